This design comes from an exercise in tuning for a short achievable clock period and few clock cycles per item on the open sky130 flow, not from production work.
Where RTL was checked, it was by simulation tests only, not by an equivalence proof against the original.
The runs stand in the order in which they began. Some may have run side by side, so a run need not build on the results above it, and the first need not be the original design.
Not every run is shown, and edits may drop behaviour that the tests do not exercise.
For run 3, only the layout was checked, not whether the RTL still works.
Power figures rest on the tool's default switching activity, not on a simulated workload.

===== design/flow/design.v =====
package ncgr_pkg;
  localparam int WINDOW_POSITIONS = 36;
  localparam int LABEL_BITS       = 20;
  localparam int CNT_W            = 6;
  localparam int KCNT_W           = 7;
  localparam int CFG_DATA_W       = 20;
  localparam int CFG_INDEX_W      = 3;
  localparam int RATE_W           = 24;
  localparam int OUT_RATE_W       = 32;
  localparam int DVD_W            = 49;
  localparam logic [CFG_INDEX_W-1:0] REG_GROUP_A  = 3'd0;
  localparam logic [CFG_INDEX_W-1:0] REG_GROUP_B  = 3'd1;
  localparam logic [CFG_INDEX_W-1:0] REG_R_LIMIT  = 3'd2;
  localparam logic [CFG_INDEX_W-1:0] REG_K_LIMIT  = 3'd3;
  localparam logic [CFG_INDEX_W-1:0] REG_ALPHA    = 3'd4;
  localparam logic [CFG_INDEX_W-1:0] REG_BETA     = 3'd5;
  localparam logic [CFG_INDEX_W-1:0] REG_CAP_R    = 3'd6;
  localparam logic [CFG_INDEX_W-1:0] REG_CAP_K    = 3'd7;
  localparam logic [1:0] TYPE_R  = 2'd1;
  localparam logic [1:0] TYPE_K  = 2'd2;
  localparam logic [1:0] STAGE_K = 2'd2;
  typedef enum logic [3:0] {
    ST_IDLE,
    ST_SCAN,
    ST_UPD,
    ST_MUL0,
    ST_CROWD,
    ST_MULLO,
    ST_MULHI,
    ST_DIV,
    ST_SUM,
    ST_FIN
  } state_t;
endpackage
import ncgr_pkg::*;
module neighborhood_crowding_growth_rate_unit (
  input  logic                   clk,
  input  logic                   rst,
  input  logic                   cfg_we,
  input  logic [2:0]             cfg_index,
  input  logic [19:0]            cfg_data,
  input  logic                   item_valid,
  output logic                   item_ready,
  input  logic [19:0]            item_density_code,
  input  logic [19:0]            item_occupant_label,
  input  logic [1:0]             item_position_stage,
  input  logic [1:0]             item_center_type,
  input  logic signed [23:0]     item_inherent_rate,
  input  logic                   item_last_position,
  output logic                   result_valid,
  input  logic                   result_ready,
  output logic signed [31:0]     result_adjusted_rate,
  output logic [5:0]             result_r_neighbors,
  output logic [6:0]             result_k_neighbors,
  output logic [6:0]             result_total_neighbors
);
  logic [19:0] group_a;
  logic [19:0] group_b;
  logic [14:0] r_limit;
  logic [14:0] k_limit;
  logic [15:0] alpha;
  logic [15:0] beta;
  logic [15:0] cap_r;
  logic [15:0] cap_k;
  always_ff @(posedge clk) begin
    if (rst) begin
      group_a <= '0;
      group_b <= '0;
      r_limit <= '0;
      k_limit <= '0;
      alpha   <= '0;
      beta    <= '0;
      cap_r   <= 16'd256;
      cap_k   <= 16'd256;
    end else if (cfg_we) begin
      unique case (cfg_index)
        REG_GROUP_A: group_a <= cfg_data[19:0];
        REG_GROUP_B: group_b <= cfg_data[19:0];
        REG_R_LIMIT: r_limit <= cfg_data[14:0];
        REG_K_LIMIT: k_limit <= cfg_data[14:0];
        REG_ALPHA:   alpha   <= cfg_data[15:0];
        REG_BETA:    beta    <= cfg_data[15:0];
        REG_CAP_R:   cap_r   <= cfg_data[15:0];
        REG_CAP_K:   cap_k   <= cfg_data[15:0];
        default: ;
      endcase
    end
  end
  ncgr_pkg::state_t state;
  ncgr_pkg::state_t state_next;
  logic [LABEL_BITS-1:0] lab;
  logic                  sel_r;
  logic [1:0]            stage;
  logic [1:0]            ctype;
  logic signed [23:0]    rate;
  logic                  last;
  logic [LABEL_BITS-1:0] r_mem [WINDOW_POSITIONS];
  logic [LABEL_BITS-1:0] k_mem [WINDOW_POSITIONS];
  logic [LABEL_BITS-1:0] r_rdata;
  logic [LABEL_BITS-1:0] k_rdata;
  logic [CNT_W-1:0]      r_cnt;
  logic [CNT_W-1:0]      k_cnt;
  logic [CNT_W-1:0]      s2_cnt;
  logic [CNT_W-1:0]      idx;
  logic                  rd_pend;
  logic                  found;
  logic [CNT_W-1:0]   rc;
  logic [KCNT_W-1:0]  kc;
  logic               crowded;
  logic [22:0]        prod;
  logic [14:0]        lim;
  logic [15:0]        cap;
  logic [31:0]        crowd;
  logic [55:0]        mag;
  logic [DVD_W-1:0]   dvd;
  logic [15:0]        rem;
  logic [5:0]         div_cnt;
  logic signed [31:0] res;
  logic               out_valid;
  logic signed [31:0] out_rate;
  logic [5:0]         out_r;
  logic [6:0]         out_k;
  logic [6:0]         out_n;
  logic                  in_range_r;
  logic [20:0]           b_top;
  logic [CNT_W-1:0]      sel_cnt;
  logic [LABEL_BITS-1:0] rdata;
  logic                  hit;
  logic                  found_any;
  logic                  issue;
  logic                  scan_done;
  logic                  add_new;
  logic [CNT_W-1:0]      r_upd;
  logic [CNT_W-1:0]      k_upd;
  logic [CNT_W-1:0]      s2_upd;
  logic [KCNT_W-1:0]     n;
  logic [23:0]           arate;
  logic [39:0]           hi_prod;
  logic [55:0]           mag_sum;
  logic [16:0]           rem_sh;
  logic                  rem_ge;
  logic signed [50:0]    wide;
  logic                  load_out;
  assign b_top = {1'b0, group_a} + {2'b0, group_b[19:1]};
  assign in_range_r =
      (item_density_code != '0 && item_density_code <= {1'b0, group_a[19:1]}) ||
      (item_density_code > group_a && {1'b0, item_density_code} <= b_top);
  assign sel_cnt   = sel_r ? r_cnt : k_cnt;
  assign rdata     = sel_r ? r_rdata : k_rdata;
  assign hit       = rd_pend && rdata == lab;
  assign found_any = found || hit;
  assign issue     = state == ST_SCAN && !found_any && idx < sel_cnt;
  assign scan_done = found_any || (idx == sel_cnt && !rd_pend);
  assign add_new = lab != '0 && !found && sel_cnt < CNT_W'(WINDOW_POSITIONS);
  assign r_upd   = r_cnt + CNT_W'(add_new && sel_r);
  assign k_upd   = k_cnt + CNT_W'(add_new && !sel_r);
  assign s2_upd  = s2_cnt +
                   CNT_W'(stage == STAGE_K && s2_cnt < CNT_W'(WINDOW_POSITIONS));
  assign n       = {1'b0, rc} + kc;
  assign arate   = rate[23] ? 24'(-rate) : 24'(rate);
  assign hi_prod = {16'b0, arate} * {24'b0, crowd[31:16]};
  assign mag_sum = mag + {hi_prod, 16'b0};
  assign rem_sh  = {rem, dvd[DVD_W-1]};
  assign rem_ge  = rem_sh >= {1'b0, cap};
  assign wide    = rate[23] ? (51'(rate) + {2'b0, dvd}) : (51'(rate) - {2'b0, dvd});
  assign load_out = state == ST_FIN && (!out_valid || result_ready);
  always_ff @(posedge clk) begin
    if (rst) state <= ST_IDLE;
    else     state <= state_next;
  end
  always_comb begin
    state_next = state;
    unique case (state)
      ST_IDLE: begin
        if (item_valid) state_next = (item_occupant_label != '0) ? ST_SCAN : ST_UPD;
      end
      ST_SCAN:  if (scan_done) state_next = ST_UPD;
      ST_UPD:   state_next = last ? ST_MUL0 : ST_IDLE;
      ST_MUL0:  state_next = ST_CROWD;
      ST_CROWD: state_next = crowded ? ST_MULLO : ST_FIN;
      ST_MULLO: state_next = ST_MULHI;
      ST_MULHI: state_next = ST_DIV;
      ST_DIV:   if (div_cnt == 6'(DVD_W - 1)) state_next = ST_SUM;
      ST_SUM:   state_next = ST_FIN;
      ST_FIN:   if (load_out) state_next = ST_IDLE;
      default:  state_next = ST_IDLE;
    endcase
  end
  assign item_ready = state == ST_IDLE;
  always_ff @(posedge clk) begin
    r_rdata <= r_mem[idx];
    k_rdata <= k_mem[idx];
    if (state == ST_UPD && add_new) begin
      if (sel_r) r_mem[r_cnt] <= lab;
      else       k_mem[k_cnt] <= lab;
    end
  end
  always_ff @(posedge clk) begin
    if (rst) begin
      r_cnt  <= '0;
      k_cnt  <= '0;
      s2_cnt <= '0;
    end else if (state == ST_UPD) begin
      if (last) begin
        r_cnt  <= '0;
        k_cnt  <= '0;
        s2_cnt <= '0;
      end else begin
        r_cnt  <= r_upd;
        k_cnt  <= k_upd;
        s2_cnt <= s2_upd;
      end
    end
  end
  always_ff @(posedge clk) begin
    if (rst) begin
      rd_pend <= 1'b0;
      found   <= 1'b0;
      idx     <= '0;
    end else begin
      unique case (state)
        ST_IDLE: begin
          rd_pend <= 1'b0;
          found   <= 1'b0;
          idx     <= '0;
          if (item_valid) begin
            lab   <= item_occupant_label;
            sel_r <= in_range_r;
            stage <= item_position_stage;
            ctype <= item_center_type;
            rate  <= item_inherent_rate;
            last  <= item_last_position;
          end
        end
        ST_SCAN: begin
          rd_pend <= issue;
          found   <= found_any;
          if (issue) idx <= idx + 1'b1;
        end
        default: ;
      endcase
    end
  end
  always_ff @(posedge clk) begin
    unique case (state)
      ST_UPD: begin
        rc <= r_upd;
        kc <= {1'b0, k_upd} + {1'b0, s2_upd};
      end
      ST_MUL0: begin
        if (ctype == TYPE_R) begin
          crowded <= {n, 8'b0} >= r_limit;
          prod    <= {7'b0, alpha} * {16'b0, kc};
          lim     <= r_limit;
          cap     <= (cap_r == '0) ? 16'd1 : cap_r;
        end else begin
          crowded <= ctype == TYPE_K && {n, 8'b0} >= k_limit;
          prod    <= {7'b0, beta} * {17'b0, rc};
          lim     <= k_limit;
          cap     <= (cap_k == '0) ? 16'd1 : cap_k;
        end
      end
      ST_CROWD: begin
        crowd <= 32'({n, 16'b0}) + {1'b0, prod, 8'b0} - {9'b0, lim, 8'b0};
        res   <= 32'(rate);
      end
      ST_MULLO: mag <= 56'({16'b0, arate} * {24'b0, crowd[15:0]});
      ST_MULHI: begin
        dvd     <= mag_sum[55:7];
        rem     <= '0;
        div_cnt <= '0;
      end
      ST_DIV: begin
        rem     <= rem_ge ? 16'(rem_sh - {1'b0, cap}) : rem_sh[15:0];
        dvd     <= {dvd[DVD_W-2:0], rem_ge};
        div_cnt <= div_cnt + 1'b1;
      end
      ST_SUM: begin
        if (wide[50:31] != {20{wide[50]}})
          res <= wide[50] ? 32'sh8000_0000 : 32'sh7fff_ffff;
        else
          res <= wide[31:0];
      end
      default: ;
    endcase
  end
  always_ff @(posedge clk) begin
    if (rst) begin
      out_valid <= 1'b0;
    end else if (load_out) begin
      out_valid <= 1'b1;
    end else if (result_ready) begin
      out_valid <= 1'b0;
    end
  end
  always_ff @(posedge clk) begin
    if (load_out) begin
      out_rate <= res;
      out_r    <= rc;
      out_k    <= kc;
      out_n    <= n;
    end
  end
  assign result_valid           = out_valid;
  assign result_adjusted_rate   = out_rate;
  assign result_r_neighbors     = out_r;
  assign result_k_neighbors     = out_k;
  assign result_total_neighbors = out_n;
endmodule

===== design/flow/run.sh =====
#!/bin/bash
# synth_recipe.tcl (not shown) runs the flow's synth.tcl, then flattens the netlist and writes it again
# the make line also repeats each setting of config.mk as NAME=value (left out here)
make -C /OpenROAD-flow-scripts/flow DESIGN_CONFIG=/design/flow/config.mk WORK_HOME=/design/flow/orfs CLKGATE_MAP_FILE= SYNTH_SCRIPT=/design/flow/synth_recipe.tcl finish

===== design/flow/config.mk =====
export PLATFORM = sky130hd
export DESIGN_NAME = neighborhood_crowding_growth_rate_unit
export DESIGN_NICKNAME = neighborhood_crowding_growth_rate_unit
export VERILOG_FILES = /design/flow/design.v
export SDC_FILE = /design/flow/constraint.sdc
export NUM_CORES = 4
export LEC_CHECK = 0
export CAP_MARGIN = 20
export CORE_MARGIN = 2
export CORE_UTILIZATION = 40
export SLEW_MARGIN = 20

===== design/flow/constraint.sdc =====
create_clock -name core_clock -period 11.0 [get_ports {clk}]
set_input_delay 2.2000 -clock core_clock [delete_from_list [all_inputs] [get_ports {clk}]]
set_output_delay 2.2000 -clock core_clock [all_outputs]
set_load 0.01 [all_outputs]

==> flow_metrics.env, run 1 <==
export IMPL_endpoint_kind="flop"
export IMPL_netlist_area_leader_share_pct=48.47
export IMPL_drv_slew=0
export IMPL_synth_cells=8199
export IMPL_syn_area_um2=109600
export IMPL_n_fill_cell=24146
export IMPL_rows=192
export IMPL_overflow=0
export IMPL_p_leak_uw=0.04382
export IMPL_synth_warnings=1
export IMPL_post_place_ws_ns=0.8129
export IMPL_drc=0
export IMPL_cts_root_buf="clkbuf_16"
export IMPL_crit_path_top_delay_cell="a2111oi_0"
export IMPL_grt_pass1_wl_um=425600
export IMPL_place_gp_congestion=0.8882
export IMPL_setup_slack_ns=0.9225
export IMPL_drtIter0Drc=5411
export IMPL_finalSetupViolations=0
export IMPL_max_cap_violations=0
export IMPL_cts_tree="done"
export IMPL_rsz0062_at_grt="false"
export IMPL_htreeDepth=4
export IMPL_initial_core_util_pct=40.13
export IMPL_cts_inserted_buffers=209
export IMPL_drive_above_1_share_pct=12.68
export IMPL_syn2layout_area_growth_pct=12.00
export IMPL_max_freq_ghz=0.09923
export IMPL_ys_seq_elements=1973
export IMPL_synth_top_area_cell="edfxtp_1"
export IMPL_nets=9524
export IMPL_coreArea_um2=273100
export IMPL_ctsHoldBuffers=0
export IMPL_finalCritPeriodShare_pct=91.61
export IMPL_relSlewSlack_pct=26.05
export IMPL_crit_type="flop to flop"
export IMPL_io_pins=151
export IMPL_synth_cell_type_count=88
export IMPL_critPathTopFamily="adder cells"
export IMPL_critPathMaxStageDelay_ns=0.91
export IMPL_cp_num_buf_inv=6
export IMPL_synth_ff_type="edfxtp_1"
export IMPL_insertion_delay_ns=0.93
export IMPL_synth_edff_count=1769
export IMPL_grtUsageTotal_pct=20.09
export IMPL_cp_data_arrival_time_ns=10.61
export IMPL_final_hold_viol_count=0
export IMPL_clock_sinks=1973
export IMPL_path_max_fanout=24
export IMPL_cp_common_cell="fa_1"
export IMPL_hold_path_class="flop to flop"
export IMPL_worst_setup_path_start_kind="flop"
export IMPL_synth_area_leaders="edfxtp_1, fa_1, mux4_2, ha_1, dfxtp_1"
export IMPL_dieArea_um2=278200
export IMPL_post_drt_wl_per_cell_um=23.19
export IMPL_drt_pass1_iterations=5
export IMPL_antenna_found_initial=9
export IMPL_cts_setup_buffers=0
export IMPL_fin_crit_ns=10.08
export IMPL_clockBufferDepth=4
export IMPL_powerDensity_nw_per_um2=284.0
export IMPL_dpl_hpwl_um=185300
export IMPL_async_flop_share_pct=0
export IMPL_finalSetupTns_ns=0
export IMPL_syn_nets=9395
export IMPL_status="timing/DRC/antenna clean"
export IMPL_grt_max_degree=99
export IMPL_ir_worst_vdd_mv=1.164
export IMPL_routed_wl_um=280500
export IMPL_clk_pin_slew_worst_paths_ns=0.06
export IMPL_dieWidth_um=527.4
export IMPL_grt_pass1_vias=67772
export IMPL_multi_input_area_um2=48770
export IMPL_cts_resized_gates=0
export IMPL_skew_ns=0.1292
export IMPL_synth_area_per_cell_um2=13.37
export IMPL_die_h_um=527.4
export IMPL_num_vias=66076
export IMPL_required_ns=11.53
export IMPL_ant_nets=0
export IMPL_worst_pin_slew_ns=1.081
export IMPL_io_buffers=150
export IMPL_register_area_um2=57220
export IMPL_avgViaCountPerCell=5.463
export IMPL_seq_area_frac_synth_pct=52.19
## final cells by class
cell class	count	area share, %
sequential	1973	46.62
antenna	5	0.01019
multi-input combinational	5080	39.73
inverter	772	2.361
timing repair buffer	292	2.100
tap	3589	3.658
clock buffer	264	4.572
clock inverter	120	0.9500
## metrics by stage
step                      cells  hold WS (ns)  instance area (um2)  utilization (%)  total power [uW]
after floorplan            8199        0.4003               109600                -             23880
after global placement    11706        0.4031               115900            42.45             27630
after detailed placement  11706        0.4045               115900            42.45             27880
after CTS                 12090        0.4181               122700            44.93             35100
after global routing      12094        0.4239               122700            44.94             37830
final                     12095        0.4138               122700            44.94             34860
## layout by cell type (no fill, tap or decap), drive strengths merged, types with 22 or more instances in the layout
cell              n
xnor2           207
and2            340
dfxtp           204
o21bai           41
a211oi           23
clkdlybuf4s50   149
nor3             90
o21a             45
buf             143
a31oi            27
nor4             66
fa              579
and3             23
nand2          1005
nand2b           41
nand4            47
o211ai           33
xor2            114
mux2             28
nor2b            38
a21oi           377
or3              22
o21ai           200
nand3            85
nor2            306
mux2i            71
edfxtp         1769
a21o             59
mux4            440
clkinv           81
inv             780
ha              520
clkbuf          264
## sequential cells by signal, summed over array words and instances, names as in the netlist, 19 cells and up
register / count
r_rdata: 20
k_mem: 720
group_a: 20
rate: 24
out_rate: 32
mag: 32
r_mem: 720
dvd: 49
prod: 23
k_rdata: 20
lab: 20
crowd: 24
group_b: 19
res: 32
## report_power, final
group / leakage [uW] / internal [uW] / switching [uW] / total, uW
clock network: 0.00330 / 4080 / 2980 / 7060
logic: 0.0229 / 8070 / 10500 / 18600
registers: 0.0176 / 9080 / 110 / 9190
## final timing paths
kind / startpoint / to / slack [ns] / cells after the start
worst min register to register: res[23] / out_rate[23] / 0.41 / 0
worst max-delay path: rate[5] / dvd[48] / 0.92 / 36
worst max register to register: rate[5] / dvd[48] / 0.92 / 36
worst min-delay path: res[23] / out_rate[23] / 0.41 / 0
## routing by layer
metal,global-route usage (%),wire (um),vias to the layer above
met1,27.25,119900,34002
li1,-,-,29702
met2,33.89,137400,1949
met5,0,27,-
met4,5.838,8387,4
met3,2.440,14710,419
## cells in the mapped netlist (16+ instances only)
cell type  number
a211oi_1       23
a21o_1         59
a21oi_1       376
a31oi_1        27
and2_1        340
and3_1         23
buf_1          53
clkbuf_1      300
dfxtp_1       204
edfxtp_1     1769
fa_1          579
ha_1          520
inv_1         771
mux2_2         28
mux2i_1        71
mux4_2        440
nand2_1      1005
nand2b_1       41
nand3_1        85
nand4_1        47
nor2_1        306
nor2b_1        38
nor3_1         90
nor4_1         62
o211ai_1       31
o21a_1         45
o21ai_0       198
o21bai_1       41
o31ai_1        16
or2_2          19
or3_1          22
xnor2_1       207
xor2_1        114
## cells by family after synthesis
group / share of synthesized area [%]
buffers and inverters: 3.983
adders and majority gates: 16.51
xor gates and xnor gates: 2.565
AOI/OAI and AO/OA: 5.480
DFF: 52.19
and+or+nand+nor: 9.287
muxes: 9.978
Testbench counts, summed over its fixed seeds: cycles 218,332, positions 24,091.
==> run 2: changes to the inputs <==
==> design/flow/design.v (replaced) <==
package ncgr_pkg;
  localparam int WINDOW_POSITIONS = 36;
  localparam int LABEL_BITS       = 20;
  localparam int CNT_W            = 6;
  localparam int KCNT_W           = 7;
  localparam int CFG_DATA_W       = 20;
  localparam int CFG_INDEX_W      = 3;
  localparam int RATE_W           = 24;
  localparam int OUT_RATE_W       = 32;
  localparam int DVD_W            = 49;
  localparam logic [CFG_INDEX_W-1:0] REG_GROUP_A  = 3'd0;
  localparam logic [CFG_INDEX_W-1:0] REG_GROUP_B  = 3'd1;
  localparam logic [CFG_INDEX_W-1:0] REG_R_LIMIT  = 3'd2;
  localparam logic [CFG_INDEX_W-1:0] REG_K_LIMIT  = 3'd3;
  localparam logic [CFG_INDEX_W-1:0] REG_ALPHA    = 3'd4;
  localparam logic [CFG_INDEX_W-1:0] REG_BETA     = 3'd5;
  localparam logic [CFG_INDEX_W-1:0] REG_CAP_R    = 3'd6;
  localparam logic [CFG_INDEX_W-1:0] REG_CAP_K    = 3'd7;
  localparam logic [1:0] TYPE_R  = 2'd1;
  localparam logic [1:0] TYPE_K  = 2'd2;
  localparam logic [1:0] STAGE_K = 2'd2;
  typedef enum logic [3:0] {
    ST_IDLE,
    ST_SCAN,
    ST_UPD,
    ST_MUL0,
    ST_CROWD,
    ST_MULLO,
    ST_MULHI,
    ST_DIV,
    ST_SUM,
    ST_FIN
  } state_t;
endpackage
import ncgr_pkg::*;
module neighborhood_crowding_growth_rate_unit (
  input  logic                   clk,
  input  logic                   rst,
  input  logic                   cfg_we,
  input  logic [2:0]             cfg_index,
  input  logic [19:0]            cfg_data,
  input  logic                   item_valid,
  output logic                   item_ready,
  input  logic [19:0]            item_density_code,
  input  logic [19:0]            item_occupant_label,
  input  logic [1:0]             item_position_stage,
  input  logic [1:0]             item_center_type,
  input  logic signed [23:0]     item_inherent_rate,
  input  logic                   item_last_position,
  output logic                   result_valid,
  input  logic                   result_ready,
  output logic signed [31:0]     result_adjusted_rate,
  output logic [5:0]             result_r_neighbors,
  output logic [6:0]             result_k_neighbors,
  output logic [6:0]             result_total_neighbors
);
  localparam int NW      = WINDOW_POSITIONS;
  localparam int FDEPTH  = 8;             
  localparam int FAW     = 3;
  localparam int CAP     = FDEPTH + 1;    
  localparam int QSTAGES = 16;            
  logic [19:0] group_a;
  logic [19:0] group_b;
  logic [14:0] r_limit;
  logic [14:0] k_limit;
  logic [15:0] alpha;
  logic [15:0] beta;
  logic [15:0] cap_r;
  logic [15:0] cap_k;
  always_ff @(posedge clk) begin
    if (rst) begin
      group_a <= '0;
      group_b <= '0;
      r_limit <= '0;
      k_limit <= '0;
      alpha   <= '0;
      beta    <= '0;
      cap_r   <= 16'd256;
      cap_k   <= 16'd256;
    end else if (cfg_we) begin
      unique case (cfg_index)
        REG_GROUP_A: group_a <= cfg_data[19:0];
        REG_GROUP_B: group_b <= cfg_data[19:0];
        REG_R_LIMIT: r_limit <= cfg_data[14:0];
        REG_K_LIMIT: k_limit <= cfg_data[14:0];
        REG_ALPHA:   alpha   <= cfg_data[15:0];
        REG_BETA:    beta    <= cfg_data[15:0];
        REG_CAP_R:   cap_r   <= cfg_data[15:0];
        REG_CAP_K:   cap_k   <= cfg_data[15:0];
        default: ;
      endcase
    end
  end
  logic [19:0] ga_d;
  logic [20:0] top_d;
  logic [17:0] cr1, cr2, cr3, ck1, ck2, ck3;
  logic [15:0] cr_e, ck_e;
  assign cr_e = (cap_r == '0) ? 16'd1 : cap_r;
  assign ck_e = (cap_k == '0) ? 16'd1 : cap_k;
  always_ff @(posedge clk) begin
    ga_d  <= group_a;
    top_d <= {1'b0, group_a} + {2'b0, group_b[19:1]};
    cr1   <= {2'b0, cr_e};
    cr2   <= {1'b0, cr_e, 1'b0};
    cr3   <= {2'b0, cr_e} + {1'b0, cr_e, 1'b0};
    ck1   <= {2'b0, ck_e};
    ck2   <= {1'b0, ck_e, 1'b0};
    ck3   <= {2'b0, ck_e} + {1'b0, ck_e, 1'b0};
  end
  logic        ready_q;
  logic        s0_v;
  logic [19:0] s0_dens;
  logic [19:0] s0_lab;
  logic [1:0]  s0_stage;
  logic [1:0]  s0_ctype;
  logic [23:0] s0_rate;
  logic        s0_last;
  always_ff @(posedge clk) begin
    s0_v     <= !rst && item_valid && ready_q;
    s0_dens  <= item_density_code;
    s0_lab   <= item_occupant_label;
    s0_stage <= item_position_stage;
    s0_ctype <= item_center_type;
    s0_rate  <= item_inherent_rate;
    s0_last  <= item_last_position;
  end
  assign item_ready = ready_q;
  logic [LABEL_BITS-1:0] r_mem [NW];
  logic [LABEL_BITS-1:0] k_mem [NW];
  logic [NW-1:0]         r_th;       
  logic [NW-1:0]         k_th;
  logic [NW-1:0]         eq_r, eq_k;
  logic        a_sel;
  logic        b_v, b_sel, b_nz, b_s2, b_last, b_mr, b_mk, b_eqp;
  logic [19:0] b_lab;
  logic [1:0]  b_ctype;
  logic [23:0] b_rate;
  logic        p_v, p_last, p_sel;
  assign a_sel = (s0_dens != '0 && s0_dens <= ga_d[19:1]) ||
                 (s0_dens > ga_d && {1'b0, s0_dens} <= top_d);
  for (genvar j = 0; j < NW; j++) begin : g_cmp
    assign eq_r[j] = r_th[j] && r_mem[j] == s0_lab;
    assign eq_k[j] = k_th[j] && k_mem[j] == s0_lab;
  end
  always_ff @(posedge clk) begin
    b_v     <= !rst && s0_v;
    b_lab   <= s0_lab;
    b_sel   <= a_sel;
    b_nz    <= s0_lab != '0;
    b_s2    <= s0_stage == STAGE_K;
    b_last  <= s0_last;
    b_ctype <= s0_ctype;
    b_rate  <= s0_rate;
    b_mr    <= |eq_r;
    b_mk    <= |eq_k;
    b_eqp   <= s0_lab == b_lab;
    p_v     <= !rst && b_v;
    p_last  <= b_last;
    p_sel   <= b_sel;
  end
  logic          b_hit, b_new;
  logic          inc_r, inc_k, inc_s;
  logic [5:0]    r_cnt, k_cnt, s2_cnt;
  logic [5:0]    r_cnt_n, k_cnt_n, s2_cnt_n;
  logic [NW-1:0] r_slot, k_slot;
  assign b_hit = (p_v && p_last) ? 1'b0 :
                 ((b_sel ? b_mr : b_mk) || (b_eqp && p_v && p_sel == b_sel));
  assign b_new = b_v && b_nz && !b_hit;
  assign inc_r = b_new && b_sel && !r_th[NW-1];
  assign inc_k = b_new && !b_sel && !k_th[NW-1];
  assign inc_s = b_v && b_s2 && s2_cnt != 6'(NW);
  assign r_cnt_n  = r_cnt + 6'(inc_r);
  assign k_cnt_n  = k_cnt + 6'(inc_k);
  assign s2_cnt_n = s2_cnt + 6'(inc_s);
  assign r_slot = ~r_th & {r_th[NW-2:0], 1'b1};
  assign k_slot = ~k_th & {k_th[NW-2:0], 1'b1};
  always_ff @(posedge clk) begin
    if (rst || (b_v && b_last)) begin
      r_th   <= '0;
      k_th   <= '0;
      r_cnt  <= '0;
      k_cnt  <= '0;
      s2_cnt <= '0;
    end else begin
      if (inc_r) r_th <= {r_th[NW-2:0], 1'b1};
      if (inc_k) k_th <= {k_th[NW-2:0], 1'b1};
      r_cnt  <= r_cnt_n;
      k_cnt  <= k_cnt_n;
      s2_cnt <= s2_cnt_n;
    end
  end
  for (genvar j = 0; j < NW; j++) begin : g_wr
    always_ff @(posedge clk) begin
      if (b_sel && r_slot[j])  r_mem[j] <= b_lab;
      if (!b_sel && k_slot[j]) k_mem[j] <= b_lab;
    end
  end
  logic        w1_v;
  logic [5:0]  w1_r, w1_k, w1_s;
  logic [1:0]  w1_ctype;
  logic [23:0] w1_rate;
  always_ff @(posedge clk) begin
    w1_v     <= !rst && b_v && b_last;
    w1_r     <= r_cnt_n;
    w1_k     <= k_cnt_n;
    w1_s     <= s2_cnt_n;
    w1_ctype <= b_ctype;
    w1_rate  <= b_rate;
  end
  logic        w2_v;
  logic [5:0]  w2_rc;
  logic [6:0]  w2_kc, w2_n;
  logic [1:0]  w2_ctype;
  logic [23:0] w2_rate, w2_arate;
  always_ff @(posedge clk) begin
    w2_v     <= !rst && w1_v;
    w2_rc    <= w1_r;
    w2_kc    <= {1'b0, w1_k} + {1'b0, w1_s};
    w2_n     <= {1'b0, w1_r} + {1'b0, w1_k} + {1'b0, w1_s};
    w2_ctype <= w1_ctype;
    w2_rate  <= w1_rate;
    w2_arate <= w1_rate[23] ? 24'(-w1_rate) : w1_rate;
  end
  logic        w2_use_r;
  logic [15:0] w2_ma;
  logic [6:0]  w2_mb;
  assign w2_use_r = w2_ctype == TYPE_R;
  assign w2_ma    = w2_use_r ? alpha : beta;
  assign w2_mb    = w2_use_r ? w2_kc : {1'b0, w2_rc};
  logic        w3_v, w3_use_r, w3_crowd;
  logic [19:0] w3_pa;
  logic [18:0] w3_pb;
  logic [14:0] w3_lim;
  logic [5:0]  w3_rc;
  logic [6:0]  w3_kc, w3_n;
  logic [23:0] w3_rate, w3_arate;
  always_ff @(posedge clk) begin
    w3_v     <= !rst && w2_v;
    w3_use_r <= w2_use_r;
    w3_crowd <= (w2_ctype == TYPE_R && {w2_n, 8'b0} >= r_limit) ||
                (w2_ctype == TYPE_K && {w2_n, 8'b0} >= k_limit);
    w3_pa    <= {4'b0, w2_ma} * {16'b0, w2_mb[3:0]};
    w3_pb    <= {3'b0, w2_ma} * {16'b0, w2_mb[6:4]};
    w3_lim   <= w2_use_r ? r_limit : k_limit;
    w3_rc    <= w2_rc;
    w3_kc    <= w2_kc;
    w3_n     <= w2_n;
    w3_rate  <= w2_rate;
    w3_arate <= w2_arate;
  end
  logic        w4_v, w4_use_r, w4_crowd;
  logic [22:0] w4_c;
  logic [5:0]  w4_rc;
  logic [6:0]  w4_kc, w4_n;
  logic [23:0] w4_rate, w4_arate;
  always_ff @(posedge clk) begin
    w4_v     <= !rst && w3_v;
    w4_use_r <= w3_use_r;
    w4_crowd <= w3_crowd;
    w4_c     <= 23'({w3_n, 8'b0}) + 23'(w3_pa) + 23'({w3_pb, 4'b0}) - 23'(w3_lim);
    w4_rc    <= w3_rc;
    w4_kc    <= w3_kc;
    w4_n     <= w3_n;
    w4_rate  <= w3_rate;
    w4_arate <= w3_arate;
  end
  logic        w5_v, w5_use_r, w5_crowd;
  logic [27:0] w5_pp [6];
  logic [5:0]  w5_rc;
  logic [6:0]  w5_kc, w5_n;
  logic [23:0] w5_rate;
  always_ff @(posedge clk) begin
    w5_v     <= !rst && w4_v;
    w5_use_r <= w4_use_r;
    w5_crowd <= w4_crowd;
    for (int i = 0; i < 6; i++)
      w5_pp[i] <= {4'b0, w4_arate} * {24'b0, 4'(w4_c >> (4 * i))};
    w5_rc    <= w4_rc;
    w5_kc    <= w4_kc;
    w5_n     <= w4_n;
    w5_rate  <= w4_rate;
  end
  logic        w6_v, w6_use_r, w6_crowd;
  logic [35:0] w6_g0, w6_g1;
  logic [5:0]  w6_rc;
  logic [6:0]  w6_kc, w6_n;
  logic [23:0] w6_rate;
  always_ff @(posedge clk) begin
    w6_v     <= !rst && w5_v;
    w6_use_r <= w5_use_r;
    w6_crowd <= w5_crowd;
    w6_g0    <= 36'(w5_pp[0]) + {4'b0, w5_pp[1], 4'b0} + {w5_pp[2], 8'b0};
    w6_g1    <= 36'(w5_pp[3]) + {4'b0, w5_pp[4], 4'b0} + {w5_pp[5], 8'b0};
    w6_rc    <= w5_rc;
    w6_kc    <= w5_kc;
    w6_n     <= w5_n;
    w6_rate  <= w5_rate;
  end
  logic        w7_v, w7_use_r, w7_crowd;
  logic [45:0] w7_a;
  logic [5:0]  w7_rc;
  logic [6:0]  w7_kc, w7_n;
  logic [23:0] w7_rate;
  always_ff @(posedge clk) begin
    w7_v     <= !rst && w6_v;
    w7_use_r <= w6_use_r;
    w7_crowd <= w6_crowd;
    w7_a     <= 46'(w6_g0) + {w6_g1[33:0], 12'b0};
    w7_rc    <= w6_rc;
    w7_kc    <= w6_kc;
    w7_n     <= w6_n;
    w7_rate  <= w6_rate;
  end
  logic [15:0] w7_cap;
  logic        w7_big;
  assign w7_cap = w7_use_r ? cr1[15:0] : ck1[15:0];
  assign w7_big = {1'b0, w7_a[45:31]} >= w7_cap;
  logic        dv_v    [QSTAGES+1];
  logic        dv_use_r[QSTAGES+1];
  logic        dv_crowd[QSTAGES+1];
  logic        dv_big  [QSTAGES+1];
  logic [15:0] dv_rem  [QSTAGES+1];
  logic [31:0] dv_dq   [QSTAGES+1];    
  logic [5:0]  dv_rc   [QSTAGES+1];
  logic [6:0]  dv_kc   [QSTAGES+1];
  logic [6:0]  dv_n    [QSTAGES+1];
  logic [23:0] dv_rate [QSTAGES+1];
  always_ff @(posedge clk) begin
    dv_v[0]     <= !rst && w7_v;
    dv_use_r[0] <= w7_use_r;
    dv_crowd[0] <= w7_crowd;
    dv_big[0]   <= w7_big;
    dv_rem[0]   <= w7_big ? 16'd0 : {1'b0, w7_a[45:31]};
    dv_dq[0]    <= {w7_a[30:0], 1'b0};
    dv_rc[0]    <= w7_rc;
    dv_kc[0]    <= w7_kc;
    dv_n[0]     <= w7_n;
    dv_rate[0]  <= w7_rate;
  end
  for (genvar i = 0; i < QSTAGES; i++) begin : g_div
    logic [17:0] c1, c2, c3;
    logic [17:0] r4;
    logic [18:0] t1, t2, t3;
    logic [1:0]  q;
    logic [17:0] rn;
    assign c1 = dv_use_r[i] ? cr1 : ck1;
    assign c2 = dv_use_r[i] ? cr2 : ck2;
    assign c3 = dv_use_r[i] ? cr3 : ck3;
    assign r4 = {dv_rem[i], dv_dq[i][31:30]};
    assign t1 = {1'b0, r4} - {1'b0, c1};
    assign t2 = {1'b0, r4} - {1'b0, c2};
    assign t3 = {1'b0, r4} - {1'b0, c3};
    always_comb begin
      if (!t3[18])      begin q = 2'd3; rn = t3[17:0]; end
      else if (!t2[18]) begin q = 2'd2; rn = t2[17:0]; end
      else if (!t1[18]) begin q = 2'd1; rn = t1[17:0]; end
      else              begin q = 2'd0; rn = r4;       end
    end
    always_ff @(posedge clk) begin
      dv_v[i+1]     <= !rst && dv_v[i];
      dv_use_r[i+1] <= dv_use_r[i];
      dv_crowd[i+1] <= dv_crowd[i];
      dv_big[i+1]   <= dv_big[i];
      dv_rem[i+1]   <= rn[15:0];
      dv_dq[i+1]    <= {dv_dq[i][29:0], q};
      dv_rc[i+1]    <= dv_rc[i];
      dv_kc[i+1]    <= dv_kc[i];
      dv_n[i+1]     <= dv_n[i];
      dv_rate[i+1]  <= dv_rate[i];
    end
  end
  logic        f1_v, f1_crowd, f1_big, f1_neg;
  logic [33:0] f1_wide;
  logic [5:0]  f1_rc;
  logic [6:0]  f1_kc, f1_n;
  logic [23:0] f1_rate;
  logic [23:0] fq_rate;
  assign fq_rate = dv_rate[QSTAGES];
  always_ff @(posedge clk) begin
    f1_v     <= !rst && dv_v[QSTAGES];
    f1_crowd <= dv_crowd[QSTAGES];
    f1_big   <= dv_big[QSTAGES];
    f1_neg   <= fq_rate[23];
    f1_wide  <= fq_rate[23] ? {{10{fq_rate[23]}}, fq_rate} + {2'b0, dv_dq[QSTAGES]}
                            : {{10{fq_rate[23]}}, fq_rate} - {2'b0, dv_dq[QSTAGES]};
    f1_rc    <= dv_rc[QSTAGES];
    f1_kc    <= dv_kc[QSTAGES];
    f1_n     <= dv_n[QSTAGES];
    f1_rate  <= fq_rate;
  end
  logic        f2_v;
  logic [51:0] f2_data;
  logic [31:0] f1_res;
  always_comb begin
    if (!f1_crowd)
      f1_res = {{8{f1_rate[23]}}, f1_rate};
    else if (f1_big || f1_wide[33:31] != {3{f1_wide[33]}})
      f1_res = f1_neg ? 32'h7fff_ffff : 32'h8000_0000;
    else
      f1_res = f1_wide[31:0];
  end
  always_ff @(posedge clk) begin
    f2_v    <= !rst && f1_v;
    f2_data <= {f1_res, f1_rc, f1_kc, f1_n};
  end
  logic [51:0]    fm [FDEPTH];
  logic [FAW-1:0] f_rd, f_wr;
  logic [FAW:0]   f_cnt;
  logic           out_valid;
  logic [51:0]    out_data;
  logic           load, from_mem, push_mem;
  logic [4:0]     owed;
  assign load     = !out_valid || result_ready;
  assign from_mem = load && f_cnt != '0;
  assign push_mem = f2_v && !(load && f_cnt == '0);
  always_ff @(posedge clk) begin
    if (rst) begin
      out_valid <= 1'b0;
      f_rd      <= '0;
      f_wr      <= '0;
      f_cnt     <= '0;
    end else begin
      if (load) out_valid <= f_cnt != '0 || f2_v;
      if (from_mem) f_rd <= f_rd + 1'b1;
      if (push_mem) f_wr <= f_wr + 1'b1;
      f_cnt <= f_cnt + (FAW+1)'(push_mem) - (FAW+1)'(from_mem);
    end
  end
  always_ff @(posedge clk) begin
    if (from_mem)   out_data <= fm[f_rd];
    else if (load)  out_data <= f2_data;
    if (push_mem) fm[f_wr] <= f2_data;
  end
  always_ff @(posedge clk) begin
    if (rst) begin
      owed    <= '0;
      ready_q <= 1'b0;
    end else begin
      owed    <= owed + 5'(s0_v && s0_last) - 5'(out_valid && result_ready);
      ready_q <= 6'(owed) + 6'(s0_v && s0_last) <= 6'(CAP - 2);
    end
  end
  assign result_valid           = out_valid;
  assign result_adjusted_rate   = out_data[51:20];
  assign result_r_neighbors     = out_data[19:14];
  assign result_k_neighbors     = out_data[13:7];
  assign result_total_neighbors = out_data[6:0];
endmodule
==> run 2 against run 1 <==
  * Maximum frequency increased by 93%
  * Global-route usage is 1.3 points higher
  * Worst hold slack got worse by 0.15 ns
  * Core utilization rose by 0.39 points
  * Critical path depth is 22 lower
==> flow_metrics.env, run 2 <==
export IMPL_synth_edff_count=1908
export IMPL_multi_input_area_um2=97520
export IMPL_clockBufferDepth=4
export IMPL_netlist_area_leader_share_pct=26.92
export IMPL_ir_worst_vdd_mv=0.1872
export IMPL_post_drt_wl_per_cell_um=22.71
export IMPL_grt_pass1_wl_um=905000
export IMPL_cts_inserted_buffers=518
export IMPL_r2r_start="dv_use_r[8]"
export IMPL_drive_above_1_share_pct=7.985
export IMPL_htreeDepth=6
export IMPL_powerDensity_nw_per_um2=267.9
export IMPL_skew_ns=0.09325
export IMPL_insertion_delay_ns=1.10
export IMPL_grt_max_degree=94
export IMPL_max_cap_violations=0
export IMPL_p_clk_share_pct=26.5
export IMPL_antenna_found_initial=56
export IMPL_crit_type="flop to flop"
export IMPL_top_regs="k_mem (720), r_mem (720), dv_dq (528)"
export IMPL_crit_path_end="dv_rem[9][4]"
export IMPL_seqPwrFrac_pct=35.5
export IMPL_worst_setup_path_start_kind="flop"
export IMPL_finalSetupTns_ns=0
export IMPL_rows=272
export IMPL_synth_most_common_cell="dfxtp_1"
export IMPL_path_max_fanout=34
export IMPL_p_leak_uw=0.09595
export IMPL_p_sw_uw=24000
export IMPL_coreArea_um2=548600
export IMPL_hold_path_class="flop to flop"
export IMPL_layout_commonest_cell="dfxtp_1"
export IMPL_finalCritPeriodShare_pct=47.59
export IMPL_num_vias=142734
export IMPL_fin_crit_ns=5.235
export IMPL_final_cell_mix="dfxtp_1, edfxtp_1, xnor2_1, ha_1, nand2_1"
export IMPL_p_comb_share_pct=38.1
export IMPL_syn_area_um2=220400
export IMPL_register_area_um2=116800
export IMPL_r2r_end="dv_rem[9][4]"
export IMPL_synth_commonest_cells="dfxtp_1, edfxtp_1, xnor2_1, ha_1, nand2_1"
export IMPL_seq_area_frac_synth_pct=52.92
export IMPL_cts_root_buf="clkbuf_16"
export IMPL_dieArea_um2=556900
export IMPL_drtIter0Drc=11638
export IMPL_grt_pass1_vias=138585
export IMPL_clk_pin_slew_worst_paths_ns=0.07
export IMPL_relSlewSlack_pct=23.13
export IMPL_drt_pass1_iterations=8
export IMPL_io_pins=151
export IMPL_reg2regPathDepth=14
export IMPL_worst_pin_slew_ns=1.153
export IMPL_finalSetupViolations=0
export IMPL_synth_warnings=14
export IMPL_synth_area_per_cell_um2=11.62
export IMPL_initial_core_util_pct=40.17
export IMPL_setup_slack_ns=5.765
export IMPL_final_hold_viol_count=0
export IMPL_drv_slew=0
export IMPL_synth_ff_type="dfxtp_1"
export IMPL_switching_share_pct=36.03
export IMPL_nets=21103
export IMPL_cts_setup_buffers=0
export IMPL_ant_nets=0
export IMPL_endpoint_kind="flop"
export IMPL_status="timing/DRC/antenna clean"
export IMPL_dieWidth_um=746.3
export IMPL_syn_nets=20831
export IMPL_overflow=0
export IMPL_drc=0
export IMPL_syn2layout_area_growth_pct=12.84
export IMPL_crit_start="dv_use_r[8]"
export IMPL_avgViaCountPerCell=5.296
export IMPL_synth_top_area_cell="dfxtp_1"
export IMPL_post_place_ws_ns=5.614
export IMPL_rsz0062_at_grt="false"
export IMPL_internal_power_uw=42620
export IMPL_routed_wl_um=612200
export IMPL_rrSetupSlack_ns=5.77
export IMPL_n_fill_cell=49783
export IMPL_max_freq_ghz=0.1910
export IMPL_required_ns=11.95
export IMPL_io_buffers=150
export IMPL_die_h_um=746.3
export IMPL_clock_sinks=4872
export IMPL_grtUsageTotal_pct=21.36
export IMPL_cts_tree="done"
export IMPL_cp_data_arrival_time_ns=6.19
export IMPL_dpl_hpwl_um=388600
export IMPL_synth_cell_type_count=108
export IMPL_place_gp_congestion=0.8752
export IMPL_async_flop_share_pct=0
export IMPL_synth_area_leaders="dfxtp_1, edfxtp_1, ha_1, xnor2_1, fa_1"
export IMPL_ctsHoldBuffers=0
export IMPL_cts_resized_gates=0
export IMPL_ys_seq_elements=4872
export IMPL_synth_cells=18968
## run 2: layout make-up
class | instances | area share (%)
flip-flops and latches | 4872 | 46.98
multi-input cells | 12349 | 39.22
clock buffers | 708 | 5.923
well taps | 7261 | 3.653
inverters | 1048 | 1.582
repair buffers | 451 | 1.543
clock inverters | 222 | 1.058
diodes | 42 | 0.04227
## run 2: kinds of logic (layout without fill, tap and decap cells)
kind of cell,Yosys count,after routing,share of synthesized area (%)
compound gates,3186,3186,9.205
fa+ha+maj,1766,1766,11.41
flops,4872,4872,52.92
other cells,0,42,0
mux,886,886,4.648
xor+xnor,2356,2356,9.363
buf+inv,1747,2429,3.065
simple gates,4155,4155,9.383
## run 2: worst max-delay path, stage by stage (launching register included)
cell	delay [ns]
dfxtp_2	0.31
buf_4	0.49
mux2_2	0.42
ha_1	0.25
fa_1	0.45
nor2b_1	0.14
o21a_1	0.14
o21ai_1	0.15
a2111oi_0	0.81
o41ai_1	0.18
a21oi_1	0.15
or2_1	0.60
nand2b_1	0.63
a211oi_1	0.09
a221o_1	0.29
## run 2: metal layers
metal  GRT usage, %  vias up  wire length (um)
li1               -    67177                 -
met3          2.598     1053             36410
met2          33.77     4395            272600
met5              0        -                82
met1          29.99    70095            277600
met4          8.145       14             25450
## run 2: worst min path at each step
stage,startpoint,to,slack [ns],depth (start not counted)
6_report,b_rate[19],w1_rate[19],0.26,0
5_1_grt,b_rate[19],w1_rate[19],0.27,0
4_1_cts,b_rate[19],w1_rate[19],0.27,0
3_5_place_dp,s0_rate[10],b_rate[10],0.31,0
3_3_place_gp,dv_dq[3][2],dv_dq[4][4],0.31,0
2_1_floorplan,s0_ctype[0],b_ctype[0],0.31,0
## run 2: power by group through the flow
stage / clock [uW] / sequential (uW) / combinational (uW)
floorplan: 0 / 22700 / 19400
global placement: 0 / 24000 / 24700
detailed placement: 0 / 24000 / 25000
CTS: 18000 / 23600 / 25200
global route: 18700 / 23800 / 28400
finish: 17600 / 23600 / 25400
## run 2: per-stage QoR
stage                     total power (uW)  hold slack (ns)  util (%)  std cells  instance area (um2)
after global routing                 70930           0.2670     45.32      26946               248700
after CTS                            66830           0.2721     45.30      26910               248500
after floorplan                      42080           0.3096         -      18968               220400
after detailed placement             48980           0.3121     42.14      25980               231200
after global placement               48700           0.3097     42.14      25980               231200
final                                66630           0.2626     45.33      26953               248700
Testbench counts for the RTL of run 2, summed over its fixed seeds: cycles 24,329, positions 24,091.
==> run 3: changes to the inputs <==
--- a/design/flow/design.v
+++ b/design/flow/design.v
@@ -57,7 +57,7 @@
   localparam int NW      = WINDOW_POSITIONS;
   localparam int FDEPTH  = 8;             
   localparam int FAW     = 3;
-  localparam int CAP     = FDEPTH + 1;    
+  localparam int CAP     = FDEPTH;        
   localparam int QSTAGES = 16;            
   logic [19:0] group_a;
   logic [19:0] group_b;
@@ -93,19 +93,30 @@
   end
   logic [19:0] ga_d;
   logic [20:0] top_d;
-  logic [17:0] cr1, cr2, cr3, ck1, ck2, ck3;
-  logic [15:0] cr_e, ck_e;
-  assign cr_e = (cap_r == '0) ? 16'd1 : cap_r;
-  assign ck_e = (cap_k == '0) ? 16'd1 : cap_k;
-  always_ff @(posedge clk) begin
-    ga_d  <= group_a;
-    top_d <= {1'b0, group_a} + {2'b0, group_b[19:1]};
-    cr1   <= {2'b0, cr_e};
-    cr2   <= {1'b0, cr_e, 1'b0};
-    cr3   <= {2'b0, cr_e} + {1'b0, cr_e, 1'b0};
-    ck1   <= {2'b0, ck_e};
-    ck2   <= {1'b0, ck_e, 1'b0};
-    ck3   <= {2'b0, ck_e} + {1'b0, ck_e, 1'b0};
+  localparam int DGROUPS = 4;             
+  logic [15:0] cr_q, ck_q;
+  logic [17:0] alpha3, beta3;
+  logic [15:0] dcr1 [DGROUPS];
+  logic [17:0] dcr3 [DGROUPS];
+  logic [15:0] dck1 [DGROUPS];
+  logic [17:0] dck3 [DGROUPS];
+  always_ff @(posedge clk) begin
+    ga_d    <= group_a;
+    top_d   <= {1'b0, group_a} + {2'b0, group_b[19:1]};
+    cr_q    <= (cap_r == '0) ? 16'd1 : cap_r;
+    ck_q    <= (cap_k == '0) ? 16'd1 : cap_k;
+    alpha3  <= {2'b0, alpha} + {1'b0, alpha, 1'b0};
+    beta3   <= {2'b0, beta} + {1'b0, beta, 1'b0};
+    dcr1[0] <= cr_q;
+    dcr3[0] <= {2'b0, cr_q} + {1'b0, cr_q, 1'b0};
+    dck1[0] <= ck_q;
+    dck3[0] <= {2'b0, ck_q} + {1'b0, ck_q, 1'b0};
+    for (int g = 1; g < DGROUPS; g++) begin
+      dcr1[g] <= dcr1[g-1];
+      dcr3[g] <= dcr3[g-1];
+      dck1[g] <= dck1[g-1];
+      dck3[g] <= dck3[g-1];
+    end
   end
   logic        ready_q;
   logic        s0_v;
@@ -207,124 +218,123 @@
     w1_ctype <= b_ctype;
     w1_rate  <= b_rate;
   end
-  logic        w2_v;
+  logic        w1_use_r;
+  logic [6:0]  w1_kc;
+  assign w1_use_r = w1_ctype == TYPE_R;
+  assign w1_kc    = {1'b0, w1_k} + {1'b0, w1_s};
+  logic        w2_v, w2_use_r, w2_elig;
   logic [5:0]  w2_rc;
-  logic [6:0]  w2_kc, w2_n;
-  logic [1:0]  w2_ctype;
+  logic [6:0]  w2_kc, w2_n, w2_mb;
+  logic [15:0] w2_ma;
+  logic [17:0] w2_ma3;
+  logic [14:0] w2_lim;
   logic [23:0] w2_rate, w2_arate;
   always_ff @(posedge clk) begin
     w2_v     <= !rst && w1_v;
+    w2_use_r <= w1_use_r;
+    w2_elig  <= w1_ctype == TYPE_R || w1_ctype == TYPE_K;
     w2_rc    <= w1_r;
-    w2_kc    <= {1'b0, w1_k} + {1'b0, w1_s};
+    w2_kc    <= w1_kc;
     w2_n     <= {1'b0, w1_r} + {1'b0, w1_k} + {1'b0, w1_s};
-    w2_ctype <= w1_ctype;
+    w2_mb    <= w1_use_r ? w1_kc : {1'b0, w1_r};
+    w2_ma    <= w1_use_r ? alpha : beta;
+    w2_ma3   <= w1_use_r ? alpha3 : beta3;
+    w2_lim   <= w1_use_r ? r_limit : k_limit;
     w2_rate  <= w1_rate;
     w2_arate <= w1_rate[23] ? 24'(-w1_rate) : w1_rate;
   end
-  logic        w2_use_r;
-  logic [15:0] w2_ma;
-  logic [6:0]  w2_mb;
-  assign w2_use_r = w2_ctype == TYPE_R;
-  assign w2_ma    = w2_use_r ? alpha : beta;
-  assign w2_mb    = w2_use_r ? w2_kc : {1'b0, w2_rc};
+  logic [36:0]    ring [CAP];
+  logic [FAW-1:0] ring_wp, ring_rp;
+  always_ff @(posedge clk) begin
+    if (rst) ring_wp <= '0;
+    else if (w2_v) ring_wp <= ring_wp + 1'b1;
+    if (w2_v) ring[ring_wp] <= {w2_rc, w2_kc, w2_rate};
+  end
   logic        w3_v, w3_use_r, w3_crowd;
   logic [19:0] w3_pa;
   logic [18:0] w3_pb;
-  logic [14:0] w3_lim;
-  logic [5:0]  w3_rc;
-  logic [6:0]  w3_kc, w3_n;
-  logic [23:0] w3_rate, w3_arate;
+  logic [17:0] w2_d0, w2_d1, w2_d2, w2_d3;
+  function automatic logic [17:0] dig(input logic [1:0] d, input logic [15:0] m,
+                                      input logic [17:0] m3);
+    unique case (d)
+      2'd0: dig = '0;
+      2'd1: dig = {2'b0, m};
+      2'd2: dig = {1'b0, m, 1'b0};
+      default: dig = m3;
+    endcase
+  endfunction
+  assign w2_d0 = dig(w2_mb[1:0], w2_ma, w2_ma3);
+  assign w2_d1 = dig(w2_mb[3:2], w2_ma, w2_ma3);
+  assign w2_d2 = dig(w2_mb[5:4], w2_ma, w2_ma3);
+  assign w2_d3 = w2_mb[6] ? {2'b0, w2_ma} : 18'd0;
+  logic [22:0] w3_nl;
+  logic [23:0] w3_arate;
   always_ff @(posedge clk) begin
     w3_v     <= !rst && w2_v;
     w3_use_r <= w2_use_r;
-    w3_crowd <= (w2_ctype == TYPE_R && {w2_n, 8'b0} >= r_limit) ||
-                (w2_ctype == TYPE_K && {w2_n, 8'b0} >= k_limit);
-    w3_pa    <= {4'b0, w2_ma} * {16'b0, w2_mb[3:0]};
-    w3_pb    <= {3'b0, w2_ma} * {16'b0, w2_mb[6:4]};
-    w3_lim   <= w2_use_r ? r_limit : k_limit;
-    w3_rc    <= w2_rc;
-    w3_kc    <= w2_kc;
-    w3_n     <= w2_n;
-    w3_rate  <= w2_rate;
+    w3_crowd <= w2_elig && {w2_n, 8'b0} >= w2_lim;
+    w3_pa    <= {2'b0, w2_d0} + {w2_d1, 2'b0};
+    w3_pb    <= {1'b0, w2_d2} + {w2_d3[16:0], 2'b0};
+    w3_nl    <= 23'({w2_n, 8'b0}) - 23'(w2_lim);
     w3_arate <= w2_arate;
   end
   logic        w4_v, w4_use_r, w4_crowd;
   logic [22:0] w4_c;
-  logic [5:0]  w4_rc;
-  logic [6:0]  w4_kc, w4_n;
-  logic [23:0] w4_rate, w4_arate;
+  logic [23:0] w4_arate;
+  logic [25:0] w4_arate3;
   always_ff @(posedge clk) begin
     w4_v     <= !rst && w3_v;
     w4_use_r <= w3_use_r;
     w4_crowd <= w3_crowd;
-    w4_c     <= 23'({w3_n, 8'b0}) + 23'(w3_pa) + 23'({w3_pb, 4'b0}) - 23'(w3_lim);
-    w4_rc    <= w3_rc;
-    w4_kc    <= w3_kc;
-    w4_n     <= w3_n;
-    w4_rate  <= w3_rate;
+    w4_c     <= w3_nl + 23'(w3_pa) + 23'({w3_pb, 4'b0});
     w4_arate <= w3_arate;
+    w4_arate3 <= {2'b0, w3_arate} + {1'b0, w3_arate, 1'b0};
   end
+  function automatic logic [25:0] rdig(input logic [1:0] d, input logic [23:0] m,
+                                       input logic [25:0] m3);
+    unique case (d)
+      2'd0: rdig = '0;
+      2'd1: rdig = {2'b0, m};
+      2'd2: rdig = {1'b0, m, 1'b0};
+      default: rdig = m3;
+    endcase
+  endfunction
   logic        w5_v, w5_use_r, w5_crowd;
   logic [27:0] w5_pp [6];
-  logic [5:0]  w5_rc;
-  logic [6:0]  w5_kc, w5_n;
-  logic [23:0] w5_rate;
   always_ff @(posedge clk) begin
     w5_v     <= !rst && w4_v;
     w5_use_r <= w4_use_r;
     w5_crowd <= w4_crowd;
     for (int i = 0; i < 6; i++)
-      w5_pp[i] <= {4'b0, w4_arate} * {24'b0, 4'(w4_c >> (4 * i))};
-    w5_rc    <= w4_rc;
-    w5_kc    <= w4_kc;
-    w5_n     <= w4_n;
-    w5_rate  <= w4_rate;
+      w5_pp[i] <= {2'b0, rdig(2'({1'b0, w4_c} >> (4 * i)), w4_arate, w4_arate3)} +
+                  {rdig(2'({1'b0, w4_c} >> (4 * i + 2)), w4_arate, w4_arate3), 2'b0};
   end
   logic        w6_v, w6_use_r, w6_crowd;
   logic [35:0] w6_g0, w6_g1;
-  logic [5:0]  w6_rc;
-  logic [6:0]  w6_kc, w6_n;
-  logic [23:0] w6_rate;
   always_ff @(posedge clk) begin
     w6_v     <= !rst && w5_v;
     w6_use_r <= w5_use_r;
     w6_crowd <= w5_crowd;
     w6_g0    <= 36'(w5_pp[0]) + {4'b0, w5_pp[1], 4'b0} + {w5_pp[2], 8'b0};
     w6_g1    <= 36'(w5_pp[3]) + {4'b0, w5_pp[4], 4'b0} + {w5_pp[5], 8'b0};
-    w6_rc    <= w5_rc;
-    w6_kc    <= w5_kc;
-    w6_n     <= w5_n;
-    w6_rate  <= w5_rate;
   end
   logic        w7_v, w7_use_r, w7_crowd;
   logic [45:0] w7_a;
-  logic [5:0]  w7_rc;
-  logic [6:0]  w7_kc, w7_n;
-  logic [23:0] w7_rate;
   always_ff @(posedge clk) begin
     w7_v     <= !rst && w6_v;
     w7_use_r <= w6_use_r;
     w7_crowd <= w6_crowd;
     w7_a     <= 46'(w6_g0) + {w6_g1[33:0], 12'b0};
-    w7_rc    <= w6_rc;
-    w7_kc    <= w6_kc;
-    w7_n     <= w6_n;
-    w7_rate  <= w6_rate;
   end
-  logic [15:0] w7_cap;
   logic        w7_big;
-  assign w7_cap = w7_use_r ? cr1[15:0] : ck1[15:0];
-  assign w7_big = {1'b0, w7_a[45:31]} >= w7_cap;
+  assign w7_big = w7_use_r ? {1'b0, w7_a[45:31]} >= cr_q
+                           : {1'b0, w7_a[45:31]} >= ck_q;
   logic        dv_v    [QSTAGES+1];
   logic        dv_use_r[QSTAGES+1];
   logic        dv_crowd[QSTAGES+1];
   logic        dv_big  [QSTAGES+1];
   logic [15:0] dv_rem  [QSTAGES+1];
   logic [31:0] dv_dq   [QSTAGES+1];    
-  logic [5:0]  dv_rc   [QSTAGES+1];
-  logic [6:0]  dv_kc   [QSTAGES+1];
-  logic [6:0]  dv_n    [QSTAGES+1];
-  logic [23:0] dv_rate [QSTAGES+1];
   always_ff @(posedge clk) begin
     dv_v[0]     <= !rst && w7_v;
     dv_use_r[0] <= w7_use_r;
@@ -332,65 +342,81 @@
     dv_big[0]   <= w7_big;
     dv_rem[0]   <= w7_big ? 16'd0 : {1'b0, w7_a[45:31]};
     dv_dq[0]    <= {w7_a[30:0], 1'b0};
-    dv_rc[0]    <= w7_rc;
-    dv_kc[0]    <= w7_kc;
-    dv_n[0]     <= w7_n;
-    dv_rate[0]  <= w7_rate;
   end
   for (genvar i = 0; i < QSTAGES; i++) begin : g_div
-    logic [17:0] c1, c2, c3;
     logic [17:0] r4;
-    logic [18:0] t1, t2, t3;
-    logic [1:0]  q;
-    logic [17:0] rn;
-    assign c1 = dv_use_r[i] ? cr1 : ck1;
-    assign c2 = dv_use_r[i] ? cr2 : ck2;
-    assign c3 = dv_use_r[i] ? cr3 : ck3;
-    assign r4 = {dv_rem[i], dv_dq[i][31:30]};
-    assign t1 = {1'b0, r4} - {1'b0, c1};
-    assign t2 = {1'b0, r4} - {1'b0, c2};
-    assign t3 = {1'b0, r4} - {1'b0, c3};
+    logic [18:0] tr1, tr2, tr3, tk1, tk2, tk3;
+    logic [1:0]  qr, qk;
+    logic [15:0] rnr, rnk;
+    assign r4  = {dv_rem[i], dv_dq[i][31:30]};
+    assign tr1 = {1'b0, r4} - {3'b0, dcr1[i/4]};
+    assign tr2 = {1'b0, r4} - {2'b0, dcr1[i/4], 1'b0};
+    assign tr3 = {1'b0, r4} - {1'b0, dcr3[i/4]};
+    assign tk1 = {1'b0, r4} - {3'b0, dck1[i/4]};
+    assign tk2 = {1'b0, r4} - {2'b0, dck1[i/4], 1'b0};
+    assign tk3 = {1'b0, r4} - {1'b0, dck3[i/4]};
     always_comb begin
-      if (!t3[18])      begin q = 2'd3; rn = t3[17:0]; end
-      else if (!t2[18]) begin q = 2'd2; rn = t2[17:0]; end
-      else if (!t1[18]) begin q = 2'd1; rn = t1[17:0]; end
-      else              begin q = 2'd0; rn = r4;       end
+      if (!tr3[18])      begin qr = 2'd3; rnr = tr3[15:0]; end
+      else if (!tr2[18]) begin qr = 2'd2; rnr = tr2[15:0]; end
+      else if (!tr1[18]) begin qr = 2'd1; rnr = tr1[15:0]; end
+      else               begin qr = 2'd0; rnr = r4[15:0];  end
+      if (!tk3[18])      begin qk = 2'd3; rnk = tk3[15:0]; end
+      else if (!tk2[18]) begin qk = 2'd2; rnk = tk2[15:0]; end
+      else if (!tk1[18]) begin qk = 2'd1; rnk = tk1[15:0]; end
+      else               begin qk = 2'd0; rnk = r4[15:0];  end
     end
     always_ff @(posedge clk) begin
       dv_v[i+1]     <= !rst && dv_v[i];
       dv_use_r[i+1] <= dv_use_r[i];
       dv_crowd[i+1] <= dv_crowd[i];
       dv_big[i+1]   <= dv_big[i];
-      dv_rem[i+1]   <= rn[15:0];
-      dv_dq[i+1]    <= {dv_dq[i][29:0], q};
-      dv_rc[i+1]    <= dv_rc[i];
-      dv_kc[i+1]    <= dv_kc[i];
-      dv_n[i+1]     <= dv_n[i];
-      dv_rate[i+1]  <= dv_rate[i];
+      dv_rem[i+1]   <= dv_use_r[i] ? rnr : rnk;
+      dv_dq[i+1]    <= {dv_dq[i][29:0], dv_use_r[i] ? qr : qk};
     end
   end
-  logic        f1_v, f1_crowd, f1_big, f1_neg;
-  logic [33:0] f1_wide;
+  logic        f0_v, f0_crowd, f0_big;
+  logic [31:0] f0_q;
+  logic [5:0]  f0_rc;
+  logic [6:0]  f0_kc;
+  logic [23:0] f0_rate;
+  always_ff @(posedge clk) begin
+    if (rst) ring_rp <= '0;
+    else if (dv_v[QSTAGES]) ring_rp <= ring_rp + 1'b1;
+    f0_v     <= !rst && dv_v[QSTAGES];
+    f0_crowd <= dv_crowd[QSTAGES];
+    f0_big   <= dv_big[QSTAGES];
+    f0_q     <= dv_dq[QSTAGES];
+    {f0_rc, f0_kc, f0_rate} <= ring[ring_rp];
+  end
+  logic        f1_v, f1_crowd, f1_big, f1_neg, f1_c;
+  logic [16:0] f1_lo, f1_hi0, f1_hi1;
   logic [5:0]  f1_rc;
   logic [6:0]  f1_kc, f1_n;
   logic [23:0] f1_rate;
-  logic [23:0] fq_rate;
-  assign fq_rate = dv_rate[QSTAGES];
-  always_ff @(posedge clk) begin
-    f1_v     <= !rst && dv_v[QSTAGES];
-    f1_crowd <= dv_crowd[QSTAGES];
-    f1_big   <= dv_big[QSTAGES];
-    f1_neg   <= fq_rate[23];
-    f1_wide  <= fq_rate[23] ? {{10{fq_rate[23]}}, fq_rate} + {2'b0, dv_dq[QSTAGES]}
-                            : {{10{fq_rate[23]}}, fq_rate} - {2'b0, dv_dq[QSTAGES]};
-    f1_rc    <= dv_rc[QSTAGES];
-    f1_kc    <= dv_kc[QSTAGES];
-    f1_n     <= dv_n[QSTAGES];
-    f1_rate  <= fq_rate;
+  logic [33:0] fq_a, fq_b;
+  logic [17:0] fq_lo;
+  assign fq_a  = {{10{f0_rate[23]}}, f0_rate};
+  assign fq_b  = f0_rate[23] ? {2'b0, f0_q} : ~{2'b0, f0_q};
+  assign fq_lo = {1'b0, fq_a[16:0]} + {1'b0, fq_b[16:0]} + 18'(!f0_rate[23]);
+  always_ff @(posedge clk) begin
+    f1_v     <= !rst && f0_v;
+    f1_crowd <= f0_crowd;
+    f1_big   <= f0_big;
+    f1_neg   <= f0_rate[23];
+    f1_lo    <= fq_lo[16:0];
+    f1_c     <= fq_lo[17];
+    f1_hi0   <= fq_a[33:17] + fq_b[33:17];
+    f1_hi1   <= fq_a[33:17] + fq_b[33:17] + 17'd1;
+    f1_rc    <= f0_rc;
+    f1_kc    <= f0_kc;
+    f1_n     <= {1'b0, f0_rc} + f0_kc;
+    f1_rate  <= f0_rate;
   end
   logic        f2_v;
   logic [51:0] f2_data;
   logic [31:0] f1_res;
+  logic [33:0] f1_wide;
+  assign f1_wide = {f1_c ? f1_hi1 : f1_hi0, f1_lo};
   always_comb begin
     if (!f1_crowd)
       f1_res = {{8{f1_rate[23]}}, f1_rate};
@@ -408,11 +434,12 @@
   logic [FAW:0]   f_cnt;
   logic           out_valid;
   logic [51:0]    out_data;
-  logic           load, from_mem, push_mem;
+  logic           pop;
+  logic [51:0]    cand_stay, cand_next;
   logic [4:0]     owed;
-  assign load     = !out_valid || result_ready;
-  assign from_mem = load && f_cnt != '0;
-  assign push_mem = f2_v && !(load && f_cnt == '0);
+  assign pop       = out_valid && result_ready;
+  assign cand_stay = (f_cnt == '0) ? f2_data : fm[f_rd];
+  assign cand_next = (f_cnt == (FAW+1)'(1)) ? f2_data : fm[FAW'(f_rd + 1'b1)];
   always_ff @(posedge clk) begin
     if (rst) begin
       out_valid <= 1'b0;
@@ -420,23 +447,22 @@
       f_wr      <= '0;
       f_cnt     <= '0;
     end else begin
-      if (load) out_valid <= f_cnt != '0 || f2_v;
-      if (from_mem) f_rd <= f_rd + 1'b1;
-      if (push_mem) f_wr <= f_wr + 1'b1;
-      f_cnt <= f_cnt + (FAW+1)'(push_mem) - (FAW+1)'(from_mem);
+      out_valid <= f_cnt + (FAW+1)'(f2_v) - (FAW+1)'(pop) != '0;
+      if (pop)  f_rd <= f_rd + 1'b1;
+      if (f2_v) f_wr <= f_wr + 1'b1;
+      f_cnt <= f_cnt + (FAW+1)'(f2_v) - (FAW+1)'(pop);
     end
   end
   always_ff @(posedge clk) begin
-    if (from_mem)   out_data <= fm[f_rd];
-    else if (load)  out_data <= f2_data;
-    if (push_mem) fm[f_wr] <= f2_data;
+    out_data <= pop ? cand_next : cand_stay;
+    if (f2_v) fm[f_wr] <= f2_data;
   end
   always_ff @(posedge clk) begin
     if (rst) begin
       owed    <= '0;
       ready_q <= 1'b0;
     end else begin
-      owed    <= owed + 5'(s0_v && s0_last) - 5'(out_valid && result_ready);
+      owed    <= owed + 5'(s0_v && s0_last) - 5'(pop);
       ready_q <= 6'(owed) + 6'(s0_v && s0_last) <= 6'(CAP - 2);
     end
   end
==> design/flow/flow/run.sh (new file) <==
#!/bin/bash
# Standard layout, with timing repair aiming well below the clock period.
set -euo pipefail
export SETUP_SLACK_MARGIN=7.8
bash standard.sh > standard_flow.log 2>&1
==> design/flow/standard.sh (new file) <==
#!/bin/bash
# synth_recipe.tcl (not shown) runs the flow's synth.tcl, then flattens the netlist and writes it again
# the make line also repeats each setting of config.mk as NAME=value (left out here)
make -C /OpenROAD-flow-scripts/flow DESIGN_CONFIG=/design/flow/config.mk WORK_HOME=/design/flow/orfs CLKGATE_MAP_FILE= SYNTH_SCRIPT=/design/flow/synth_recipe.tcl "${@:-finish}"
--- a/design/flow/config.mk
+++ b/design/flow/config.mk
@@ -5,7 +5,9 @@
 export SDC_FILE = /design/flow/constraint.sdc
 export NUM_CORES = 4
 export LEC_CHECK = 0
+export ABC_CLOCK_PERIOD_IN_PS = 3000
 export CAP_MARGIN = 20
 export CORE_MARGIN = 2
-export CORE_UTILIZATION = 40
+export CORE_UTILIZATION = 80
+export PLACE_DENSITY = 0.88
 export SLEW_MARGIN = 20
removed: design/flow/run.sh
==> run 3 against run 2 <==
  * The run now fails in clock tree synthesis (4_1_cts)
  * Area after synthesis increased by 16%
  * Synthesized cell count increased by 25%
==> flow_metrics.env, run 3 <==
export IMPL_dp_cells=27522
export IMPL_netlist_area_leader_share_pct=25.25
export IMPL_clockBufferDepth=4
export IMPL_htreeDepth=5
export IMPL_synth_top_area_cell="edfxtp_1"
export IMPL_status="stopped before the end"
export IMPL_cts_inserted_buffers=431
export IMPL_syn_area_um2=255900
export IMPL_synth_cells=23692
export IMPL_dpl_hpwl_um=648400
export IMPL_synth_warnings=14
export IMPL_initial_core_util_pct=80.47
export IMPL_clock_sinks=4646
export IMPL_synth_area_per_cell_um2=10.80
export IMPL_synth_ff_type="dfxtp_1"
export IMPL_cts_resized_gates=3047
export IMPL_dieWidth_um=569.6
export IMPL_synth_most_common_cell="dfxtp_1"
export IMPL_io_buffers=150
export IMPL_io_pins=151
export IMPL_cts_root_buf="clkbuf_16"
export IMPL_async_flop_share_pct=0
export IMPL_synth_area_leaders="edfxtp_1, dfxtp_1, ha_1, xnor2_1, xor2_1"
export IMPL_synth_cell_type_count=122
export IMPL_stop_stage="clock tree synthesis (4_1_cts)"
export IMPL_ys_seq_elements=4646
export IMPL_rows=207
export IMPL_cts_setup_buffers=1197
export IMPL_syn_nets=26110
export IMPL_place_gp_congestion=1.060
export IMPL_seq_area_frac_synth_pct=44.76
export IMPL_place_area_um2=263700
export IMPL_die_h_um=569.6
export IMPL_error="[ERROR DPL-0033] detailed placement checks failed during check placement."
export IMPL_synth_edff_count=2152
export IMPL_ctsHoldBuffers=0
export IMPL_synth_commonest_cells="dfxtp_1, edfxtp_1, ha_1, xnor2_1, a21oi_1"
==> run 3: power by group through the flow <==
stage          Combinational, uW  Clock [uW]  Sequential, uW
2_1_floorplan              30100           0           22400
3_3_place_gp               37300           0           24300
3_5_place_dp               39000           0           24400
==> run 3: cells by family after synthesis <==
family | share of synthesized area [%]
DFF | 44.76
adders and majority gates | 11.87
muxes | 5.908
AOI/OAI and AO/OA | 14.68
xor gates and xnor gates | 10.22
and+or+nand+nor | 9.859
buffers and inverters | 2.710
==> run 3: how the worst min path moves through the flow <==
stage                     cells after the start            end    startpoint
after global placement                        0  dv_dq[11][10]  dv_dq[10][8]
after detailed placement                      0    dv_dq[0][5]       w7_a[4]
after floorplan                               0     b_ctype[0]   s0_ctype[0]
==> run 3: metrics by stage <==
| step | worst slack, ns | hold slack, ns | power (uW) |
|---|---|---|---|
| detailed placement | 6.168 | 0.3121 | 63420 |
| global placement | 6.368 | 0.3098 | 61580 |
| floorplan | 7.150 | 0.3096 | 52510 |
==> run 4: changes to the inputs <==
--- a/design/flow/design.v
+++ b/design/flow/design.v
@@ -222,6 +222,9 @@
   logic [6:0]  w1_kc;
   assign w1_use_r = w1_ctype == TYPE_R;
   assign w1_kc    = {1'b0, w1_k} + {1'b0, w1_s};
+  logic [23:0] w1_abs;
+  ncgr_ks_add #(24) u_abs (.a(w1_rate ^ {24{w1_rate[23]}}), .b(24'd0), .ci(w1_rate[23]),
+                           .s(w1_abs), .co());
   logic        w2_v, w2_use_r, w2_elig;
   logic [5:0]  w2_rc;
   logic [6:0]  w2_kc, w2_n, w2_mb;
@@ -241,7 +244,7 @@
     w2_ma3   <= w1_use_r ? alpha3 : beta3;
     w2_lim   <= w1_use_r ? r_limit : k_limit;
     w2_rate  <= w1_rate;
-    w2_arate <= w1_rate[23] ? 24'(-w1_rate) : w1_rate;
+    w2_arate <= w1_abs;
   end
   logic [36:0]    ring [CAP];
   logic [FAW-1:0] ring_wp, ring_rp;
@@ -267,17 +270,27 @@
   assign w2_d1 = dig(w2_mb[3:2], w2_ma, w2_ma3);
   assign w2_d2 = dig(w2_mb[5:4], w2_ma, w2_ma3);
   assign w2_d3 = w2_mb[6] ? {2'b0, w2_ma} : 18'd0;
+  logic [19:0] w2_pa;
+  logic [18:0] w2_pb;
+  ncgr_ks_add #(20) u_pa (.a({2'b0, w2_d0}), .b({w2_d1, 2'b0}), .ci(1'b0), .s(w2_pa), .co());
+  ncgr_ks_add #(19) u_pb (.a({1'b0, w2_d2}), .b({w2_d3[16:0], 2'b0}), .ci(1'b0), .s(w2_pb),
+                          .co());
   logic [22:0] w3_nl;
   logic [23:0] w3_arate;
   always_ff @(posedge clk) begin
     w3_v     <= !rst && w2_v;
     w3_use_r <= w2_use_r;
     w3_crowd <= w2_elig && {w2_n, 8'b0} >= w2_lim;
-    w3_pa    <= {2'b0, w2_d0} + {w2_d1, 2'b0};
-    w3_pb    <= {1'b0, w2_d2} + {w2_d3[16:0], 2'b0};
+    w3_pa    <= w2_pa;
+    w3_pb    <= w2_pb;
     w3_nl    <= 23'({w2_n, 8'b0}) - 23'(w2_lim);
     w3_arate <= w2_arate;
   end
+  logic [22:0] w3_c;
+  logic [25:0] w3_arate3;
+  ncgr_csa_add #(23) u_c (.a(w3_nl), .b(23'(w3_pa)), .c(23'({w3_pb, 4'b0})), .s(w3_c));
+  ncgr_ks_add #(26) u_a3 (.a({2'b0, w3_arate}), .b({1'b0, w3_arate, 1'b0}), .ci(1'b0),
+                          .s(w3_arate3), .co());
   logic        w4_v, w4_use_r, w4_crowd;
   logic [22:0] w4_c;
   logic [23:0] w4_arate;
@@ -286,9 +299,9 @@
     w4_v     <= !rst && w3_v;
     w4_use_r <= w3_use_r;
     w4_crowd <= w3_crowd;
-    w4_c     <= w3_nl + 23'(w3_pa) + 23'({w3_pb, 4'b0});
+    w4_c     <= w3_c;
     w4_arate <= w3_arate;
-    w4_arate3 <= {2'b0, w3_arate} + {1'b0, w3_arate, 1'b0};
+    w4_arate3 <= w3_arate3;
   end
   function automatic logic [25:0] rdig(input logic [1:0] d, input logic [23:0] m,
                                        input logic [25:0] m3);
@@ -299,6 +312,13 @@
       default: rdig = m3;
     endcase
   endfunction
+  logic [27:0] w4_pp [6];
+  for (genvar i = 0; i < 6; i++) begin : g_pp
+    ncgr_ks_add #(28) u_pp (
+      .a ({2'b0, rdig(2'({1'b0, w4_c} >> (4 * i)), w4_arate, w4_arate3)}),
+      .b ({rdig(2'({1'b0, w4_c} >> (4 * i + 2)), w4_arate, w4_arate3), 2'b0}),
+      .ci(1'b0), .s(w4_pp[i]), .co());
+  end
   logic        w5_v, w5_use_r, w5_crowd;
   logic [27:0] w5_pp [6];
   always_ff @(posedge clk) begin
@@ -306,25 +326,32 @@
     w5_use_r <= w4_use_r;
     w5_crowd <= w4_crowd;
     for (int i = 0; i < 6; i++)
-      w5_pp[i] <= {2'b0, rdig(2'({1'b0, w4_c} >> (4 * i)), w4_arate, w4_arate3)} +
-                  {rdig(2'({1'b0, w4_c} >> (4 * i + 2)), w4_arate, w4_arate3), 2'b0};
+      w5_pp[i] <= w4_pp[i];
   end
+  logic [35:0] w5_g0, w5_g1;
+  ncgr_csa_add #(36) u_g0 (.a(36'(w5_pp[0])), .b({4'b0, w5_pp[1], 4'b0}), .c({w5_pp[2], 8'b0}),
+                           .s(w5_g0));
+  ncgr_csa_add #(36) u_g1 (.a(36'(w5_pp[3])), .b({4'b0, w5_pp[4], 4'b0}), .c({w5_pp[5], 8'b0}),
+                           .s(w5_g1));
   logic        w6_v, w6_use_r, w6_crowd;
   logic [35:0] w6_g0, w6_g1;
   always_ff @(posedge clk) begin
     w6_v     <= !rst && w5_v;
     w6_use_r <= w5_use_r;
     w6_crowd <= w5_crowd;
-    w6_g0    <= 36'(w5_pp[0]) + {4'b0, w5_pp[1], 4'b0} + {w5_pp[2], 8'b0};
-    w6_g1    <= 36'(w5_pp[3]) + {4'b0, w5_pp[4], 4'b0} + {w5_pp[5], 8'b0};
+    w6_g0    <= w5_g0;
+    w6_g1    <= w5_g1;
   end
+  logic [33:0] w6_ahi;
+  ncgr_ks_add #(34) u_a (.a({10'b0, w6_g0[35:12]}), .b(w6_g1[33:0]), .ci(1'b0), .s(w6_ahi),
+                         .co());
   logic        w7_v, w7_use_r, w7_crowd;
   logic [45:0] w7_a;
   always_ff @(posedge clk) begin
     w7_v     <= !rst && w6_v;
     w7_use_r <= w6_use_r;
     w7_crowd <= w6_crowd;
-    w7_a     <= 46'(w6_g0) + {w6_g1[33:0], 12'b0};
+    w7_a     <= {w6_ahi, w6_g0[11:0]};
   end
   logic        w7_big;
   assign w7_big = w7_use_r ? {1'b0, w7_a[45:31]} >= cr_q
@@ -349,12 +376,14 @@
     logic [1:0]  qr, qk;
     logic [15:0] rnr, rnk;
     assign r4  = {dv_rem[i], dv_dq[i][31:30]};
-    assign tr1 = {1'b0, r4} - {3'b0, dcr1[i/4]};
-    assign tr2 = {1'b0, r4} - {2'b0, dcr1[i/4], 1'b0};
-    assign tr3 = {1'b0, r4} - {1'b0, dcr3[i/4]};
-    assign tk1 = {1'b0, r4} - {3'b0, dck1[i/4]};
-    assign tk2 = {1'b0, r4} - {2'b0, dck1[i/4], 1'b0};
-    assign tk3 = {1'b0, r4} - {1'b0, dck3[i/4]};
+    ncgr_ks_add #(19) u_r1 (.a({1'b0, r4}), .b(~{3'b0, dcr1[i/4]}), .ci(1'b1), .s(tr1), .co());
+    ncgr_ks_add #(19) u_r2 (.a({1'b0, r4}), .b(~{2'b0, dcr1[i/4], 1'b0}), .ci(1'b1), .s(tr2),
+                            .co());
+    ncgr_ks_add #(19) u_r3 (.a({1'b0, r4}), .b(~{1'b0, dcr3[i/4]}), .ci(1'b1), .s(tr3), .co());
+    ncgr_ks_add #(19) u_k1 (.a({1'b0, r4}), .b(~{3'b0, dck1[i/4]}), .ci(1'b1), .s(tk1), .co());
+    ncgr_ks_add #(19) u_k2 (.a({1'b0, r4}), .b(~{2'b0, dck1[i/4], 1'b0}), .ci(1'b1), .s(tk2),
+                            .co());
+    ncgr_ks_add #(19) u_k3 (.a({1'b0, r4}), .b(~{1'b0, dck3[i/4]}), .ci(1'b1), .s(tk3), .co());
     always_comb begin
       if (!tr3[18])      begin qr = 2'd3; rnr = tr3[15:0]; end
       else if (!tr2[18]) begin qr = 2'd2; rnr = tr2[15:0]; end
@@ -397,7 +426,11 @@
   logic [17:0] fq_lo;
   assign fq_a  = {{10{f0_rate[23]}}, f0_rate};
   assign fq_b  = f0_rate[23] ? {2'b0, f0_q} : ~{2'b0, f0_q};
-  assign fq_lo = {1'b0, fq_a[16:0]} + {1'b0, fq_b[16:0]} + 18'(!f0_rate[23]);
+  logic [16:0] fq_hi0, fq_hi1;
+  ncgr_ks_add #(17) u_lo (.a(fq_a[16:0]), .b(fq_b[16:0]), .ci(!f0_rate[23]), .s(fq_lo[16:0]),
+                          .co(fq_lo[17]));
+  ncgr_ks_add #(17) u_h0 (.a(fq_a[33:17]), .b(fq_b[33:17]), .ci(1'b0), .s(fq_hi0), .co());
+  ncgr_ks_add #(17) u_h1 (.a(fq_a[33:17]), .b(fq_b[33:17]), .ci(1'b1), .s(fq_hi1), .co());
   always_ff @(posedge clk) begin
     f1_v     <= !rst && f0_v;
     f1_crowd <= f0_crowd;
@@ -405,8 +438,8 @@
     f1_neg   <= f0_rate[23];
     f1_lo    <= fq_lo[16:0];
     f1_c     <= fq_lo[17];
-    f1_hi0   <= fq_a[33:17] + fq_b[33:17];
-    f1_hi1   <= fq_a[33:17] + fq_b[33:17] + 17'd1;
+    f1_hi0   <= fq_hi0;
+    f1_hi1   <= fq_hi1;
     f1_rc    <= f0_rc;
     f1_kc    <= f0_kc;
     f1_n     <= {1'b0, f0_rc} + f0_kc;
@@ -472,3 +505,49 @@
   assign result_k_neighbors     = out_data[13:7];
   assign result_total_neighbors = out_data[6:0];
 endmodule
+module ncgr_ks_add #(
+  parameter int W = 8
+) (
+  input  logic [W-1:0] a,
+  input  logic [W-1:0] b,
+  input  logic         ci,
+  output logic [W-1:0] s,
+  output logic         co
+);
+  localparam int L = (W <= 2) ? 1 : (W <= 4) ? 2 : (W <= 8) ? 3 : (W <= 16) ? 4 : (W <= 32) ? 5 : 6;
+  logic [(L+1)*W-1:0] g;
+  logic [(L+1)*W-1:0] p;
+  logic [W:0]         c;
+  assign g[W-1:0] = a & b;
+  assign p[W-1:0] = a ^ b;
+  for (genvar l = 0; l < L; l++) begin : g_lvl
+    for (genvar i = 0; i < W; i++) begin : g_bit
+      if (i >= (1 << l)) begin : g_op
+        assign g[(l+1)*W + i] = g[l*W + i] | (p[l*W + i] & g[l*W + i - (1 << l)]);
+        assign p[(l+1)*W + i] = p[l*W + i] & p[l*W + i - (1 << l)];
+      end else begin : g_pass
+        assign g[(l+1)*W + i] = g[l*W + i];
+        assign p[(l+1)*W + i] = p[l*W + i];
+      end
+    end
+  end
+  assign c[0] = ci;
+  for (genvar i = 0; i < W; i++) begin : g_carry
+    assign c[i+1] = g[L*W + i] | (p[L*W + i] & ci);
+  end
+  assign s  = p[W-1:0] ^ c[W-1:0];
+  assign co = c[W];
+endmodule
+module ncgr_csa_add #(
+  parameter int W = 8
+) (
+  input  logic [W-1:0] a,
+  input  logic [W-1:0] b,
+  input  logic [W-1:0] c,
+  output logic [W-1:0] s
+);
+  logic [W-1:0] x, y;
+  assign x = a ^ b ^ c;
+  assign y = (a & b) | (a & c) | (b & c);
+  ncgr_ks_add #(W) u_add (.a(x), .b({y[W-2:0], 1'b0}), .ci(1'b0), .s(s), .co());
+endmodule
--- a/design/flow/config.mk
+++ b/design/flow/config.mk
@@ -8,6 +8,6 @@
 export ABC_CLOCK_PERIOD_IN_PS = 3000
 export CAP_MARGIN = 20
 export CORE_MARGIN = 2
-export CORE_UTILIZATION = 80
-export PLACE_DENSITY = 0.88
+export CORE_UTILIZATION = 65
+export PLACE_DENSITY = 0.75
 export SLEW_MARGIN = 20
==> run 4 against run 3 <==
  * The run now finishes clean
  * Area after synthesis fell by 3.0%
  * Synthesized cell count shrank 5.4%
==> flow_metrics.env, run 4 <==
export IMPL_final_hold_viol_count=0
export IMPL_seq_area_frac_synth_pct=46.16
export IMPL_ir_worst_vdd_mv=0.2634
export IMPL_synth_edff_count=2152
export IMPL_cts_inserted_buffers=454
export IMPL_p_leak_uw=0.1158
export IMPL_place_gp_congestion=1.022
export IMPL_netlist_area_leader_share_pct=26.04
export IMPL_syn_nets=24766
export IMPL_skew_ns=0.09511
export IMPL_n_fill_cell=21896
export IMPL_p_sw_uw=37130
export IMPL_finalCritPeriodShare_pct=35.33
export IMPL_drtIter0Drc=25092
export IMPL_coreArea_um2=379500
export IMPL_internal_power_uw=52570
export IMPL_antenna_found_initial=130
export IMPL_relSlewSlack_pct=9.634
export IMPL_ant_nets=0
export IMPL_layout_commonest_cell="dfxtp_1"
export IMPL_switching_share_pct=41.40
export IMPL_syn2layout_area_growth_pct=22.51
export IMPL_nets=26482
export IMPL_synth_area_per_cell_um2=11.08
export IMPL_drive_above_1_share_pct=23.88
export IMPL_synth_commonest_cells="dfxtp_1, ha_1, edfxtp_1, xnor2_1, a21oi_1"
export IMPL_post_drt_wl_per_cell_um=30.13
export IMPL_worst_setup_path_start_kind="flop"
export IMPL_cts_tree="done"
export IMPL_synth_most_common_cell="dfxtp_1"
export IMPL_crit_type="flop to flop"
export IMPL_drt_pass1_iterations=10
export IMPL_cts_root_buf="clkbuf_16"
export IMPL_grt_pass1_vias=190782
export IMPL_ys_seq_elements=4647
export IMPL_rsz0062_at_grt="true"
export IMPL_cp_data_arrival_time_ns=4.75
export IMPL_drc=0
export IMPL_worst_pin_slew_ns=1.341
export IMPL_max_freq_ghz=0.2573
export IMPL_avgViaCountPerCell=6.814
export IMPL_finalSetupViolations=0
export IMPL_synth_cells=22406
export IMPL_powerDensity_nw_per_um2=295.0
export IMPL_clockBufferDepth=4
export IMPL_synth_area_leaders="edfxtp_1, dfxtp_1, ha_1, xnor2_1, xor2_1"
export IMPL_post_place_ws_ns=6.237
export IMPL_finalSetupTns_ns=0
export IMPL_synth_ff_type="dfxtp_1"
export IMPL_syn_area_um2=248200
export IMPL_io_buffers=150
export IMPL_dpl_hpwl_um=540200
export IMPL_setup_slack_ns=7.114
export IMPL_io_pins=151
export IMPL_grtUsageTotal_pct=42.80
export IMPL_endpoint_kind="flop"
export IMPL_initial_core_util_pct=65.41
export IMPL_final_cell_mix="dfxtp_1, edfxtp_1, ha_1, xnor2_1, buf_4"
export IMPL_async_flop_share_pct=0
export IMPL_clk_pin_slew_worst_paths_ns=0.07
export IMPL_die_h_um=622.0
export IMPL_seqPwrFrac_pct=27.3
export IMPL_synth_cell_type_count=102
export IMPL_synth_top_area_cell="edfxtp_1"
export IMPL_final_cells=29681
export IMPL_dieWidth_um=622.0
export IMPL_htreeDepth=5
export IMPL_p_clk_share_pct=18.6
export IMPL_insertion_delay_ns=1.09
export IMPL_clock_sinks=4647
export IMPL_synth_warnings=28
export IMPL_overflow=0
export IMPL_path_max_fanout=5
export IMPL_status="timing/DRC/antenna clean"
export IMPL_rows=226
export IMPL_dieArea_um2=386800
export IMPL_grt_pass1_wl_um=1236000
export IMPL_hold_path_class="flop to flop"
export IMPL_required_ns=11.86
export IMPL_grt_max_degree=108
export IMPL_top_regs="k_mem (720), r_mem (720), dv_dq (528)"
export IMPL_max_cap_violations=0
export IMPL_dp_cells=27114
export IMPL_num_vias=202239
export IMPL_routed_wl_um=894200
export IMPL_fin_crit_ns=3.886
export IMPL_drv_slew=0
export IMPL_p_comb_share_pct=54.1
## run 4: changes by cell type after synthesis, sizes merged, moves of 120 or more
cell,before,now
xnor2,1947,1799
nor3,354,474
o21ai,1001,721
nor2,1267,1083
nand2,1362,1148
a21oi,1702,1412
a211oi,347,202
inv,913,746
## run 4: path summary, 6_finish.rpt
path / cells after the start / start / to / slack (ns)
worst max register to register: 19 / dck1[2][1] / dv_rem[12][11] / 7.11
worst max-delay path: 19 / dck1[2][1] / dv_rem[12][11] / 7.11
worst min register to register: 0 / dv_dq[16][1] / f0_q[1] / 0.26
worst min-delay path: 0 / dv_dq[16][1] / f0_q[1] / 0.26
## run 4: stage by stage
stage | power [uW] | instance area, um2 | hold slack, ns | util, %
final | 89710 | 304100 | 0.2593 | 80.13
after global routing | 93330 | 304000 | 0.2703 | 80.10
after CTS | 82400 | 293400 | 0.2410 | 77.31
after detailed placement | 58790 | 257100 | 0.3121 | 67.75
after global placement | 58180 | 257100 | 0.3100 | 67.75
after floorplan | 49580 | 249200 | 0.3096 | -
## run 4: layout make-up
cell class	count	area, um2	share of cell area [%]
diodes	143	357.8	0.1177
clock buffers	599	12650	4.162
multi-input cells	16217	141500	46.54
inverters	750	3312	1.089
clock inverters	257	3329	1.095
flip-flops and latches	4647	115300	37.93
well taps	5016	6276	2.064
repair buffers	2052	21290	7.003
## run 4: critical path: stages (launching register included)
cell and delay [ns]:
dfxtp_4 0.40, clkinvlp_4 0.11, buf_12 0.13, buf_6 0.10, buf_6 0.10, buf_12 0.13
buf_6 0.11, buf_6 0.11, ha_4 0.26, o211ai_1 0.15, a21oi_1 0.26, o22a_1 0.25
a31o_2 0.20, a31o_4 0.16, a31o_4 0.25, buf_12 0.13, buf_16 0.11, nor2_4 0.06
a222oi_1 0.53, mux2i_1 0.14
## run 4: layer usage
layer / GRT usage, % / wire [um]
met1: 53.48 / 313200
met2: 64.60 / 384300
met3: 10.37 / 110600
met4: 31.96 / 85430
met5: 0 / 665
## run 4: kinds of logic after synthesis
group	after synthesis	synth area share (%)
compound gates	5042	13.66
xor+xnor	2836	10.01
fa+ha+maj	2263	11.67
flops	4647	46.16
mux	1149	6.285
buf+inv	1582	2.416
simple gates	4887	9.801
## run 4: power by group through the flow
stage,combinational [uW],clock (uW),sequential [uW]
detailed placement,34500,0,24300
CTS,41700,16600,24100
global route,51500,17400,24500
floorplan,27300,0,22300
global placement,33900,0,24300
finish,48500,16700,24500
## run 4: repair_timing
item	in CTS	in global routing
pin swaps	797	875
hold buffers	0	0
hold endpoints to repair	0	0
gates cloned	105	35
endpoints found under the setup margin	696	695
setup buffers	985	443
resized for setup	2474	1242
Testbench counts for the RTL of run 4, summed over its fixed seeds: cycles 24,336, positions 24,091.
==> run 5: changes to the inputs <==
--- a/design/flow/config.mk
+++ b/design/flow/config.mk
@@ -8,6 +8,6 @@
 export ABC_CLOCK_PERIOD_IN_PS = 3000
 export CAP_MARGIN = 20
 export CORE_MARGIN = 2
-export CORE_UTILIZATION = 65
-export PLACE_DENSITY = 0.75
+export CORE_UTILIZATION = 55
+export PLACE_DENSITY = 0.65
 export SLEW_MARGIN = 20
==> run 5 against run 4 <==
  * Still clean
  * Register-to-register slack gained 0.10 ns
  * Final cell count rose by 3.1%
  * Routed wire length is 5.3% lower
  * Via count shrank 4.7%
  * Core utilization shrank 12 points
  * Sequential share of layout area is essentially flat
  * Global-route usage shrank 7.4 points
  * Sequential power shrank 2%
  * Combinational power shrank 2%
  * Die area grew 18%
  * Clock power increased by 3%
  * Critical path type unchanged
  * Highest routed layer unchanged
==> flow_metrics.env, run 5 <==
export IMPL_coreArea_um2=449100
export IMPL_clk_pin_slew_worst_paths_ns=0.07
export IMPL_worst_pin_slew_ns=1.326
export IMPL_endpoint_kind="flop"
export IMPL_dpl_hpwl_um=538700
export IMPL_synth_warnings=28
export IMPL_overflow=0
export IMPL_htreeDepth=5
export IMPL_busiest_layer="met2"
export IMPL_synthMuxAreaShare_pct=6.285
export IMPL_post_drt_wl_per_cell_um=27.68
export IMPL_finalCritPeriodShare_pct=34.41
export IMPL_synth_xor_area_share_pct=10.01
export IMPL_syn_nets=24766
export IMPL_place_gp_congestion=0.9683
export IMPL_finalSetupViolations=0
export IMPL_critPathMaxStageDelay_ns=0.55
export IMPL_hold_depth=0
export IMPL_skew_ns=0.09924
export IMPL_final_cell_mix="dfxtp_1, edfxtp_1, ha_1, xnor2_1, buf_4"
export IMPL_grt_use_met2_pct=55.06
export IMPL_grt_pass1_vias=184089
export IMPL_setup_slack_ns=7.215
export IMPL_synth_ff_type="dfxtp_1"
export IMPL_routed_wl_um=846700
export IMPL_finalSetupTns_ns=0
export IMPL_dieWidth_um=675.8
export IMPL_crit_path_top_delay_cell="a311o_2"
export IMPL_yosys_area_share_simple_pct=9.801
export IMPL_grt_max_degree=105
export IMPL_clockBufferDepth=4
export IMPL_async_flop_share_pct=0
export IMPL_insertion_delay_ns=1.06
export IMPL_layout_commonest_cell="dfxtp_1"
export IMPL_num_vias=192754
export IMPL_reg2regPathDepth=13
export IMPL_status="timing/DRC/antenna clean"
export IMPL_hold_path_class="flop to flop"
export IMPL_io_pins=151
export IMPL_synth_edff_count=2152
export IMPL_die_h_um=675.8
export IMPL_drc=0
export IMPL_rows=246
export IMPL_powerDensity_nw_per_um2=291.8
export IMPL_ys_seq_elements=4647
export IMPL_nets=26456
export IMPL_register_area_um2=115200
export IMPL_n_fill_cell=33062
export IMPL_synth_area_leaders="edfxtp_1, dfxtp_1, ha_1, xnor2_1, xor2_1"
export IMPL_required_ns=11.88
export IMPL_cp_cell_sequence="clkinvlp_4 -> buf_6 -> ha_4 -> o211ai_1 -> a21oi_2 -> a311o_1 -> o311a_1 -> a31o_4 -> a221o_2 -> a311o_2 -> a211oi_2 -> a211o_1 -> o31ai_1"
export IMPL_synth_area_per_cell_um2=11.08
export IMPL_cts_tree="done"
export IMPL_avgViaCountPerCell=6.301
export IMPL_ir_worst_vdd_mv=0.2866
export IMPL_synth_most_common_cell="dfxtp_1"
export IMPL_ant_nets=0
export IMPL_post_place_ws_ns=5.985
export IMPL_max_cap_violations=0
export IMPL_cts_inserted_buffers=471
export IMPL_seq_area_frac_synth_pct=46.16
export IMPL_cp_data_arrival_time_ns=4.66
export IMPL_grtUsageMet3_pct=5.361
export IMPL_synth_cell_type_count=102
export IMPL_p_leak_uw=0.1157
export IMPL_dieArea_um2=456700
export IMPL_relSlewSlack_pct=11.58
export IMPL_grt_pass1_wl_um=1202000
export IMPL_cts_root_buf="clkbuf_16"
export IMPL_io_buffers=150
export IMPL_drv_slew=0
export IMPL_fin_crit_ns=3.785
export IMPL_syn2layout_area_growth_pct=22.45
export IMPL_grtUsageTotal_pct=35.41
export IMPL_crit_type="flop to flop"
export IMPL_synth_cells=22406
export IMPL_drtIter0Drc=18914
export IMPL_antenna_found_initial=96
export IMPL_final_hold_viol_count=0
export IMPL_top_regs="k_mem (720), r_mem (720), dv_dq (528)"
export IMPL_drive_above_1_share_pct=23.19
export IMPL_rsz0062_at_grt="true"
export IMPL_drt_pass1_iterations=6
export IMPL_synth_commonest_cells="dfxtp_1, ha_1, edfxtp_1, xnor2_1, a21oi_1"
export IMPL_netlist_area_leader_share_pct=26.04
export IMPL_synth_compound_area_share_pct=13.66
export IMPL_path_max_fanout=6
export IMPL_syn_area_um2=248200
export IMPL_worst_setup_path_start_kind="flop"
export IMPL_clock_sinks=4647
export IMPL_use_met1_pct=45.70
export IMPL_max_freq_ghz=0.2642
export IMPL_multi_input_area_um2=140500
export IMPL_synthAdderAreaFrac_pct=11.67
export IMPL_synth_comb_area_leader="compound AO/OA/AOI/OAI gates"
export IMPL_synth_top_area_cell="edfxtp_1"
export IMPL_initial_core_util_pct=55.27
-- run 5: cell counts after synthesis --
No cell type changed its count.
-- run 5: report_power, final --
part | total [uW] | internal, uW | switching, uW
clock | 17200 | 9940 | 7240
sequential | 24000 | 20600 | 3400
combinational | 47500 | 22100 | 25400
total | 88700 | 52700 | 36000
-- run 5: cells by family (layout without fill, tap and decap cells) --
group / after synthesis / count (layout)
fa+ha+maj: 2263 / 2263
xor+xnor: 2836 / 2836
simple gates: 4887 / 4890
mux: 1149 / 1149
other cells: 0 / 124
compound gates: 5042 / 5075
buf+inv: 1582 / 3654
flops: 4647 / 4647
-- run 5: per-layer routing --
| metal | routed length, um | vias up |
|---|---|---|
| met5 | 156 | - |
| met3 | 70760 | 2507 |
| met1 | 331100 | 94408 |
| met4 | 68910 | 24 |
| met2 | 375700 | 9056 |
| li1 | - | 86759 |
-- run 5: what timing repair did --
action	4_1_cts	5_1_grt
pin swaps	928	702
setup endpoints to repair	593	535
hold buffers	0	0
gates resized for setup	2601	943
cloned	102	12
setup buffers	1013	383
-- run 5: through the flow --
step,cells,power [uW],hold slack [ns],instance area [um2],utilization (%)
final,30590,88680,0.2862,303900,67.68
after global routing,30558,92960,0.2932,303800,67.66
after CTS,30071,84000,0.2737,295800,65.86
after detailed placement,28065,58940,0.3121,258400,57.55
after global placement,28064,58450,0.3097,258400,57.54
after floorplan,22406,49580,0.3096,249200,-
-- run 5: layout make-up --
type / count / area share [%]
Clock inverter: 291 / 1.272
Timing Repair Buffer: 2013 / 6.728
Multi-Input combinational cell: 16213 / 46.24
Antenna cell: 124 / 0.1021
Inverter: 750 / 1.046
Sequential cell: 4647 / 37.92
Tap cell: 5952 / 2.450
Clock buffer: 600 / 4.247
-- run 5: worst max-delay path, delay by kind of cell (launching register included) --
| family | cells | cell delay, ns |
|---|---|---|
| buffers and inverters | 2 | 0.27 |
| AOI/OAI and AO/OA | 10 | 2.72 |
| DFF | 1 | 0.43 |
| adders and majority gates | 1 | 0.23 |
-- run 5: path summary, 6_finish.rpt --
kind	start	to	slack [ns]
max	dck3[1][2]	dv_rem[7][2]	7.22
min	dv_dq[4][13]	dv_dq[5][15]	0.29
max reg2reg	dck3[1][2]	dv_rem[7][2]	7.22
min reg2reg	dv_dq[4][13]	dv_dq[5][15]	0.29
==> run 6: changes to the inputs <==
--- a/design/flow/design.v
+++ b/design/flow/design.v
@@ -410,13 +410,13 @@
   logic [23:0] f0_rate;
   always_ff @(posedge clk) begin
     if (rst) ring_rp <= '0;
-    else if (dv_v[QSTAGES]) ring_rp <= ring_rp + 1'b1;
-    f0_v     <= !rst && dv_v[QSTAGES];
-    f0_crowd <= dv_crowd[QSTAGES];
-    f0_big   <= dv_big[QSTAGES];
-    f0_q     <= dv_dq[QSTAGES];
+    else if (dv_v[QSTAGES-1]) ring_rp <= ring_rp + 1'b1;
     {f0_rc, f0_kc, f0_rate} <= ring[ring_rp];
   end
+  assign f0_v     = dv_v[QSTAGES];
+  assign f0_crowd = dv_crowd[QSTAGES];
+  assign f0_big   = dv_big[QSTAGES];
+  assign f0_q     = dv_dq[QSTAGES];
   logic        f1_v, f1_crowd, f1_big, f1_neg, f1_c;
   logic [16:0] f1_lo, f1_hi0, f1_hi1;
   logic [5:0]  f1_rc;
==> run 6 against run 5 <==
  * Still clean
  * Die area down 0.97%
  * Clock-buffer cell count up 33
  * Design area up 0.84%
  * First-iteration DRC count up 5.0%
  * Sequential power about the same
  * Clock skew down 0.013 ns
  * Global-route usage up 0.37 points
  * Maximum frequency down 1.6%
  * Routed wire length up 1.7%
  * Worst hold slack worse by 0.022 ns
  * Critical path type unchanged
  * Critical endpoint is now w5_pp[2][26]
  * Largest cell class unchanged
==> flow_metrics.env, run 6 <==
export IMPL_final_hold_viol_count=0
export IMPL_yosys_area_share_simple_pct=9.965
export IMPL_setup_slack_ns=7.154
export IMPL_async_flop_share_pct=0
export IMPL_max_freq_ghz=0.2600
export IMPL_clock_sinks=4612
export IMPL_htreeDepth=5
export IMPL_cts_tree="done"
export IMPL_synth_comb_area_leader="compound AO/OA/AOI/OAI gates"
export IMPL_post_drt_wl_per_cell_um=28.01
export IMPL_drt_pass1_iterations=6
export IMPL_io_pins=151
export IMPL_synth_xor_area_share_pct=9.996
export IMPL_synth_warnings=28
export IMPL_synth_edff_count=2152
export IMPL_skew_ns=0.08604
export IMPL_dp_cells=27893
export IMPL_coreArea_um2=445100
export IMPL_dieArea_um2=452200
export IMPL_synth_area_per_cell_um2=11.02
export IMPL_synth_ff_type="dfxtp_1"
export IMPL_synth_area_leaders="edfxtp_1, dfxtp_1, ha_1, xnor2_1, xor2_1"
export IMPL_drive_above_1_share_pct=25.44
export IMPL_die_h_um=672.5
export IMPL_dpl_hpwl_um=522800
export IMPL_crit_type="flop to flop"
export IMPL_post_place_ws_ns=6.410
export IMPL_n_fill_cell=32208
export IMPL_synth_cell_type_count=97
export IMPL_final_cells=30737
export IMPL_drc=0
export IMPL_clockBufferDepth=4
export IMPL_synth_compound_area_share_pct=13.75
export IMPL_synth_top_area_cell="edfxtp_1"
export IMPL_num_vias=194588
export IMPL_grt_max_degree=105
export IMPL_required_ns=11.99
export IMPL_multi_input_area_um2=141000
export IMPL_grt_pass1_vias=185549
export IMPL_relSlewSlack_pct=13.30
export IMPL_grt_pass1_wl_um=1207000
export IMPL_antenna_found_initial=105
export IMPL_insertion_delay_ns=1.07
export IMPL_worst_setup_path_start_kind="flop"
export IMPL_ys_seq_elements=4612
export IMPL_syn_nets=24653
export IMPL_top_layer="met5"
export IMPL_rsz0062_at_grt="true"
export IMPL_final_cell_mix="edfxtp_1, dfxtp_1, ha_1, xnor2_1, buf_4"
export IMPL_ctsHoldBuffers=0
export IMPL_hold_path_class="flop to flop"
export IMPL_seq_area_frac_synth_pct=46.33
export IMPL_finalSetupViolations=0
export IMPL_cp_data_arrival_time_ns=4.84
export IMPL_synth_cells=22293
export IMPL_overflow=0
export IMPL_top_regs="k_mem (720), r_mem (720), dv_dq (528)"
export IMPL_cts_root_buf="clkbuf_16"
export IMPL_syn_area_um2=245800
export IMPL_drv_slew=0
export IMPL_grtUsageTotal_pct=35.78
export IMPL_register_area_um2=114700
export IMPL_syn2layout_area_growth_pct=24.70
export IMPL_synthMuxAreaShare_pct=5.696
export IMPL_routed_wl_um=860900
export IMPL_ir_worst_vdd_mv=0.4540
export IMPL_path_max_fanout=5
export IMPL_status="timing/DRC/antenna clean"
export IMPL_p_leak_uw=0.1156
export IMPL_nets=26508
export IMPL_rows=245
export IMPL_drtIter0Drc=19857
export IMPL_wl_met3_um=80350
export IMPL_synth_most_common_cell="dfxtp_1"
export IMPL_netlist_area_leader_share_pct=26.29
export IMPL_worst_pin_slew_ns=1.291
export IMPL_fin_crit_ns=3.846
export IMPL_synth_commonest_cells="dfxtp_1, ha_1, edfxtp_1, xnor2_1, a21oi_1"
export IMPL_finalSetupTns_ns=0
export IMPL_powerDensity_nw_per_um2=291.5
export IMPL_cts_inserted_buffers=466
export IMPL_finalCritPeriodShare_pct=34.96
export IMPL_max_cap_violations=0
export IMPL_initial_core_util_pct=55.22
export IMPL_dieWidth_um=672.5
export IMPL_ant_nets=0
export IMPL_route_met2_wl_um=375900
export IMPL_place_gp_congestion=0.9899
export IMPL_avgViaCountPerCell=6.331
export IMPL_io_buffers=150
export IMPL_clk_pin_slew_worst_paths_ns=0.06
export IMPL_wl_met1_um=331500
export IMPL_endpoint_kind="flop"
export IMPL_synthAdderAreaFrac_pct=11.78
export IMPL_layout_commonest_cell="edfxtp_1"
run 6: cell families after synthesis:
group                      count (synthesis)
AOI/OAI and AO/OA                       5073
xor gates and xnor gates                2805
adders and majority gates               2263
buffers and inverters                   1603
DFF                                     4612
muxes                                    992
and+or+nand+nor                         4945
run 6: report_power, final:
part           switching, uW  internal [uW]
registers               3420          20500
logic                  26000          22700
clock network           7170           9570
run 6: timing repair:
action                                  in CTS  in global routing
cloned                                     133                 29
pin swaps                                 1010                972
setup buffers                             1078                474
gates resized for setup                   2880               1278
endpoints found under the setup margin     750                581
run 6: critical path, stage by stage (launching register included):
cell and delay [ns]:
dfxtp_4 0.35, buf_12 0.13, buf_12 0.13, mux2_4 0.26
a22o_1 0.21, ha_4 0.18, fa_2 0.39, a21o_1 0.17
a21oi_2 0.17, o21bai_2 0.10, a31oi_2 0.20, o21ai_2 0.11
o2111a_1 0.28, o31ai_4 0.21, a211o_1 0.23, o221ai_2 0.13
o41ai_2 0.32, xor2_1 0.17
run 6: worst paths after layout:
path,slack (ns),to,startpoint,depth (start not counted)
setup / recovery,7.15,w5_pp[2][26],w4_arate[1],17
setup reg to reg,7.15,w5_pp[2][26],w4_arate[1],17
hold reg to reg,0.26,dv_dq[16][6],dv_dq[15][4],0
hold / removal,0.26,dv_dq[16][6],dv_dq[15][4],0
run 6: per-stage QoR:
| stage | hold slack (ns) | instance area (um2) | power [uW] | util, % |
|---|---|---|---|---|
| 2_1_floorplan | 0.3096 | 247400 | 48990 | - |
| 3_3_place_gp | 0.3096 | 256300 | 57860 | 57.58 |
| 3_5_place_dp | 0.3121 | 256300 | 58270 | 57.58 |
| 4_1_cts | 0.2455 | 295700 | 83480 | 66.44 |
| 5_1_grt | 0.2632 | 306300 | 93490 | 68.81 |
| 6_report | 0.2639 | 306500 | 89340 | 68.86 |
run 6: layout make-up:
type,instances,share of cell area [%]
multi-input combinational,16123,46.00
sequential,4612,37.43
timing repair buffer,2189,7.513
clock buffer,633,4.348
tap,5928,2.420
inverter,756,1.094
clock inverter,254,0.9929
antenna,242,0.1976
run 6: routing by layer:
layer  global-route usage (%)  vias to the layer above
met4                    25.34                       22
met3                    6.378                     2993
met5                        0                        -
li1                         -                    86674
met1                    46.10                    94833
met2                    54.66                    10066
Testbench counts for the RTL of run 6, summed over its fixed seeds: cycles 24,329, positions 24,091.
==> run 7: changes to the inputs <==
--- a/design/flow/config.mk
+++ b/design/flow/config.mk
@@ -8,6 +8,6 @@
 export ABC_CLOCK_PERIOD_IN_PS = 3000
 export CAP_MARGIN = 20
 export CORE_MARGIN = 2
-export CORE_UTILIZATION = 55
-export PLACE_DENSITY = 0.65
+export CORE_UTILIZATION = 48
+export PLACE_DENSITY = 0.6
 export SLEW_MARGIN = 20
==> run 7 against run 6 <==
  * Critical path type unchanged
  * Power increased by 0.37%
  * Critical endpoint is now w5_pp[4][26]
  * Die area increased by 14%
  * Non-clock buffer count decreased by 55
  * Area after synthesis unchanged
  * Synthesized cell count unchanged
  * Critical path depth unchanged
  * Register-to-register slack got worse by 0.24 ns
  * Combinational power about the same
  * Still clean
  * Worst hold slack improved by 0.030 ns
  * Flip-flop and latch count unchanged
  * Clock-buffer cell count increased by 27
  * Final cell count increased by 2.5%
  * Largest power group unchanged
==> flow_metrics.env, run 7 <==
export IMPL_cts_tree="done"
export IMPL_io_pins=151
export IMPL_cp_num_buf_inv=2
export IMPL_finalSetupTns_ns=0
export IMPL_rsz0062_at_grt="true"
export IMPL_seq_area_frac_synth_pct=46.33
export IMPL_netlist_area_leader_share_pct=26.29
export IMPL_fin_crit_ns=4.088
export IMPL_required_ns=11.96
export IMPL_final_cells=31515
export IMPL_insertion_delay_ns=1.10
export IMPL_htreeDepth=5
export IMPL_worst_setup_path_start_kind="flop"
export IMPL_rrSetupSlack_ns=6.91
export IMPL_io_buffers=150
export IMPL_multi_input_area_um2=141600
export IMPL_syn_area_um2=245800
export IMPL_final_cell_mix="edfxtp_1, dfxtp_1, ha_1, xnor2_1, buf_4"
export IMPL_layout_commonest_cell="edfxtp_1"
export IMPL_critPathTopFamily="compound AO/OA/AOI/OAI gates"
export IMPL_p_comb_share_pct=54.4
export IMPL_synth_warnings=28
export IMPL_finalCritPeriodShare_pct=37.17
export IMPL_ant_nets=0
export IMPL_synth_ff_type="dfxtp_1"
export IMPL_switching_share_pct=40.84
export IMPL_power_uw=89670
export IMPL_top_regs="k_mem (720), r_mem (720), dv_dq (528)"
export IMPL_hold_path_class="flop to flop"
export IMPL_num_vias=192597
export IMPL_r2r_end="w5_pp[4][26]"
export IMPL_syn2layout_area_growth_pct=25.28
export IMPL_syn_nets=24653
export IMPL_n_fill_cell=40694
export IMPL_worstHoldEndpoint="dcr3[2][7]"
export IMPL_p_clk_share_pct=18.8
export IMPL_drtIter0Drc=18541
export IMPL_avgViaCountPerCell=6.111
export IMPL_skew_ns=0.1136
export IMPL_die_h_um=719.6
export IMPL_crit_type="flop to flop"
export IMPL_clock_sinks=4612
export IMPL_internal_power_uw=53050
export IMPL_ir_worst_vdd_mv=0.2924
export IMPL_p_sw_uw=36620
export IMPL_cp_data_arrival_time_ns=5.05
export IMPL_synth_cells=22293
export IMPL_nets=26469
export IMPL_worst_pin_slew_ns=1.304
export IMPL_place_gp_congestion=0.9752
export IMPL_status="timing/DRC/antenna clean"
export IMPL_routed_wl_um=867300
export IMPL_finalSetupViolations=0
export IMPL_max_cap_violations=0
export IMPL_overflow=0
export IMPL_antenna_found_initial=102
export IMPL_final_hold_viol_count=0
export IMPL_utilization_pct=60.44
export IMPL_relSlewSlack_pct=12.37
export IMPL_min_from="dcr3[1][7]"
export IMPL_path_max_fanout=7
export IMPL_ys_seq_elements=4612
export IMPL_endpoint_kind="flop"
export IMPL_grt_pass1_vias=184085
export IMPL_clk_pin_slew_worst_paths_ns=0.07
export IMPL_r2r_start="w4_c[16]"
export IMPL_synth_area_leaders="edfxtp_1, dfxtp_1, ha_1, xnor2_1, xor2_1"
export IMPL_register_area_um2=114700
export IMPL_reg2regPathDepth=17
export IMPL_max_freq_ghz=0.2446
export IMPL_drt_pass1_iterations=6
export IMPL_cts_root_buf="clkbuf_16"
export IMPL_crit_path_top_delay_cell="fa_2"
export IMPL_hold_slack_ns=0.2941
export IMPL_ctsHoldBuffers=0
export IMPL_drive_above_1_share_pct=25.09
export IMPL_synth_top_area_cell="edfxtp_1"
export IMPL_critPathMaxStageDelay_ns=0.39
export IMPL_synth_edff_count=2152
export IMPL_clockBufferDepth=4
export IMPL_initial_core_util_pct=48.25
export IMPL_p_leak_uw=0.1155
export IMPL_coreArea_um2=509400
export IMPL_drv_slew=0
export IMPL_synth_most_common_cell="dfxtp_1"
export IMPL_cts_inserted_buffers=478
export IMPL_dp_cells=28703
export IMPL_cp_cell_sequence="buf_12 -> nor2b_4 -> buf_6 -> a22o_1 -> ha_2 -> fa_2 -> a211oi_4 -> o21ai_2 -> a311o_1 -> and2_4 -> a221oi_4 -> o211ai_1 -> a31oi_1 -> nor2_1 -> o21a_1 -> o41a_1 -> xnor2_1"
export IMPL_seqPwrFrac_pct=26.7
export IMPL_post_drt_wl_per_cell_um=27.52
export IMPL_powerDensity_nw_per_um2=291.2
export IMPL_grtUsageTotal_pct=31.65
export IMPL_rows=262
export IMPL_synth_cell_type_count=97
export IMPL_hold_depth=0
export IMPL_dpl_hpwl_um=530900
export IMPL_grt_max_degree=73
export IMPL_drc=0
export IMPL_grt_pass1_wl_um=1226000
export IMPL_synth_commonest_cells="dfxtp_1, ha_1, edfxtp_1, xnor2_1, a21oi_1"
export IMPL_synth_area_per_cell_um2=11.02
export IMPL_dieArea_um2=517800
export IMPL_async_flop_share_pct=0
export IMPL_dieWidth_um=719.6
run 7: cell count changes in the layout (fill, tap and decap cells not counted), sizes merged, moves of 4 or more:
cell	previous run	this run
buf	2048	1996
clkbuf	653	678
clkinv	168	162
clkinvlp	129	124
inv	671	679
nand2	1136	1140
run 7: worst max path at each step:
| stage | end | cells after the start | from | slack (ns) |
|---|---|---|---|---|
| 6_report | w5_pp[4][26] | 17 | w4_c[16] | 6.91 |
| 5_1_grt | w5_pp[4][26] | 17 | w4_c[16] | 6.83 |
| 4_1_cts | w5_pp[4][26] | 17 | w4_c[16] | 7.04 |
| 3_5_place_dp | dv_rem[6][0] | 13 | dck3[1][2] | 6.28 |
| 3_3_place_gp | b_mr | 10 | s0_lab[5] | 6.33 |
| 2_1_floorplan | out_valid | 10 | result_ready | 7.16 |
run 7: routing by layer:
| layer | track usage [%] | up-vias | part of all wire, % |
|---|---|---|---|
| met2 | 49.41 | 8615 | 44 |
| met3 | 4.477 | 2478 | 7.7 |
| met4 | 18.98 | 6 | 7.5 |
| met1 | 41.90 | 94893 | 40 |
| li1 | - | 86605 | - |
| met5 | 0 | - | 0.0044 |
run 7: kinds of logic after synthesis:
group | count (synthesis) | synth area share (%)
buffers and inverters | 1603 | 2.475
adder cells (fa/ha/maj) | 2263 | 11.78
AND/OR/NAND/NOR | 4945 | 9.965
AO/OA/AOI/OAI | 5073 | 13.75
multiplexers | 992 | 5.696
flip-flops | 4612 | 46.33
XOR/XNOR | 2805 | 9.996
run 7: power groups by stage:
stage	combinational, uW	clock (uW)	sequential, uW
CTS	43400	17100	23800
global route	52200	17800	24100
floorplan	26900	0	22100
global placement	33900	0	24000
finish	48800	16900	24000
detailed placement	34300	0	24000
run 7: cell type report:
class | count | area share, %
well taps | 6732 | 2.735
clock inverters | 250 | 0.9565
multi-input cells | 16127 | 46.00
flip-flops and latches | 4612 | 37.24
diodes | 244 | 0.1983
repair buffers | 2134 | 7.398
inverters | 756 | 1.077
clock buffers | 660 | 4.403
run 7: worst reg2reg max path, cell delays in order (launching register included):
cell      delay, ns
dfxtp_4        0.35
buf_12         0.14
nor2b_4        0.13
buf_6          0.14
a22o_1         0.26
ha_2           0.20
fa_2           0.39
a211oi_4       0.27
o21ai_2        0.09
a311o_1        0.30
and2_4         0.17
a221oi_4       0.34
o211ai_1       0.14
a31oi_1        0.31
nor2_1         0.09
o21a_1         0.20
o41a_1         0.33
xnor2_1        0.13
run 7: per-stage QoR:
stage                     worst slack [ns]  cell area [um2]
after floorplan                      7.157           247400
after global placement               6.325           257300
after detailed placement             6.282           257400
after CTS                            7.039           298100
after global routing                 6.825           307800
final                                6.912           307900
run 7: what timing repair did:
item | CTS | global route
gates resized for setup | 3044 | 1146
setup buffers | 1074 | 423
endpoints found under the setup margin | 692 | 583
pin swaps | 1071 | 908
cloned | 138 | 23

==> afterwards: timing with drivers on the ports <==
The flow's constraints put no driver on any port. The routed layouts listed below were extracted and timed again, unchanged, in two steps. Step 1 sets driving cells, clkbuf_16 on the clock port and buf_2 on the other inputs (assumed; they add their load-dependent delay and slew). Step 2 adds t to the input delays and takes it off the output delays; t is the mean of the earliest and latest rising clock arrival at the registers after step 1. Input paths then give back, and output paths get back, about the clock's delay inside the block. Three values: ideal, step 1, step 2; two values: the first two.
run	t (ns)	setup slack, ns	worst setup path at the end	cell pins on the clock port's net
run 1	0.955	0.922 / 0.922 / 0.922	register to register	1
run 2	1.171	5.765 / 5.765 / 5.583	input to register	1
run 4	1.148	7.114 / 7.114 / 6.701	input to register	1
run 5	1.129	7.215 / 7.153 / 6.685	input to register	1
run 6	1.148	7.154 / 7.112 / 6.766	input to register	1
run 7	1.168	6.912 / 6.912 / 6.775	input to register	1
After both steps every run listed still meets setup and hold. The setup slack of run 5, which loses most, moves by -0.062 ns with the drivers and by -0.530 ns with both steps.
